This is an optimization exercise on Yosys and OpenROAD, whose aim is a short achievable clock period and few clock cycles, not a production implementation. The RTL was checked by simulation tests, not by an equivalence proof against the original design. The runs stand in the order in which they began. Some may have run side by side, so a run need not build on the results above it, and the first need not be the original design. Not every run is shown, and edits may drop behaviour that the tests do not exercise. Power is estimated from default activity; no workload was simulated.

File: flow/design.v
package rv_pkg;
  localparam int xlen = 64;
  localparam int ilen = 32;
  localparam logic [xlen-1:0] reset_pc = 64'h0000_0000_8000_0000;
  typedef enum logic [6:0] {
    op_imm    = 7'b0010011,
    op_lui    = 7'b0110111,
    op_auipc  = 7'b0010111,
    op_jal    = 7'b1101111,
    op_jalr   = 7'b1100111,
    op_system = 7'b1110011,
    op_store  = 7'b0100011
  } opcode_e;
  typedef enum logic [7:0] {
    exu_nop    = 8'h00,
    exu_add    = 8'h01,
    exu_add_pc = 8'h10
  } exu_op_e;
  typedef enum logic [1:0] {
    st_fetch = 2'b00,
    st_exec  = 2'b01,
    st_halt  = 2'b10
  } fetch_state_e;
endpackage
import rv_pkg::*;
module core_top
(
  input  logic            clk,
  input  logic            rst,
  input  logic            ibus_ack,
  input  logic [ilen-1:0] ibus_dat_rd,
  output logic            ibus_cyc,
  output logic            ibus_stb,
  output logic            ibus_we,
  output logic [xlen-1:0] ibus_adr,
  output logic            retire_valid,
  output logic [xlen-1:0] retire_pc,
  output logic [4:0]      retire_rd,
  output logic            retire_we,
  output logic [xlen-1:0] retire_data,
  output logic            halted,
  output logic            illegal
);
  logic            cyc_q;
  logic [63:0]     adr_q;
  logic            fe_halt_q;    
  logic            fe_wait_q;    
  logic [63:0]     ev_q;
  logic [4:0]      ev_rd_q;
  logic            ev_ok_q;
  assign ibus_cyc = cyc_q;
  assign ibus_stb = cyc_q;
  assign ibus_we  = 1'b0;
  assign ibus_adr = adr_q;
  logic        ack;
  logic [31:0] w;
  assign ack = cyc_q & ibus_ack;
  assign w   = ibus_dat_rd;
  logic [6:0] op;
  logic [4:0] rd, rs1;
  logic [2:0] f3;
  assign op  = w[6:0];
  assign rd  = w[11:7];
  assign f3  = w[14:12];
  assign rs1 = w[19:15];
  logic is_addi, is_lui, is_auipc, is_jal, is_jalr, is_ebreak, is_wr;
  assign is_addi   = (op == 7'b0010011) && (f3 == 3'b000);
  assign is_lui    = (op == 7'b0110111);
  assign is_auipc  = (op == 7'b0010111);
  assign is_jal    = (op == 7'b1101111);
  assign is_jalr   = (op == 7'b1100111) && (f3 == 3'b000);
  assign is_ebreak = (w == 32'h0010_0073);
  assign is_wr     = is_addi | is_lui | is_auipc | is_jal | is_jalr;
  logic [63:0] adr_p4;
  assign adr_p4 = adr_q + 64'd4;
  logic [20:0] imm_j;
  assign imm_j = {w[31], w[19:12], w[20], w[30:21], 1'b0};
  logic [21:0] jl;
  assign jl = {1'b0, adr_q[20:0]} + {1'b0, imm_j};
  logic [42:0] jh, jh_p1, jh_m1;
  assign jh    = adr_q[63:21];
  assign jh_p1 = adr_q[63:21] + 43'd1;
  assign jh_m1 = adr_q[63:21] - 43'd1;
  logic [63:0] t_jal;
  always_comb begin
    case ({jl[21], imm_j[20]})
      2'b10:   t_jal = {jh_p1, jl[20:0]};
      2'b01:   t_jal = {jh_m1, jl[20:0]};
      default: t_jal = {jh, jl[20:0]};
    endcase
  end
  logic [20:0] ul;
  assign ul = {1'b0, adr_q[31:12]} + {1'b0, w[31:12]};
  logic [31:0] uh, uh_p1, uh_m1;
  assign uh    = adr_q[63:32];
  assign uh_p1 = adr_q[63:32] + 32'd1;
  assign uh_m1 = adr_q[63:32] - 32'd1;
  logic [63:0] v_auipc;
  always_comb begin
    case ({ul[20], w[31]})
      2'b10:   v_auipc = {uh_p1, ul[19:0], adr_q[11:0]};
      2'b01:   v_auipc = {uh_m1, ul[19:0], adr_q[11:0]};
      default: v_auipc = {uh, ul[19:0], adr_q[11:0]};
    endcase
  end
  logic [63:0] v_lui;
  assign v_lui = {{32{w[31]}}, w[31:12], 12'b0};
  logic [63:0] ev_next;
  always_comb begin
    if (is_lui)        ev_next = v_lui;
    else if (is_auipc) ev_next = v_auipc;
    else               ev_next = adr_p4;
  end
  logic rs1_zero, rs1_ev, jalr_fast;
  assign rs1_zero  = (rs1 == 5'd0);
  assign rs1_ev    = ev_ok_q && (rs1 == ev_rd_q);
  assign jalr_fast = rs1_zero | rs1_ev;
  logic [12:0] rl;
  assign rl = {1'b0, ev_q[11:0]} + {1'b0, w[31:20]};
  logic [51:0] rh, rh_p1, rh_m1;
  assign rh    = ev_q[63:12];
  assign rh_p1 = ev_q[63:12] + 52'd1;
  assign rh_m1 = ev_q[63:12] - 52'd1;
  logic [63:0] t_jalr_ev, t_jalr;
  always_comb begin
    case ({rl[12], w[31]})
      2'b10:   t_jalr_ev = {rh_p1, rl[11:0]};
      2'b01:   t_jalr_ev = {rh_m1, rl[11:0]};
      default: t_jalr_ev = {rh, rl[11:0]};
    endcase
  end
  assign t_jalr = rs1_zero ? {{52{w[31]}}, w[31:21], 1'b0}
                           : {t_jalr_ev[63:1], 1'b0};
  logic        x_valid;
  logic [63:0] x_pc;
  logic [4:0]  x_rd;
  logic        x_we;
  logic        x_halt;
  logic        x_ill;
  logic        x_addi;
  logic        x_jslow;
  logic [11:0] x_imm;
  logic [31:0] x_rs1_oh;
  logic [31:0] x_rd_oh;
  logic [63:0] x_ev;
  logic [63:0] regs [32];
  logic [63:0] rs1v;
  always_comb begin
    rs1v = '0;
    for (int i = 1; i < 32; i++) begin
      rs1v = rs1v | (regs[i] & {64{x_rs1_oh[i]}});
    end
  end
  logic [63:0] x_sum, x_res;
  assign x_sum = rs1v + {{52{x_imm[11]}}, x_imm};
  assign x_res = x_addi ? x_sum : x_ev;
  always_ff @(posedge clk) begin
    if (rst) begin
      cyc_q     <= 1'b0;
      adr_q     <= reset_pc;
      fe_halt_q <= 1'b0;
      fe_wait_q <= 1'b0;
      ev_ok_q   <= 1'b0;
      ev_rd_q   <= 5'd0;
      ev_q      <= '0;
    end else begin
      if (fe_halt_q) begin
        cyc_q <= 1'b0;
      end else if (fe_wait_q) begin
        adr_q     <= {x_sum[63:1], 1'b0};
        cyc_q     <= 1'b1;
        fe_wait_q <= 1'b0;
      end else if (!cyc_q) begin
        cyc_q <= 1'b1;
      end else if (ack) begin
        if (!is_wr) begin
          cyc_q     <= 1'b0;
          fe_halt_q <= 1'b1;
        end else if (is_jal) begin
          adr_q <= t_jal;
        end else if (is_jalr) begin
          if (jalr_fast) begin
            adr_q <= t_jalr;
          end else begin
            cyc_q     <= 1'b0;
            fe_wait_q <= 1'b1;
          end
        end else begin
          adr_q <= adr_p4;
        end
      end
      if (ack) begin
        ev_q    <= ev_next;
        ev_rd_q <= rd;
        ev_ok_q <= (is_lui | is_auipc | is_jal | is_jalr) & (rd != 5'd0);
      end
    end
  end
  always_ff @(posedge clk) begin
    if (rst) begin
      x_valid <= 1'b0;
    end else begin
      x_valid <= ack;
    end
  end
  always_ff @(posedge clk) begin
    x_pc    <= adr_q;
    x_rd    <= rd;
    x_we    <= is_wr;
    x_halt  <= ~is_wr;
    x_ill   <= ~is_wr & ~is_ebreak;
    x_addi  <= is_addi;
    x_jslow <= is_jalr & ~jalr_fast;
    x_imm   <= w[31:20];
    x_ev    <= ev_next;
    for (int i = 0; i < 32; i++) begin
      x_rs1_oh[i] <= (rs1 == 5'(i)) & (i != 0);
      x_rd_oh[i]  <= (rd == 5'(i)) & (i != 0) & is_wr;
    end
  end
  always_ff @(posedge clk) begin
    if (rst) begin
      for (int i = 0; i < 32; i++) begin
        regs[i] <= '0;
      end
    end else if (x_valid) begin
      for (int i = 1; i < 32; i++) begin
        if (x_rd_oh[i]) regs[i] <= x_res;
      end
    end
  end
  logic r_halt, r_ill;
  always_ff @(posedge clk) begin
    if (rst) begin
      retire_valid <= 1'b0;
      r_halt       <= 1'b0;
      r_ill        <= 1'b0;
      halted       <= 1'b0;
      illegal      <= 1'b0;
    end else begin
      retire_valid <= x_valid;
      r_halt       <= x_valid & x_halt;
      r_ill        <= x_valid & x_ill;
      if (retire_valid & r_halt) begin
        halted  <= 1'b1;
        illegal <= r_ill;
      end
    end
  end
  always_ff @(posedge clk) begin
    retire_pc   <= x_pc;
    retire_rd   <= x_rd;
    retire_we   <= x_we;
    retire_data <= x_res;
  end
endmodule
File: flow/constraint.sdc
create_clock -name core_clock -period 12.0 [get_ports {clk}]
set_input_delay 2.4000 -clock core_clock [delete_from_list [all_inputs] [get_ports {clk}]]
set_output_delay 2.4000 -clock core_clock [all_outputs]
set_load 0.01 [all_outputs]
File: flow/run.sh
#!/bin/bash
# synth_recipe.tcl (not shown) runs the flow's synth.tcl, then flattens the netlist and writes it again
# the make line also repeats each setting of config.mk as NAME=value (left out here)
make -C /OpenROAD-flow-scripts/flow DESIGN_CONFIG=/design/flow/config.mk WORK_HOME=/design/flow/orfs CLKGATE_MAP_FILE= SYNTH_SCRIPT=/design/flow/synth_recipe.tcl finish
File: flow/config.mk
export PLATFORM = sky130hd
export DESIGN_NAME = core_top
export DESIGN_NICKNAME = core_top
export VERILOG_FILES = /design/flow/design.v
export SDC_FILE = /design/flow/constraint.sdc
export NUM_CORES = 4
export LEC_CHECK = 0
export CAP_MARGIN = 20
export CORE_MARGIN = 2
export CORE_UTILIZATION = 40
export SLEW_MARGIN = 20
==> metrics.json, run 1 <==
{
  "clock_tree_from_tritoncts": {"value": "done"},
  "cap_violations": {"value": 0},
  "total_number_of_clock_tree_sinks": {"value": 2469},
  "fin_setup_tns": {"value": 0, "unit": "ns"},
  "insertion_delay": {"value": 0.89, "unit": "ns"},
  "placement.cell_area": {"value": 112000, "unit": "µm²"},
  "area_delta_synth_final": {"value": 13.8, "unit": "%"},
  "dominant_combinational_cell_family_by_area_after_synthesis": {"value": "compound AO/OA/AOI/OAI gates"},
  "synth.mux.area_fraction": {"value": 0.714, "unit": "%"},
  "vias": {"value": 103815},
  "route.detailed.drc": {"value": 0},
  "yosys.cell_types.count": {"value": 98},
  "finalNetCount": {"value": 12477},
  "period_needed": {"value": 9.32, "unit": "ns"},
  "chip_width": {"value": 522, "unit": "µm"},
  "xor_and_xnor_fraction_of_the_mapped_netlist_area": {"value": 1.97, "unit": "%"},
  "post_synth_inst_count": {"value": 12701},
  "number_of_gates_resized_after_cts": {"value": 0},
  "timing.hold.worst.class": {"value": "reg -> reg"},
  "clock-root-buffer": {"value": "sky130_fd_sc_hd__clkbuf_16"},
  "postSynth.topFlopCell": {"value": "sky130_fd_sc_hd__dfxtp_1"},
  "initial_drt_pass_iterations": {"value": 11},
  "dpl.hpwl": {"value": 299000, "unit": "µm"},
  "globalRouteOverflowTotal": {"value": 0},
  "worstPathBufferInverterCount": {"value": 2},
  "cts.hold.buffers_added": {"value": 0},
  "final-hold-violation-count": {"value": 0},
  "cellPowerDensity": {"value": 146, "unit": "nW/µm²"},
  "first_global_vias": {"value": 96462},
  "detail_route.iter0.violations": {"value": 15266},
  "clock-skew-final": {"value": 0.0509, "unit": "ns"},
  "max-clock-path-buffers": {"value": 4},
  "rsz0062_at_grt": {"value": "false"},
  "io_pins": {"value": 239},
  "gr-usage-all-layers": {"value": 35.0, "unit": "%"},
  "fillerInstances": {"value": 25624},
  "power.static_leakage": {"value": 43.9, "unit": "nW"},
  "die_area": {"value": 272000, "unit": "µm²"},
  "timing.critical_path.max_delay_family": {"value": "compound AO/OA/AOI/OAI gates"},
  "maxClockFrequency": {"value": 0.107, "unit": "GHz"},
  "rows": {"value": 190},
  "worst-path-stages": {"value": 22},
  "drt_wl_total": {"value": 498000, "unit": "µm"},
  "pin_count_of_the_biggest_net_entering_global_routing": {"value": 274},
  "cts.clk_slew.worst_paths": {"value": 0.06, "unit": "ns"},
  "post_route_cells_drive_above_1_share": {"value": 7.50, "unit": "%"},
  "run_status": {"value": "finished clean"},
  "combPwrFrac": {"value": 4.0, "unit": "%"},
  "combined_area_of_the_multi_input_logic_cells": {"value": 53300, "unit": "µm²"},
  "initial_utilization": {"value": 40.1, "unit": "%"},
  "numPortBuffers": {"value": 235},
  "seq_power_share": {"value": 46.3, "unit": "%"},
  "grt_antenna_before_repair": {"value": 38},
  "netSwitchingFraction": {"value": 23.5, "unit": "%"},
  "ant_nets": {"value": 0},
  "worst_ep_required_time": {"value": 12.82, "unit": "ns"},
  "pwr-share-clk": {"value": 49.7, "unit": "%"},
  "worstMarginPinSlew": {"value": 1.35, "unit": "ns"},
  "worst_slew_margin_rel": {"value": 9.52, "unit": "%"},
  "final_non_filler_cell_area": {"value": 122000, "unit": "µm²"},
  "timing.final.setup_violations": {"value": 0},
  "critical_path.max_stage_delay": {"value": 0.73, "unit": "ns"},
  "vdd_ir_drop_max": {"value": 0.000124, "unit": "V"},
  "gp_congestion": {"value": 0.967},
  "synth_fa_ha_area_share": {"value": 2.90, "unit": "%"},
  "internal_power": {"value": 13.7, "unit": "mW"},
  "std_cell_core_area": {"value": 267000, "unit": "µm²"},
  "synth-simple-area-share": {"value": 14.0, "unit": "%"},
  "synthesis.yosys.warnings": {"value": 2},
  "timing.setup.critical_path_class": {"value": "in -> reg"},
  "worst_hold_path.num_cells": {"value": 0},
  "async_reset_ff_share": {"value": 0, "unit": "%"},
  "avgRoutedWirePerCell": {"value": 31.2, "unit": "µm"},
  "netlist_area": {"value": 107000, "unit": "µm²"},
  "cp.arrival": {"value": 10.14, "unit": "ns"},
  "number_of_register_bits_inferred_by_synthesis": {"value": 2469},
  "die_height": {"value": 522, "unit": "µm"},
  "timing.critical_path.to_type": {"value": "flip-flop"},
  "viasPerCell": {"value": 6.50},
  "cts_htree_levels": {"value": 5},
  "synthesis.area_per_instance": {"value": 8.44, "unit": "µm²"},
  "critical-path-slowest-cell": {"value": "sky130_fd_sc_hd__clkdlybuf4s50_1"},
  "tritoncts.num_buffers": {"value": 282},
  "crit_path_launch_type": {"value": "primary input"},
  "timing.final.max_slew_violations": {"value": 0},
  "layout_worst_path_cycle_share": {"value": 77.7, "unit": "%"},
  "critical_path_peak_fanout": {"value": 22},
  "power_switching": {"value": 4.20, "unit": "mW"},
  "grt_first_pass_wirelength": {"value": 701000, "unit": "µm"},
  "synth_compound_area_share": {"value": 29.3, "unit": "%"},
  "synth.yosys.seq_area_share": {"value": 46.1, "unit": "%"},
  "final-seq-area": {"value": 49600, "unit": "µm²"},
  "synth-edff-count": {"value": 0},
  "cts.repair_timing.setup_buffer_count": {"value": 0},
  "worst_r2r_path_depth": {"value": 17},
  "timing.critical_path.cells": {"value": "clkdlybuf4s50_1, ha_1, o21a_1, o21ai_0, a21oi_1, a211oi_1, o211ai_1, a31o_2, a21oi_1, ha_1, buf_4, ha_1, a21o_1, a21oi_1, o21bai_1, a31o_2, nor3_1, o41ai_1, a31oi_1, mux2_2, o21ai_0, o21ba_2"}
}
## area by class of cell
type                            instances  share of cell area (%)
Sequential cell                      2469                    40.6
Clock buffer                          401                    6.74
Antenna cell                           21                  0.0431
Tap cell                             3552                    3.64
Timing Repair Buffer                  493                    3.94
Clock inverter                         86                   0.914
Multi-Input combinational cell       8814                    43.7
Inverter                              138                   0.431
## sequential cells by signal, summed over array words and instances, names as in the netlist, 12 cells and up
register and cells:
retire_pc 63, regs 1984, ev_q 64, x_pc 63, x_ev 64, x_imm 12, adr_q 63, x_rd_oh 31
retire_data 64, x_rs1_oh 31
## power by group through the flow
| stage | clock (mW) | sequential [mW] | combinational, mW |
|---|---|---|---|
| floorplan | 0 | 8.41 | 0.431 |
| global route | 9.26 | 8.26 | 0.742 |
| CTS | 8.93 | 8.26 | 0.683 |
| detailed placement | 0 | 8.45 | 0.681 |
| global placement | 0 | 8.45 | 0.676 |
| finish | 8.88 | 8.27 | 0.709 |
## final timing paths
check	startpoint	endpoint	slack [ns]
worst max-delay path	ibus_dat_rd[15]	ev_q[60]	2.68
worst min-delay path	x_pc[12]	retire_pc[12]	0.32
worst max register to register	x_rs1_oh[24]	regs[21][55]	4.28
worst min register to register	x_pc[12]	retire_pc[12]	0.32
## cell families after synthesis
kind of cell               count (synthesis)
AOI/OAI and AO/OA                       4785
xor gates and xnor gates                 241
adders and majority gates                244
buffers and inverters                   1421
DFF                                     2469
muxes                                     75
other                                      1
and+or+nand+nor                         3465
## metal layers
layer	vias to the layer above	part of all wire, %	track usage, %
li1	45337	-	-
met1	50194	40	46.2
met2	6661	42	52.4
met3	1601	11	8.27
met4	22	6.3	19.0
met5	-	0.051	0.228
## synth_stat cells, types with 119 or more instances
cell,count,area [µm²]
sky130_fd_sc_hd__nor2_1,1742,6540
sky130_fd_sc_hd__nand4_1,125,782
sky130_fd_sc_hd__a211oi_1,1019,7650
sky130_fd_sc_hd__nand3_1,311,1560
sky130_fd_sc_hd__a22oi_1,650,4880
sky130_fd_sc_hd__dfxtp_1,2469,49400
sky130_fd_sc_hd__xor2_1,119,1040
sky130_fd_sc_hd__o21ai_0,1062,5320
sky130_fd_sc_hd__nand2_1,817,3070
sky130_fd_sc_hd__ha_1,237,2970
sky130_fd_sc_hd__a221oi_1,195,1710
sky130_fd_sc_hd__inv_1,137,514
sky130_fd_sc_hd__a22o_1,134,1170
sky130_fd_sc_hd__a21oi_1,1119,5600
sky130_fd_sc_hd__clkbuf_1,1132,4250
sky130_fd_sc_hd__xnor2_1,122,1070
## cells in the final DEF, fill, tap and decap left out, drive strengths merged, types with 30 or more instances in the layout
master,Yosys,layout
inv,137,146
clkdlybuf4s50,0,234
mux2i,66,66
a221oi,196,196
nand4,125,125
clkinv,1,50
o21a,40,40
a211oi,1048,1048
o21ai,1079,1079
nand2,818,818
a22o,134,134
or3,31,31
o211ai,38,38
o31ai,31,31
nor2b,30,30
ha,237,237
a22oi,650,650
nand3,311,311
dfxtp,2469,2469
xnor2,122,122
and2,58,58
a21o,93,93
nand2b,37,37
and3,47,47
clkbuf,1133,403
xor2,119,119
nor3,105,105
nor2,1747,1747
or4,70,70
a31oi,61,61
a222oi,64,64
buf,150,257
a21oi,1119,1119
## stage by stage
stage	setup WS [ns]	hold WS (ns)	power [mW]	utilization, %	cells
4_1_cts	2.89	0.319	17.9	45.5	15938
6_report	2.68	0.320	17.9	45.6	15974
3_3_place_gp	1.85	0.310	9.12	41.9	15445
2_1_floorplan	3.81	0.310	8.84	-	12704
3_5_place_dp	1.98	0.312	9.13	42.0	15451
5_1_grt	2.32	0.326	18.3	45.6	15954
Testbench counts, summed over its fixed seeds: cycles 22,742.
==> run 2, diff against run 1 <==
==> flow/design.v (replaced) <==
package rv_pkg;
  localparam int xlen = 64;
  localparam int ilen = 32;
  localparam logic [xlen-1:0] reset_pc = 64'h0000_0000_8000_0000;
  typedef enum logic [6:0] {
    op_imm    = 7'b0010011,
    op_lui    = 7'b0110111,
    op_auipc  = 7'b0010111,
    op_jal    = 7'b1101111,
    op_jalr   = 7'b1100111,
    op_system = 7'b1110011,
    op_store  = 7'b0100011
  } opcode_e;
  typedef enum logic [7:0] {
    exu_nop    = 8'h00,
    exu_add    = 8'h01,
    exu_add_pc = 8'h10
  } exu_op_e;
  typedef enum logic [1:0] {
    st_fetch = 2'b00,
    st_exec  = 2'b01,
    st_halt  = 2'b10
  } fetch_state_e;
endpackage
import rv_pkg::*;
module core_top
(
  input  logic            clk,
  input  logic            rst,
  input  logic            ibus_ack,
  input  logic [ilen-1:0] ibus_dat_rd,
  output logic            ibus_cyc,
  output logic            ibus_stb,
  output logic            ibus_we,
  output logic [xlen-1:0] ibus_adr,
  output logic            retire_valid,
  output logic [xlen-1:0] retire_pc,
  output logic [4:0]      retire_rd,
  output logic            retire_we,
  output logic [xlen-1:0] retire_data,
  output logic            halted,
  output logic            illegal
);
  logic            cyc_q;
  logic [63:0]     adr_q;
  logic            fe_halt_q;    
  logic            fe_wait_q;    
  logic            fe_fix_q;     
  logic            fix_up_q;     
  logic            fix_lo_q;     
  logic            x_valid;
  logic [63:0]     x_pc;
  logic [31:0]     x_w;
  logic [63:0]     x_rs1v;
  logic [63:0]     regs [32];
  logic [31:0]     rvalid;
  assign ibus_cyc = cyc_q;
  assign ibus_stb = cyc_q;
  assign ibus_we  = 1'b0;
  assign ibus_adr = adr_q;
  logic [6:0] x_op;
  logic [4:0] x_rd;
  logic       x_addi, x_lui, x_auipc, x_ebreak, x_wr, x_early;
  logic [31:0] x_wsel_q;
  assign x_op = x_w[6:0];
  assign x_rd = x_w[11:7];
  logic [63:0] x_uimm, x_ev;
  assign x_uimm = {{32{x_w[31]}}, x_w[31:12], 12'b0};
  always_comb begin
    if (x_lui)        x_ev = x_uimm;
    else if (x_auipc) x_ev = x_pc + x_uimm;
    else              x_ev = x_pc + 64'd4;
  end
  logic [63:0] x_sum, x_res;
  assign x_sum = x_rs1v + {{52{x_w[31]}}, x_w[31:20]};
  assign x_res = x_addi ? x_sum : x_ev;
  logic        ack;
  logic [31:0] w;
  assign ack = cyc_q & ibus_ack;
  assign w   = ibus_dat_rd;
  logic [4:0] rs1;
  logic       is_addi, is_lui, is_auipc, is_jal, is_jalr, is_wr;
  assign rs1      = w[19:15];
  assign is_addi  = (w[6:0] == 7'b0010011) && (w[14:12] == 3'b000);
  assign is_lui   = (w[6:0] == 7'b0110111);
  assign is_auipc = (w[6:0] == 7'b0010111);
  assign is_jal   = (w[6:0] == 7'b1101111);
  assign is_jalr  = (w[6:0] == 7'b1100111) && (w[14:12] == 3'b000);
  assign is_wr    = is_addi | is_lui | is_auipc | is_jal | is_jalr;
  logic [63:0] adr_p4;
  assign adr_p4 = adr_q + 64'd4;
  logic [20:0] imm_j;
  logic [21:0] jl;
  logic        jal_fix;
  assign imm_j   = {w[31], w[19:12], w[20], w[30:21], 1'b0};
  assign jl      = {1'b0, adr_q[20:0]} + {1'b0, imm_j};
  assign jal_fix = jl[21] ^ imm_j[20];
  logic        jalr_fast;
  logic [12:0] rl;
  logic        jalr_fix;
  assign jalr_fast = x_valid && x_early && (x_rd != 5'd0) && (rs1 == x_rd);
  assign rl        = {1'b0, x_ev[11:0]} + {1'b0, w[31:20]};
  assign jalr_fix  = rl[12] ^ w[31];
  logic [31:0] rsel;
  logic [63:0] rmux;
  logic        byp;
  always_comb begin
    for (int i = 0; i < 32; i++) begin
      rsel[i] = (rs1 == 5'(i)) && (i != 0) && rvalid[i];
    end
    rmux = '0;
    for (int i = 1; i < 32; i++) begin
      rmux = rmux | (regs[i] & {64{rsel[i]}});
    end
  end
  assign byp = x_valid && x_wr && (x_rd != 5'd0) && (rs1 == x_rd);
  logic [63:0] adr_fix;
  always_comb begin
    if (fix_lo_q) begin
      adr_fix = fix_up_q ? {adr_q[63:12] + 52'd1, adr_q[11:0]}
                         : {adr_q[63:12] - 52'd1, adr_q[11:0]};
    end else begin
      adr_fix = fix_up_q ? {adr_q[63:21] + 43'd1, adr_q[20:0]}
                         : {adr_q[63:21] - 43'd1, adr_q[20:0]};
    end
  end
  logic stop;
  assign stop = ~is_wr | (is_jalr & ~jalr_fast) | (is_jal & jal_fix)
              | (is_jalr & jalr_fast & jalr_fix);
  always_ff @(posedge clk) begin
    if (rst) begin
      adr_q <= reset_pc;
    end else if (fe_wait_q) begin
      adr_q <= {x_sum[63:1], 1'b0};
    end else if (fe_fix_q) begin
      adr_q <= adr_fix;
    end else if (ack) begin
      if (w[6]) begin
        if (w[3]) adr_q <= {adr_q[63:21], jl[20:0]};
        else      adr_q <= {x_ev[63:12], rl[11:1], 1'b0};
      end else begin
        adr_q <= adr_p4;
      end
    end
  end
  always_ff @(posedge clk) begin
    if (rst) begin
      cyc_q     <= 1'b0;
      fe_halt_q <= 1'b0;
      fe_wait_q <= 1'b0;
      fe_fix_q  <= 1'b0;
    end else begin
      cyc_q     <= ~fe_halt_q & ~(ack & stop);
      fe_wait_q <= ack & is_jalr & ~jalr_fast;
      fe_fix_q  <= ack & ((is_jal & jal_fix) | (is_jalr & jalr_fast & jalr_fix));
      if (ack & ~is_wr) fe_halt_q <= 1'b1;
    end
  end
  always_ff @(posedge clk) begin
    fix_up_q <= w[3] ? jl[21] : rl[12];
    fix_lo_q <= ~w[3];
  end
  always_ff @(posedge clk) begin
    if (rst) begin
      x_valid <= 1'b0;
    end else begin
      x_valid <= ack;
    end
  end
  always_ff @(posedge clk) begin
    x_pc   <= adr_q;
    x_w    <= w;
    x_rs1v <= byp ? x_res : rmux;
    x_addi   <= is_addi;
    x_lui    <= is_lui;
    x_auipc  <= is_auipc;
    x_ebreak <= (w == 32'h0010_0073);
    x_wr     <= is_wr;
    x_early  <= is_lui | is_auipc | is_jal | is_jalr;
    for (int i = 0; i < 32; i++) begin
      x_wsel_q[i] <= is_wr && (w[11:7] == 5'(i)) && (i != 0);
    end
  end
  logic [31:0] x_wsel;
  assign x_wsel = x_wsel_q & {32{x_valid}};
  always_ff @(posedge clk) begin
    if (rst) begin
      rvalid <= '0;
    end else begin
      rvalid <= rvalid | x_wsel;
    end
  end
  always_ff @(posedge clk) begin
    for (int i = 1; i < 32; i++) begin
      if (x_wsel[i]) regs[i] <= x_res;
    end
  end
  logic r_halt, r_ill;
  always_ff @(posedge clk) begin
    if (rst) begin
      retire_valid <= 1'b0;
      r_halt       <= 1'b0;
      r_ill        <= 1'b0;
      halted       <= 1'b0;
      illegal      <= 1'b0;
    end else begin
      retire_valid <= x_valid;
      r_halt       <= x_valid & ~x_wr;
      r_ill        <= x_valid & ~x_wr & ~x_ebreak;
      if (retire_valid & r_halt) begin
        halted  <= 1'b1;
        illegal <= r_ill;
      end
    end
  end
  always_ff @(posedge clk) begin
    retire_pc   <= x_pc;
    retire_rd   <= x_rd;
    retire_we   <= x_wr;
    retire_data <= x_res;
  end
endmodule
==> flow/flow/run.sh (new file) <==
#!/bin/bash
# Standard ORFS layout, with two changes in how it is made:
#  - synthesis maps adders to plain gates for ABC (no full-adder cells) and
#    gives ABC a tight delay target; the registers are the same as the
#    standard synthesis's;
#  - timing repair aims for extra setup slack, since the design's clock is
#    far slower than the design and the standard repair would do nothing.
set -euo pipefail
MARGIN=${MARGIN:-8.2}
bash standard.sh ADDER_MAP_FILE= ABC_CLOCK_PERIOD_IN_PS=1000 synth > synth.log 2>&1
bash standard.sh SETUP_SLACK_MARGIN=$MARGIN finish > layout.log 2>&1
==> flow/standard.sh (new file) <==
#!/bin/bash
# synth_recipe.tcl (not shown) runs the flow's synth.tcl, then flattens the netlist and writes it again
# the make line also repeats each setting of config.mk as NAME=value (left out here)
make -C /OpenROAD-flow-scripts/flow DESIGN_CONFIG=/design/flow/config.mk WORK_HOME=/design/flow/orfs CLKGATE_MAP_FILE= SYNTH_SCRIPT=/design/flow/synth_recipe.tcl "${@:-finish}"
--- a/flow/config.mk
+++ b/flow/config.mk
@@ -8,4 +8,4 @@
 export CAP_MARGIN = 20
 export CORE_MARGIN = 2
-export CORE_UTILIZATION = 40
+export CORE_UTILIZATION = 50
 export SLEW_MARGIN = 20
removed: flow/run.sh
==> run 2 against run 1 <==
Critical endpoint is now cyc_q. Critical path depth decreased by 10. Sequential share of layout area rose by 14 points. Flip-flop and latch count is 54 lower. Register-to-register slack better by 3.8 ns. Via count shrank 24%. Clock skew grew 0.016 ns. Utilization up 19 points.
==> metrics.json, run 2 <==
{
  "run_status": {"value": "finished clean"},
  "number_of_register_bits_inferred_by_synthesis": {"value": 2415},
  "most-common-layout-cells": {"value": "sky130_fd_sc_hd__edfxtp_1, sky130_fd_sc_hd__buf_4, sky130_fd_sc_hd__nor2_1"},
  "die_height": {"value": 447, "unit": "µm"},
  "netSwitchingFraction": {"value": 22.9, "unit": "%"},
  "gr-usage-all-layers": {"value": 45.3, "unit": "%"},
  "post_route_cells_drive_above_1_share": {"value": 30.3, "unit": "%"},
  "power_switching": {"value": 4.09, "unit": "mW"},
  "rows": {"value": 162},
  "first_global_vias": {"value": 70899},
  "clock-root-buffer": {"value": "sky130_fd_sc_hd__clkbuf_16"},
  "most_common_cell_after_layout_fill_and_taps_aside": {"value": "sky130_fd_sc_hd__edfxtp_1"},
  "critical_path_peak_fanout": {"value": 6},
  "cap_violations": {"value": 0},
  "dpl.hpwl": {"value": 226000, "unit": "µm"},
  "grt_first_pass_wirelength": {"value": 615000, "unit": "µm"},
  "detail_route.iter0.violations": {"value": 14354},
  "vias": {"value": 78713},
  "synth_largest_area_cell": {"value": "sky130_fd_sc_hd__edfxtp_1"},
  "top_register": {"value": "regs"},
  "io_pins": {"value": 239},
  "total_number_of_clock_tree_sinks": {"value": 2415},
  "yosys.cell_types.count": {"value": 111},
  "synth-edff-count": {"value": 1984},
  "insertion_delay": {"value": 0.92, "unit": "ns"},
  "vdd_ir_drop_max": {"value": 0.000140, "unit": "V"},
  "clock_tree_from_tritoncts": {"value": "done"},
  "timing.final.setup_violations": {"value": 0},
  "chip_width": {"value": 447, "unit": "µm"},
  "synth.yosys.seq_area_share": {"value": 69.5, "unit": "%"},
  "gp_congestion": {"value": 0.976},
  "std_cell_core_area": {"value": 195000, "unit": "µm²"},
  "largest_reg_flops": {"value": 1984},
  "numPortBuffers": {"value": 237},
  "finalNetCount": {"value": 7912},
  "initial_utilization": {"value": 50.4, "unit": "%"},
  "seq_power_share": {"value": 51.1, "unit": "%"},
  "period_needed": {"value": 4.35, "unit": "ns"},
  "cp.arrival": {"value": 5.17, "unit": "ns"},
  "post_synth_inst_count": {"value": 7099},
  "route.detailed.drc": {"value": 0},
  "synthesis.yosys.warnings": {"value": 2},
  "globalRouteOverflowTotal": {"value": 0},
  "timing.final.max_slew_violations": {"value": 0},
  "synthesis.area_per_instance": {"value": 13.8, "unit": "µm²"},
  "grt_antenna_before_repair": {"value": 30},
  "cts_htree_levels": {"value": 4},
  "pin_count_of_the_biggest_net_entering_global_routing": {"value": 72},
  "fin_setup_tns": {"value": 0, "unit": "ns"},
  "viasPerCell": {"value": 7.34},
  "clock-skew-final": {"value": 0.0666, "unit": "ns"},
  "netlist_area": {"value": 98200, "unit": "µm²"},
  "crit_path_launch_type": {"value": "primary input"},
  "grt_busiest_layer": {"value": "met2"},
  "synth_top_area_share": {"value": 60.7, "unit": "%"},
  "cellPowerDensity": {"value": 143, "unit": "nW/µm²"},
  "timing.hold.worst.class": {"value": "reg -> reg"},
  "final-hold-violation-count": {"value": 0},
  "cts.clk_slew.worst_paths": {"value": 0.07, "unit": "ns"},
  "power.static_leakage": {"value": 43.1, "unit": "nW"},
  "timing.setup.critical_path_class": {"value": "in -> reg"},
  "worstMarginPinSlew": {"value": 1.28, "unit": "ns"},
  "ant_nets": {"value": 0},
  "tritoncts.num_buffers": {"value": 235},
  "internal_power": {"value": 13.8, "unit": "mW"},
  "use_met3": {"value": 13.8, "unit": "%"},
  "global_route.usage.met2": {"value": 66.3, "unit": "%"},
  "worst_slew_margin_rel": {"value": 14.6, "unit": "%"},
  "grt.met1_usage": {"value": 59.0, "unit": "%"},
  "area_delta_synth_final": {"value": 27.5, "unit": "%"},
  "rsz0062_at_grt": {"value": "true"},
  "async_reset_ff_share": {"value": 0, "unit": "%"},
  "post_synth_most_frequent_cells": {"value": "sky130_fd_sc_hd__edfxtp_1, sky130_fd_sc_hd__dfxtp_1, sky130_fd_sc_hd__nor2_1, sky130_fd_sc_hd__a22oi_1, sky130_fd_sc_hd__clkbuf_1"},
  "max-clock-path-buffers": {"value": 3},
  "pwr-share-clk": {"value": 43.1, "unit": "%"},
  "maxClockFrequency": {"value": 0.230, "unit": "GHz"},
  "rrSetupSlack": {"value": 8.10, "unit": "ns"},
  "avgRoutedWirePerCell": {"value": 43.7, "unit": "µm"},
  "worst_ep_required_time": {"value": 12.81, "unit": "ns"},
  "initial_drt_pass_iterations": {"value": 8},
  "utilization": {"value": 64.2, "unit": "%"},
  "layout_worst_path_cycle_share": {"value": 36.3, "unit": "%"},
  "combPwrFrac": {"value": 5.8, "unit": "%"},
  "drt_wl_total": {"value": 469000, "unit": "µm"},
  "timing.critical_path.to_type": {"value": "flip-flop"},
  "postSynth.topFlopCell": {"value": "sky130_fd_sc_hd__edfxtp_1"},
  "die_area": {"value": 200000, "unit": "µm²"},
  "post-synth-top-count-cell": {"value": "sky130_fd_sc_hd__edfxtp_1"},
  "synth.area.top_cells": {"value": "sky130_fd_sc_hd__edfxtp_1, sky130_fd_sc_hd__dfxtp_1, sky130_fd_sc_hd__a22oi_1"}
}
[run 2: path summary, 6_finish.rpt]
kind	start	to	cells after the start
max	ibus_dat_rd[21]	cyc_q	12
min	x_w[8]	retire_rd[1]	0
max reg2reg	x_rs1v[24]	regs[1][46]	11
min reg2reg	x_w[8]	retire_rd[1]	0
[run 2: what timing repair did]
item                                    4_1_cts  5_1_grt
hold endpoints to repair                      0        0
setup buffers                               405      173
gates resized for setup                    1806      384
endpoints found under the setup margin     2024     1524
pin swaps                                   229      219
hold buffers                                  0        0
gates cloned                                 80       24
[run 2: layout make-up]
type / instances / area, µm²
timing repair inverter: 1 / 5.00
inverter: 56 / 225
antenna: 10 / 25.0
clock buffer: 318 / 6660
multi-input combinational: 4130 / 33400
timing repair buffer: 1038 / 11600
clock inverter: 130 / 1350
tap: 2624 / 3280
fill: 14190 / 69700
sequential: 2415 / 68700
[run 2: stage by stage]
stage	instance area (µm²)	total power, mW	hold slack (ns)	instances	worst slack [ns]
floorplan	101000	9.77	0.326	7099	7.04
global placement	105000	10.1	0.365	9580	5.49
detailed placement	105000	10.1	0.367	9581	5.45
CTS	121000	17.7	0.375	10514	7.71
global route	125000	18.2	0.394	10713	7.60
finish	125000	17.9	0.380	10722	7.65
[run 2: kinds of logic (layout without fill, tap and decap cells)]
family	count (synthesis)	count (layout)	synth area share (%)
flip-flops	2415	2415	69.5
AO/OA/AOI/OAI	1902	1909	15.0
AND/OR/NAND/NOR	1715	1750	8.86
buffers and inverters	603	1543	2.42
XOR/XNOR	348	348	3.10
multiplexers	87	94	0.910
adder cells (fa/ha/maj)	28	28	0.290
other	1	11	0.00382
[run 2: power by group through the flow]
stage	clock network, mW	registers [mW]	logic, mW
after detailed placement	0	9.34	0.765
after global placement	0	9.34	0.760
after global routing	7.99	9.13	1.07
final	7.69	9.13	1.03
after CTS	7.66	9.13	0.932
after floorplan	0	9.29	0.481
[run 2: worst max-delay path, stage by stage]
cell and delay [ns]:
sky130_fd_sc_hd__buf_12 0.12, sky130_fd_sc_hd__o211a_4 0.26, sky130_fd_sc_hd__o31ai_4 0.22, sky130_fd_sc_hd__o311ai_2 0.17
sky130_fd_sc_hd__a311oi_2 0.28, sky130_fd_sc_hd__a22oi_2 0.10, sky130_fd_sc_hd__maj3_2 0.33, sky130_fd_sc_hd__maj3_2 0.36
sky130_fd_sc_hd__a221oi_4 0.38, sky130_fd_sc_hd__or4_4 0.21, sky130_fd_sc_hd__a31oi_1 0.09, sky130_fd_sc_hd__o31ai_1 0.24
[run 2: layer usage]
metal  share of wire (%)  vias up
li1                    -    30113
met1                  34    39249
met2                  42     7545
met3                  16     1792
met4                 8.5       14
met5               0.021        -
Testbench counts for the RTL of run 2, summed over its fixed seeds: cycles 22,742.
==> run 3, diff against run 2 <==
==> flow/design.v (replaced) <==
package rv_pkg;
  localparam int xlen = 64;
  localparam int ilen = 32;
  localparam logic [xlen-1:0] reset_pc = 64'h0000_0000_8000_0000;
  typedef enum logic [6:0] {
    op_imm    = 7'b0010011,
    op_lui    = 7'b0110111,
    op_auipc  = 7'b0010111,
    op_jal    = 7'b1101111,
    op_jalr   = 7'b1100111,
    op_system = 7'b1110011,
    op_store  = 7'b0100011
  } opcode_e;
  typedef enum logic [7:0] {
    exu_nop    = 8'h00,
    exu_add    = 8'h01,
    exu_add_pc = 8'h10
  } exu_op_e;
  typedef enum logic [1:0] {
    st_fetch = 2'b00,
    st_exec  = 2'b01,
    st_halt  = 2'b10
  } fetch_state_e;
endpackage
module fe_lo
(
  input  logic [11:0] adr,
  input  logic [11:0] p4,
  input  logic [11:0] evlo,
  input  logic [31:0] w,
  input  logic        jalr_fast,
  output logic [11:0] nx,
  output logic        redo
);
  logic [11:0] jl, rl;
  logic        jl_co, rl_co, jal_redo, jalr_redo;
  ks_add #(.W(12)) u_jl (
    .a (adr),
    .b ({w[20], w[30:21], 1'b0}),
    .ci(1'b0),
    .s (jl),
    .co(jl_co)
  );
  ks_add #(.W(12)) u_rl (
    .a (evlo),
    .b (w[31:20]),
    .ci(1'b0),
    .s (rl),
    .co(rl_co)
  );
  assign jal_redo  = (jl_co ^ w[20])
                   | ~(({w[31], w[19:12], w[20]} == 10'h3ff) | ({w[31], w[19:12], w[20]} == 10'h000));
  assign jalr_redo = ~jalr_fast | (rl_co ^ w[31]);
  assign redo      = w[3] ? jal_redo : jalr_redo;
  always_comb begin
    if (w[6]) nx = w[3] ? jl : {rl[11:1], 1'b0};
    else      nx = p4;
  end
endmodule
module ks_add #(parameter int W = 64)
(
  input  logic [W-1:0] a,
  input  logic [W-1:0] b,
  input  logic         ci,
  output logic [W-1:0] s,
  output logic         co
);
  localparam int L = (W > 32) ? 6 : (W > 16) ? 5 : (W > 8) ? 4 : (W > 4) ? 3 : (W > 2) ? 2 : 1;
  logic [W-1:0] g [L+1];
  logic [W-1:0] p [L+1];
  always_comb begin
    g[0] = a & b;
    p[0] = a ^ b;
    g[0][0] = (a[0] & b[0]) | ((a[0] ^ b[0]) & ci);
    for (int l = 1; l <= L; l++) begin
      for (int i = 0; i < W; i++) begin
        if (i >= (1 << (l - 1))) begin
          g[l][i] = g[l-1][i] | (p[l-1][i] & g[l-1][i - (1 << (l - 1))]);
          p[l][i] = p[l-1][i] & p[l-1][i - (1 << (l - 1))];
        end else begin
          g[l][i] = g[l-1][i];
          p[l][i] = p[l-1][i];
        end
      end
    end
    s[0] = p[0][0] ^ ci;
    for (int i = 1; i < W; i++) begin
      s[i] = p[0][i] ^ g[L][i-1];
    end
    co = g[L][W-1];
  end
endmodule
import rv_pkg::*;
module core_top
(
  input  logic            clk,
  input  logic            rst,
  input  logic            ibus_ack,
  input  logic [ilen-1:0] ibus_dat_rd,
  output logic            ibus_cyc,
  output logic            ibus_stb,
  output logic            ibus_we,
  output logic [xlen-1:0] ibus_adr,
  output logic            retire_valid,
  output logic [xlen-1:0] retire_pc,
  output logic [4:0]      retire_rd,
  output logic            retire_we,
  output logic [xlen-1:0] retire_data,
  output logic            halted,
  output logic            illegal
);
  logic            cyc_q;        
  logic [63:0]     adr_q;
  logic [63:0]     adr_o_q;      
  logic            fe_halt_q;    
  logic            d_valid;
  logic [63:0]     d_pc;
  logic [31:0]     d_w;
  logic [31:0]     d_rs1_oh;
  logic [11:0]     d_evlo;       
  logic            d_addi, d_lui, d_auipc, d_jal, d_jalr, d_wr, d_early, d_ebreak;
  logic            d_redo;       
  logic [31:0]     d_wsel;
  logic            x_valid;
  logic [63:0]     x_pc;
  logic [31:0]     x_w;
  logic [63:0]     x_rs1v;
  logic [63:0]     x_ev;
  logic            x_addi, x_wr, x_ebreak, x_redo_r;
  logic [31:0]     x_wsel;
  logic            r_wb;
  logic [31:0]     r_wsel;
  logic [4:0]      r_rd;
  logic [63:0]     r_res;
  logic            r_halt, r_ill;
  logic [63:0]     regs [32];
  logic [31:0]     rvalid;
  assign ibus_cyc = cyc_q;
  assign ibus_stb = cyc_q;
  assign ibus_we  = 1'b0;
  assign ibus_adr = adr_o_q;
  logic [4:0]  x_rd;
  logic [63:0] x_sum, x_res;
  logic        x_sum_co;
  assign x_rd = x_w[11:7];
  ks_add #(.W(64)) u_sum (
    .a (x_rs1v),
    .b ({{52{x_w[31]}}, x_w[31:20]}),
    .ci(1'b0),
    .s (x_sum),
    .co(x_sum_co)
  );
  assign x_res = x_addi ? x_sum : x_ev;
  logic [4:0] d_rd, d_rs1;
  assign d_rd  = d_w[11:7];
  assign d_rs1 = d_w[19:15];
  logic [63:0] d_uimm, d_ev, d_p4;
  logic [51:0] d_auipc_hi;
  logic        d_auipc_co, d_p4_co;
  assign d_uimm = {{32{d_w[31]}}, d_w[31:12], 12'b0};
  ks_add #(.W(52)) u_auipc (
    .a (d_pc[63:12]),
    .b ({{32{d_w[31]}}, d_w[31:12]}),
    .ci(1'b0),
    .s (d_auipc_hi),
    .co(d_auipc_co)
  );
  ks_add #(.W(62)) u_d_p4 (
    .a (d_pc[63:2]),
    .b (62'd0),
    .ci(1'b1),
    .s (d_p4[63:2]),
    .co(d_p4_co)
  );
  assign d_p4[1:0] = d_pc[1:0];
  always_comb begin
    if (d_lui)        d_ev = d_uimm;
    else if (d_auipc) d_ev = {d_auipc_hi, d_pc[11:0]};
    else              d_ev = d_p4;
  end
  logic [63:0] d_jt;
  logic        d_jt_co;
  ks_add #(.W(64)) u_jt (
    .a (d_pc),
    .b ({{44{d_w[31]}}, d_w[19:12], d_w[20], d_w[30:21], 1'b0}),
    .ci(1'b0),
    .s (d_jt),
    .co(d_jt_co)
  );
  logic [63:0] rmux, d_rs1v;
  logic        hx, hr;
  always_comb begin
    rmux = '0;
    for (int i = 1; i < 32; i++) begin
      rmux = rmux | (regs[i] & {64{d_rs1_oh[i] & rvalid[i]}});
    end
  end
  assign hx     = x_valid && x_wr && (x_rd != 5'd0) && (d_rs1 == x_rd);
  assign hr     = r_wb && (d_rs1 == r_rd);
  assign d_rs1v = hx ? x_res : (hr ? r_res : rmux);
  logic redir_x, redir_d, stop_d, wait_d, kill;
  assign redir_x = x_valid & x_redo_r;
  assign redir_d = d_valid & d_jal & d_redo;
  assign stop_d  = d_valid & ~d_wr;
  assign wait_d  = d_valid & d_jalr & d_redo;
  assign kill    = redir_x | redir_d | stop_d | wait_d | fe_halt_q;
  logic        ack;
  logic [31:0] w;
  assign ack = ibus_ack;
  assign w   = ibus_dat_rd;
  logic [4:0] rs1;
  logic       is_addi, is_lui, is_auipc, is_jal, is_jalr, is_wr;
  assign rs1      = w[19:15];
  assign is_addi  = (w[6:0] == 7'b0010011) && (w[14:12] == 3'b000);
  assign is_lui   = (w[6:0] == 7'b0110111);
  assign is_auipc = (w[6:0] == 7'b0010111);
  assign is_jal   = (w[6:0] == 7'b1101111);
  assign is_jalr  = (w[6:0] == 7'b1100111) && (w[14:12] == 3'b000);
  assign is_wr    = is_addi | is_lui | is_auipc | is_jal | is_jalr;
  logic        jalr_fast, redo;
  logic [63:0] adr_p4, adr_nx;
  logic        adr_p4_co;
  logic [11:0] nx_lo;
  assign jalr_fast = d_valid && d_early && (d_rd != 5'd0) && (rs1 == d_rd);
  ks_add #(.W(62)) u_adr_p4 (
    .a (adr_q[63:2]),
    .b (62'd0),
    .ci(1'b1),
    .s (adr_p4[63:2]),
    .co(adr_p4_co)
  );
  assign adr_p4[1:0] = adr_q[1:0];
  fe_lo u_fe_lo (
    .adr      (adr_q[11:0]),
    .p4       (adr_p4[11:0]),
    .evlo     (d_evlo),
    .w        (w),
    .jalr_fast(jalr_fast),
    .nx       (nx_lo),
    .redo     (redo)
  );
  assign adr_nx = {w[6] ? (w[3] ? adr_q[63:12] : d_ev[63:12]) : adr_p4[63:12], nx_lo};
  logic [63:0] adr_next;
  always_comb begin
    if (redir_x)      adr_next = {x_sum[63:1], 1'b0};
    else if (redir_d) adr_next = d_jt;
    else              adr_next = adr_nx;
  end
  always_ff @(posedge clk) begin
    if (rst) begin
      adr_q <= reset_pc;
    end else if (redir_x | redir_d | ack) begin
      adr_q <= adr_next;
    end
  end
  always_ff @(posedge clk) begin
    if (rst | fe_halt_q) begin
      adr_o_q <= reset_pc;
    end else if (redir_x | redir_d | ack) begin
      adr_o_q <= adr_next;
    end
  end
  always_ff @(posedge clk) begin
    if (rst) begin
      cyc_q     <= 1'b0;
      fe_halt_q <= 1'b0;
      d_valid   <= 1'b0;
    end else begin
      cyc_q     <= ~fe_halt_q & ~stop_d & ~wait_d & (~redir_d | ibus_ack);
      fe_halt_q <= fe_halt_q | stop_d;
      d_valid   <= ack & ~kill;
    end
  end
  always_ff @(posedge clk) begin
    d_pc     <= adr_q;
    d_w      <= w;
    d_evlo   <= is_lui ? 12'd0 : (is_auipc ? adr_q[11:0] : adr_p4[11:0]);
    d_addi   <= is_addi;
    d_lui    <= is_lui;
    d_auipc  <= is_auipc;
    d_jal    <= is_jal;
    d_jalr   <= is_jalr;
    d_wr     <= is_wr;
    d_early  <= is_lui | is_auipc | is_jal | is_jalr;
    d_ebreak <= (w == 32'h0010_0073);
    d_redo   <= redo;
    for (int i = 0; i < 32; i++) begin
      d_rs1_oh[i] <= (rs1 == 5'(i)) && (i != 0);
      d_wsel[i]   <= is_wr && (w[11:7] == 5'(i)) && (i != 0);
    end
  end
  always_ff @(posedge clk) begin
    if (rst) begin
      x_valid <= 1'b0;
    end else begin
      x_valid <= d_valid;
    end
  end
  always_ff @(posedge clk) begin
    x_pc     <= d_pc;
    x_w      <= d_w;
    x_rs1v   <= d_rs1v;
    x_ev     <= d_ev;
    x_addi   <= d_addi;
    x_wr     <= d_wr;
    x_ebreak <= d_ebreak;
    x_redo_r <= d_jalr & d_redo;
    x_wsel   <= d_wsel;
  end
  always_ff @(posedge clk) begin
    if (rst) begin
      r_wb <= 1'b0;
    end else begin
      r_wb <= x_valid & x_wr & (x_rd != 5'd0);
    end
  end
  always_ff @(posedge clk) begin
    r_wsel <= x_wsel & {32{x_valid}};
    r_rd   <= x_rd;
    r_res  <= x_res;
  end
  always_ff @(posedge clk) begin
    if (rst) begin
      rvalid <= '0;
    end else begin
      rvalid <= rvalid | (r_wsel & {32{r_wb}});
    end
  end
  always_ff @(posedge clk) begin
    for (int i = 1; i < 32; i++) begin
      if (r_wb & r_wsel[i]) regs[i] <= r_res;
    end
  end
  always_ff @(posedge clk) begin
    if (rst) begin
      retire_valid <= 1'b0;
      r_halt       <= 1'b0;
      r_ill        <= 1'b0;
      halted       <= 1'b0;
      illegal      <= 1'b0;
    end else begin
      retire_valid <= x_valid;
      r_halt       <= x_valid & ~x_wr;
      r_ill        <= x_valid & ~x_wr & ~x_ebreak;
      if (r_halt) begin
        halted  <= 1'b1;
        illegal <= r_ill;
      end
    end
  end
  always_ff @(posedge clk) begin
    retire_pc   <= x_pc;
    retire_rd   <= x_rd;
    retire_we   <= x_wr;
    retire_data <= x_res;
  end
endmodule
==> flow/flow/run.sh (replaced) <==
#!/bin/bash
# Standard ORFS layout, with two changes in how it is made:
#  - synthesis keeps the in-to-register logic cone (fe_lo) as a
#    module of its own while ABC maps it, so it gets its own shortest
#    depth, and maps adders to plain gates (no full-adder cells); the design
#    is flattened before the layout as in the standard synthesis, and the
#    registers are the same;
#  - timing repair aims for extra setup slack, since the design's clock is
#    far slower than the design and the standard repair would do nothing.
set -euo pipefail
MARGIN=${MARGIN:-8.5}
bash standard.sh ADDER_MAP_FILE= "SYNTH_KEEP_MODULES=fe_lo" synth > synth.log 2>&1
bash standard.sh SETUP_SLACK_MARGIN=$MARGIN finish > layout.log 2>&1
--- a/flow/config.mk
+++ b/flow/config.mk
@@ -8,4 +8,4 @@
 export CAP_MARGIN = 20
 export CORE_MARGIN = 2
-export CORE_UTILIZATION = 50
+export CORE_UTILIZATION = 45
 export SLEW_MARGIN = 20
==> run 3 against run 2 <==
Critical path depth down 10. Combinational power up 34%. Via count is 1.9% higher. Flip-flop and latch count is 319 higher. Critical endpoint is now retire_data[56]. Count of clock-buffer cells in the layout grew 101.
==> metrics.json, run 3 <==
{
  "run_status": {"value": "finished clean"},
  "placement.cell_area": {"value": 114000, "unit": "µm²"},
  "worst_ep_required_time": {"value": 9.60, "unit": "ns"},
  "numPortBuffers": {"value": 237},
  "synth_largest_area_cell": {"value": "sky130_fd_sc_hd__edfxtp_1"},
  "detailedPlace.worstSlack": {"value": 6.39, "unit": "ns"},
  "drt_wl_total": {"value": 455000, "unit": "µm"},
  "yosys.cell_types.count": {"value": 123},
  "timing.final.setup_violations": {"value": 0},
  "gp_congestion": {"value": 0.977},
  "dpl.hpwl": {"value": 254000, "unit": "µm"},
  "clock_tree_from_tritoncts": {"value": "done"},
  "period_needed": {"value": 4.04, "unit": "ns"},
  "grt_first_pass_wirelength": {"value": 616000, "unit": "µm"},
  "detail_route.iter0.violations": {"value": 13235},
  "tritoncts.num_buffers": {"value": 301},
  "chip_width": {"value": 492, "unit": "µm"},
  "async_reset_ff_share": {"value": 0, "unit": "%"},
  "most-common-layout-cells": {"value": "sky130_fd_sc_hd__edfxtp_1, sky130_fd_sc_hd__dfxtp_1, sky130_fd_sc_hd__buf_4"},
  "final_non_filler_cell_area": {"value": 132000, "unit": "µm²"},
  "io_pins": {"value": 239},
  "rsz0062_at_grt": {"value": "true"},
  "top_register": {"value": "regs"},
  "worst_hold_slack": {"value": 0.314, "unit": "ns"},
  "cts_htree_levels": {"value": 5},
  "timing.hold.worst.class": {"value": "reg -> reg"},
  "synth_top_area_share": {"value": 55.5, "unit": "%"},
  "timing.critical_path.cells": {"value": "buf_12, buf_6"},
  "cts.hold.buffers_added": {"value": 0},
  "netlist_area": {"value": 107000, "unit": "µm²"},
  "die_height": {"value": 492, "unit": "µm"},
  "cap_violations": {"value": 0},
  "critical-path-slowest-cell": {"value": "sky130_fd_sc_hd__dfxtp_4"},
  "total_number_of_clock_tree_sinks": {"value": 2734},
  "postSynth.topFlopCell": {"value": "sky130_fd_sc_hd__edfxtp_1"},
  "synthesis.yosys.warnings": {"value": 15},
  "cp.arrival": {"value": 1.64, "unit": "ns"},
  "timing.critical_path.to_type": {"value": "output pin"},
  "gr-usage-all-layers": {"value": 36.1, "unit": "%"},
  "insertion_delay": {"value": 0.95, "unit": "ns"},
  "first_global_vias": {"value": 74916},
  "fillerInstances": {"value": 19085},
  "post_synth_inst_count": {"value": 7897},
  "maxClockFrequency": {"value": 0.247, "unit": "GHz"},
  "synth-edff-count": {"value": 1984},
  "critical_path_peak_fanout": {"value": 2},
  "area_delta_synth_final": {"value": 23.3, "unit": "%"},
  "pin_count_of_the_biggest_net_entering_global_routing": {"value": 67},
  "worstMarginPinSlew": {"value": 1.18, "unit": "ns"},
  "route.detailed.drc": {"value": 0},
  "synth.yosys.seq_area_share": {"value": 69.5, "unit": "%"},
  "final-hold-violation-count": {"value": 0},
  "most_common_cell_after_layout_fill_and_taps_aside": {"value": "sky130_fd_sc_hd__edfxtp_1"},
  "vdd_ir_drop_max": {"value": 0.000143, "unit": "V"},
  "synthesis.area_per_instance": {"value": 13.6, "unit": "µm²"},
  "worstPathBufferInverterCount": {"value": 2},
  "post-synth-top-count-cell": {"value": "sky130_fd_sc_hd__edfxtp_1"},
  "worst_slew_margin_rel": {"value": 20.9, "unit": "%"},
  "globalRouteOverflowTotal": {"value": 0},
  "rows": {"value": 179},
  "initial_drt_pass_iterations": {"value": 6},
  "timing.setup.critical_path_class": {"value": "reg -> out"},
  "initial_utilization": {"value": 45.2, "unit": "%"},
  "number_of_register_bits_inferred_by_synthesis": {"value": 2734},
  "layout_worst_path_cycle_share": {"value": 33.7, "unit": "%"},
  "largest_reg_flops": {"value": 1984},
  "utilization": {"value": 55.7, "unit": "%"},
  "std_cell_core_area": {"value": 238000, "unit": "µm²"},
  "avgRoutedWirePerCell": {"value": 38.3, "unit": "µm"},
  "timing.final.max_slew_violations": {"value": 0},
  "fin_setup_tns": {"value": 0, "unit": "ns"},
  "timing.critical_path.max_delay_family": {"value": "flip-flops"},
  "post_synth_most_frequent_cells": {"value": "sky130_fd_sc_hd__edfxtp_1, sky130_fd_sc_hd__dfxtp_1, sky130_fd_sc_hd__nor2_1, sky130_fd_sc_hd__nand2_1, sky130_fd_sc_hd__a22oi_1"},
  "clock-skew-final": {"value": 0.0638, "unit": "ns"},
  "synth.area.top_cells": {"value": "sky130_fd_sc_hd__edfxtp_1, sky130_fd_sc_hd__dfxtp_1, sky130_fd_sc_hd__a22oi_1"},
  "post_route_cells_drive_above_1_share": {"value": 24.8, "unit": "%"},
  "cellPowerDensity": {"value": 157, "unit": "nW/µm²"},
  "post-place-cells": {"value": 10958},
  "finalNetCount": {"value": 8509},
  "clock-root-buffer": {"value": "sky130_fd_sc_hd__clkbuf_16"},
  "die_area": {"value": 242000, "unit": "µm²"},
  "power.static_leakage": {"value": 45.5, "unit": "nW"},
  "total_power": {"value": 20.8, "unit": "mW"},
  "grt_antenna_before_repair": {"value": 24},
  "final-instance-count-excl-fill": {"value": 11869},
  "critical_path.max_stage_delay": {"value": 0.47, "unit": "ns"},
  "vias": {"value": 80213},
  "cts.clk_slew.worst_paths": {"value": 0.06, "unit": "ns"},
  "max-clock-path-buffers": {"value": 4},
  "viasPerCell": {"value": 6.76},
  "crit_path_launch_type": {"value": "flip-flop"},
  "post-route-worst-setup-slack": {"value": 7.96, "unit": "ns"},
  "ant_nets": {"value": 0}
}
[run 3: area by class of cell]
class                           count  area (µm²)  share of cell area [%]
Clock inverter                    106        1000                   0.758
Clock buffer                      419        8460                    6.39
Multi-Input combinational cell   4533       33500                    25.4
Timing Repair Buffer              843        9750                    7.37
Tap cell                         3167        3960                    2.99
Sequential cell                  2734       75300                    56.9
Antenna cell                        6        15.0                  0.0113
Inverter                           61         270                   0.204
[run 3: logic make-up after synthesis]
group,share of synthesized area (%)
xor gates and xnor gates,2.88
and+or+nand+nor,8.91
muxes,1.39
adders and majority gates,0.200
buffers and inverters,2.39
AOI/OAI and AO/OA,14.7
other,0.00349
DFF,69.5
[run 3: final timing paths]
kind | from | to | slack [ns] | cells past startpoint
max | retire_data[56] | retire_data[56] | 7.96 | 2
min | d_wsel[11] | x_wsel[11] | 0.31 | 0
max reg2reg | rvalid[8] | x_rs1v[17] | 8.37 | 9
min reg2reg | d_wsel[11] | x_wsel[11] | 0.31 | 0
[run 3: what timing repair did]
action                      CTS  global route
resized for setup          1962           354
pin swaps                    61           128
gates cloned                 56             6
setup endpoints to repair   529           366
setup buffers               216           101
[run 3: power breakdown]
| group | internal, mW | total [mW] | switching, mW |
|---|---|---|---|
| clock | 5.28 | 9.04 | 3.76 |
| sequential | 10.2 | 10.4 | 0.156 |
| combinational | 0.566 | 1.38 | 0.816 |
| total | 16.1 | 20.8 | 4.73 |
[run 3: modules after synthesis (local to each module, per instance)]
module	flops+latches	cells	area [µm²]
core_top	2734	7670	106000
fe_lo	0	227	1450
[run 3: metal layers]
| layer | vias up | share of wire [%] | global-route usage [%] |
|---|---|---|---|
| met3 | 1112 | 12 | 7.54 |
| met2 | 6031 | 44 | 55.2 |
| li1 | 32276 | - | - |
| met1 | 40774 | 38 | 49.6 |
| met5 | - | 0.030 | 0 |
| met4 | 20 | 5.6 | 16.9 |
Testbench counts for the RTL of run 3, summed over its fixed seeds: cycles 22,870.
==> run 4, diff against run 3 <==
--- a/flow/design.v
+++ b/flow/design.v
@@ -317,6 +317,8 @@
   always_ff @(posedge clk) begin
     r_wsel <= x_wsel & {32{x_valid}};
-    r_rd   <= x_rd;
-    r_res  <= x_res;
+    if (x_valid & x_wr) begin
+      r_rd  <= x_rd;
+      r_res <= x_res;
+    end
   end
   always_ff @(posedge clk) begin
--- a/flow/config.mk
+++ b/flow/config.mk
@@ -9,3 +9,5 @@
 export CORE_MARGIN = 2
 export CORE_UTILIZATION = 45
+export CTS_CLUSTER_DIAMETER = 100
+export CTS_CLUSTER_SIZE = 20
 export SLEW_MARGIN = 20
==> run 4 against run 3 <==
Still clean on timing, DRC and antenna. First-iteration DRC count is 5.9% higher. Cell count is 1.2% lower. Die area is 2.4% higher. Non-clock buffer count is 111 lower. Critical endpoint is now retire_data[35]. Largest power group unchanged.
==> metrics.json, run 4 <==
{
  "run_status": {"value": "finished clean"},
  "numPortBuffers": {"value": 237},
  "detail_route.iter0.violations": {"value": 14022},
  "max-clock-path-buffers": {"value": 3},
  "cp.arrival": {"value": 1.40, "unit": "ns"},
  "rsz0062_at_grt": {"value": "true"},
  "final-hold-violation-count": {"value": 0},
  "async_reset_ff_share": {"value": 0, "unit": "%"},
  "yosys.cell_types.count": {"value": 121},
  "vdd_ir_drop_max": {"value": 0.000133, "unit": "V"},
  "total_power": {"value": 17.3, "unit": "mW"},
  "power.static_leakage": {"value": 42.0, "unit": "nW"},
  "top_register": {"value": "regs"},
  "ant_nets": {"value": 0},
  "rows": {"value": 181},
  "timing.setup.critical_path_class": {"value": "reg -> out"},
  "netlist_area": {"value": 110000, "unit": "µm²"},
  "post_synth_inst_count": {"value": 8122},
  "post-place-cells": {"value": 11173},
  "synthesis.area_per_instance": {"value": 13.5, "unit": "µm²"},
  "pwr-share-clk": {"value": 33.9, "unit": "%"},
  "synth_largest_area_cell": {"value": "sky130_fd_sc_hd__edfxtp_1"},
  "post-synth-top-count-cell": {"value": "sky130_fd_sc_hd__edfxtp_1"},
  "area_delta_synth_final": {"value": 16.2, "unit": "%"},
  "critical_path.max_stage_delay": {"value": 0.42, "unit": "ns"},
  "critical-path-slowest-cell": {"value": "sky130_fd_sc_hd__dfxtp_4"},
  "grt_first_pass_wirelength": {"value": 587000, "unit": "µm"},
  "synth.area.top_cells": {"value": "sky130_fd_sc_hd__edfxtp_1, sky130_fd_sc_hd__dfxtp_1, sky130_fd_sc_hd__a22oi_1"},
  "initial_utilization": {"value": 45.2, "unit": "%"},
  "netSwitchingFraction": {"value": 22.7, "unit": "%"},
  "synth.yosys.seq_area_share": {"value": 69.8, "unit": "%"},
  "gp_congestion": {"value": 0.965},
  "maxClockFrequency": {"value": 0.263, "unit": "GHz"},
  "timing.hold.worst.class": {"value": "reg -> reg"},
  "pin_count_of_the_biggest_net_entering_global_routing": {"value": 61},
  "fin_setup_tns": {"value": 0, "unit": "ns"},
  "route.detailed.drc": {"value": 0},
  "clock-skew-final": {"value": 0.0424, "unit": "ns"},
  "critical_path_peak_fanout": {"value": 1},
  "cts.clk_slew.worst_paths": {"value": 0.08, "unit": "ns"},
  "std_cell_core_area": {"value": 243000, "unit": "µm²"},
  "initial_drt_pass_iterations": {"value": 9},
  "seq_power_share": {"value": 60.3, "unit": "%"},
  "synth_top_area_share": {"value": 56.1, "unit": "%"},
  "post_route_cells_drive_above_1_share": {"value": 21.6, "unit": "%"},
  "grt_antenna_before_repair": {"value": 15},
  "cts_htree_levels": {"value": 4},
  "most_common_cell_after_layout_fill_and_taps_aside": {"value": "sky130_fd_sc_hd__edfxtp_1"},
  "gr-usage-all-layers": {"value": 33.5, "unit": "%"},
  "die_height": {"value": 498, "unit": "µm"},
  "tritoncts.num_buffers": {"value": 162},
  "final-instance-count-excl-fill": {"value": 11730},
  "worstPathBufferInverterCount": {"value": 1},
  "combPwrFrac": {"value": 5.8, "unit": "%"},
  "die_area": {"value": 248000, "unit": "µm²"},
  "period_needed": {"value": 3.80, "unit": "ns"},
  "most-common-layout-cells": {"value": "sky130_fd_sc_hd__edfxtp_1, sky130_fd_sc_hd__a22oi_1, sky130_fd_sc_hd__dfxtp_1"},
  "cts.hold.buffers_added": {"value": 0},
  "drt_wl_total": {"value": 435000, "unit": "µm"},
  "finalNetCount": {"value": 8484},
  "avgRoutedWirePerCell": {"value": 37.1, "unit": "µm"},
  "largest_reg_flops": {"value": 1984},
  "crit_path_launch_type": {"value": "flip-flop"},
  "cap_violations": {"value": 0},
  "viasPerCell": {"value": 6.80},
  "io_pins": {"value": 239},
  "insertion_delay": {"value": 0.87, "unit": "ns"},
  "post_synth_most_frequent_cells": {"value": "sky130_fd_sc_hd__edfxtp_1, sky130_fd_sc_hd__dfxtp_1, sky130_fd_sc_hd__a22oi_1, sky130_fd_sc_hd__nor2_1, sky130_fd_sc_hd__nand2_1"},
  "worst_slew_margin_rel": {"value": 13.9, "unit": "%"},
  "synthesis.yosys.warnings": {"value": 15},
  "total_number_of_clock_tree_sinks": {"value": 2803},
  "chip_width": {"value": 498, "unit": "µm"},
  "timing.critical_path.cells": {"value": "buf_6"},
  "timing.final.setup_violations": {"value": 0},
  "clock-root-buffer": {"value": "sky130_fd_sc_hd__clkbuf_16"},
  "timing.critical_path.to_type": {"value": "output pin"},
  "internal_power": {"value": 13.4, "unit": "mW"},
  "worstMarginPinSlew": {"value": 1.29, "unit": "ns"},
  "cellPowerDensity": {"value": 135, "unit": "nW/µm²"},
  "timing.critical_path.max_delay_family": {"value": "flip-flops"},
  "number_of_register_bits_inferred_by_synthesis": {"value": 2803},
  "first_global_vias": {"value": 73826},
  "layout_worst_path_cycle_share": {"value": 31.7, "unit": "%"},
  "globalRouteOverflowTotal": {"value": 0},
  "timing.final.max_slew_violations": {"value": 0},
  "synth-edff-count": {"value": 2053},
  "dpl.hpwl": {"value": 249000, "unit": "µm"},
  "vias": {"value": 79723},
  "postSynth.topFlopCell": {"value": "sky130_fd_sc_hd__edfxtp_1"},
  "power_switching": {"value": 3.92, "unit": "mW"},
  "clock_tree_from_tritoncts": {"value": "done"},
  "utilization": {"value": 52.6, "unit": "%"},
  "worst_ep_required_time": {"value": 9.60, "unit": "ns"}
}
[run 4: changes by cell type in the layout (fill, tap and decap cells not counted), moves of 54 or more]
| cell | previous run | this run |
|---|---|---|
| sky130_fd_sc_hd__clkbuf_16 | 314 | 178 |
| sky130_fd_sc_hd__nand3_1 | 163 | 231 |
| sky130_fd_sc_hd__edfxtp_1 | 1984 | 2053 |
| sky130_fd_sc_hd__a221oi_1 | 285 | 215 |
| sky130_fd_sc_hd__a22o_1 | 272 | 218 |
| sky130_fd_sc_hd__a22oi_1 | 380 | 507 |
[run 4: cells by family after synthesis]
kind of cell,synth area share [%]
and+or+nand+nor,9.24
AOI/OAI and AO/OA,14.3
buffers and inverters,2.33
DFF,69.8
other,0.00341
xor gates and xnor gates,2.78
adders and majority gates,0.175
muxes,1.37
[run 4: per-module statistics from Yosys, one instance, submodules excluded]
module	flip-flops and latches	cell area (µm²)	cells inside
fe_lo	0	1450	227
core_top	2803	108000	7895
[run 4: routing by layer]
metal	routed length (µm)	vias to the layer above	share of wire (%)	track usage (%)
met2	189000	5740	43	49.9
met5	17	-	0.0039	0
met4	18300	4	4.2	12.4
met1	174000	40897	40	48.1
met3	54400	796	13	7.39
li1	-	32286	-	-
[run 4: final cells by class]
cell class	instances	area (µm²)
clock inverter	21	310
inverter	68	277
clock buffer	212	4390
antenna	10	25.0
multi-input combinational	4681	34200
timing repair inverter	1	5.00
fill	20437	115000
timing repair buffer	732	7230
sequential	2803	77300
tap	3202	4010
[run 4: through the flow]
| step | setup WS [ns] | instance area [µm²] | hold WS, ns |
|---|---|---|---|
| detailed placement | 6.12 | 116000 | 0.312 |
| global route | 8.14 | 128000 | 0.327 |
| global placement | 6.22 | 116000 | 0.310 |
| CTS | 8.16 | 125000 | 0.329 |
| floorplan | 7.87 | 111000 | 0.310 |
| finish | 8.20 | 128000 | 0.322 |
[run 4: worst paths after layout]
check / start / endpoint / slack [ns] / cells after the start
setup / recovery: retire_data[35] / retire_data[35] / 8.20 / 1
hold / removal: x_pc[7] / retire_pc[7] / 0.32 / 0
setup reg to reg: d_pc[40] / adr_o_q[53] / 8.30 / 12
hold reg to reg: x_pc[7] / retire_pc[7] / 0.32 / 0
[run 4: what timing repair did]
action | CTS | global route
setup buffers | 169 | 114
gates cloned | 11 | 9
resized for setup | 1689 | 416
endpoints found under the hold margin | 0 | 0
pin swaps | 114 | 160
endpoints found under the setup margin | 534 | 398
[run 4: power groups by stage]
| stage | Sequential [mW] | Combinational [mW] | Clock (mW) |
|---|---|---|---|
| 2_1_floorplan | 10.6 | 0.495 | 0 |
| 3_3_place_gp | 10.7 | 0.751 | 0 |
| 3_5_place_dp | 10.7 | 0.750 | 0 |
| 4_1_cts | 10.4 | 0.878 | 5.88 |
| 5_1_grt | 10.4 | 1.04 | 6.21 |
| 6_report | 10.4 | 1.00 | 5.86 |
Testbench counts for the RTL of run 4, summed over its fixed seeds: cycles 22,870.
==> run 5, diff against run 4 <==
--- a/flow/design.v
+++ b/flow/design.v
@@ -241,22 +241,30 @@
   );
   assign adr_nx = {w[6] ? (w[3] ? adr_q[63:12] : d_ev[63:12]) : adr_p4[63:12], nx_lo};
-  logic [63:0] adr_next;
+  logic [63:0] adr_early;
+  logic        take_nx;
   always_comb begin
-    if (redir_x)      adr_next = {x_sum[63:1], 1'b0};
-    else if (redir_d) adr_next = d_jt;
-    else              adr_next = adr_nx;
+    if (redir_x)      adr_early = {x_sum[63:1], 1'b0};
+    else if (redir_d) adr_early = d_jt;
+    else              adr_early = adr_q;
   end
+  assign take_nx = ack & ~redir_x & ~redir_d;
   always_ff @(posedge clk) begin
     if (rst) begin
       adr_q <= reset_pc;
-    end else if (redir_x | redir_d | ack) begin
-      adr_q <= adr_next;
+    end else begin
+      adr_q <= take_nx ? adr_nx : adr_early;
     end
   end
+  logic [63:0] adr_o_early;
+  always_comb begin
+    if (redir_x)      adr_o_early = {x_sum[63:1], 1'b0};
+    else if (redir_d) adr_o_early = d_jt;
+    else              adr_o_early = adr_o_q;
+  end
   always_ff @(posedge clk) begin
     if (rst | fe_halt_q) begin
       adr_o_q <= reset_pc;
-    end else if (redir_x | redir_d | ack) begin
-      adr_o_q <= adr_next;
+    end else begin
+      adr_o_q <= take_nx ? adr_nx : adr_o_early;
     end
   end
--- a/flow/config.mk
+++ b/flow/config.mk
@@ -8,5 +8,5 @@
 export CAP_MARGIN = 20
 export CORE_MARGIN = 2
-export CORE_UTILIZATION = 45
+export CORE_UTILIZATION = 55
 export CTS_CLUSTER_DIAMETER = 100
 export CTS_CLUSTER_SIZE = 20
==> run 5 against run 4 <==
Worst setup slack worse by 0.0089 ns. Global-route usage is 5.6 points higher. First-iteration DRC count is 7.4% lower. Sequential power hardly changed. Register-to-register slack better by 0.08 ns. Synthesized cell count is 1.7% lower. Utilization is 11 points higher. Count of clock-buffer cells in the layout is 10 lower. Routed wire length is 5.9% lower. Critical path depth stayed put. Critical path type unchanged. Largest cell class unchanged.
==> metrics.json, run 5 <==
{
  "cellPowerDensity": {"value": 138, "unit": "nW/µm²"},
  "grt_antenna_before_repair": {"value": 16},
  "grt_first_pass_wirelength": {"value": 556000, "unit": "µm"},
  "finalNetCount": {"value": 8244},
  "numPortBuffers": {"value": 237},
  "initial_utilization": {"value": 55.3, "unit": "%"},
  "cp.arrival": {"value": 1.41, "unit": "ns"},
  "timing.setup.critical_path_class": {"value": "reg -> out"},
  "initial_drt_pass_iterations": {"value": 9},
  "drt_wl_total": {"value": 409000, "unit": "µm"},
  "gr-usage-all-layers": {"value": 39.1, "unit": "%"},
  "viasPerCell": {"value": 7.08},
  "final-hold-violation-count": {"value": 0},
  "post_synth_inst_count": {"value": 7986},
  "detail_route.iter0.violations": {"value": 12982},
  "post_synth_most_frequent_cells": {"value": "sky130_fd_sc_hd__edfxtp_1, sky130_fd_sc_hd__dfxtp_1, sky130_fd_sc_hd__nor2_1, sky130_fd_sc_hd__a22oi_1, sky130_fd_sc_hd__clkbuf_1"},
  "clock-root-buffer": {"value": "sky130_fd_sc_hd__clkbuf_16"},
  "top_register": {"value": "regs"},
  "crit_path_launch_type": {"value": "flip-flop"},
  "critical-path-slowest-cell": {"value": "sky130_fd_sc_hd__dfxtp_4"},
  "placement.cell_area": {"value": 115000, "unit": "µm²"},
  "post_route_cells_drive_above_1_share": {"value": 20.4, "unit": "%"},
  "synth_top_area_share": {"value": 56.5, "unit": "%"},
  "die_height": {"value": 449, "unit": "µm"},
  "post-synth-top-count-cell": {"value": "sky130_fd_sc_hd__edfxtp_1"},
  "clock_tree_from_tritoncts": {"value": "done"},
  "worst_slew_margin_rel": {"value": 20.4, "unit": "%"},
  "cts.clk_slew.worst_paths": {"value": 0.09, "unit": "ns"},
  "netlist_area": {"value": 109000, "unit": "µm²"},
  "timing.hold.worst.class": {"value": "reg -> reg"},
  "run_status": {"value": "finished clean"},
  "ant_nets": {"value": 0},
  "area_delta_synth_final": {"value": 14.2, "unit": "%"},
  "avgRoutedWirePerCell": {"value": 37.5, "unit": "µm"},
  "postSynth.topFlopCell": {"value": "sky130_fd_sc_hd__edfxtp_1"},
  "maxClockFrequency": {"value": 0.262, "unit": "GHz"},
  "total_number_of_clock_tree_sinks": {"value": 2803},
  "synth.area.top_cells": {"value": "sky130_fd_sc_hd__edfxtp_1, sky130_fd_sc_hd__dfxtp_1, sky130_fd_sc_hd__a22oi_1"},
  "global_route.usage.met2": {"value": 57.5, "unit": "%"},
  "chip_width": {"value": 449, "unit": "µm"},
  "cap_violations": {"value": 0},
  "dpl.hpwl": {"value": 233000, "unit": "µm"},
  "max-clock-path-buffers": {"value": 3},
  "route.detailed.drc": {"value": 0},
  "insertion_delay": {"value": 0.87, "unit": "ns"},
  "synthesis.area_per_instance": {"value": 13.7, "unit": "µm²"},
  "number_of_register_bits_inferred_by_synthesis": {"value": 2803},
  "timing.critical_path.max_delay_family": {"value": "flip-flops"},
  "std_cell_core_area": {"value": 197000, "unit": "µm²"},
  "clock-skew-final": {"value": 0.0546, "unit": "ns"},
  "critical_path_peak_fanout": {"value": 2},
  "worstPathBufferInverterCount": {"value": 1},
  "pin_count_of_the_biggest_net_entering_global_routing": {"value": 74},
  "rsz0062_at_grt": {"value": "true"},
  "grt.met1_usage": {"value": 55.9, "unit": "%"},
  "most_common_cell_after_layout_fill_and_taps_aside": {"value": "sky130_fd_sc_hd__edfxtp_1"},
  "rows": {"value": 163},
  "synth.yosys.seq_area_share": {"value": 70.3, "unit": "%"},
  "fin_setup_tns": {"value": 0, "unit": "ns"},
  "gp_congestion": {"value": 0.950},
  "io_pins": {"value": 239},
  "worst_ep_required_time": {"value": 9.60, "unit": "ns"},
  "power.static_leakage": {"value": 41.3, "unit": "nW"},
  "die_area": {"value": 202000, "unit": "µm²"},
  "grt_busiest_layer": {"value": "met2"},
  "synthesis.yosys.warnings": {"value": 15},
  "largest_reg_flops": {"value": 1984},
  "first_global_vias": {"value": 71170},
  "timing.final.setup_violations": {"value": 0},
  "period_needed": {"value": 3.81, "unit": "ns"},
  "vdd_ir_drop_max": {"value": 0.000152, "unit": "V"},
  "timing.critical_path.cells": {"value": "buf_6"},
  "critical_path.max_stage_delay": {"value": 0.43, "unit": "ns"},
  "most-common-layout-cells": {"value": "sky130_fd_sc_hd__edfxtp_1, sky130_fd_sc_hd__dfxtp_1, sky130_fd_sc_hd__nor2_1"},
  "final_non_filler_cell_area": {"value": 125000, "unit": "µm²"},
  "timing.final.max_slew_violations": {"value": 0},
  "globalRouteOverflowTotal": {"value": 0},
  "layout_worst_path_cycle_share": {"value": 31.8, "unit": "%"},
  "synth_largest_area_cell": {"value": "sky130_fd_sc_hd__edfxtp_1"},
  "yosys.cell_types.count": {"value": 109},
  "worstMarginPinSlew": {"value": 1.19, "unit": "ns"},
  "vias": {"value": 77327},
  "tritoncts.num_buffers": {"value": 160},
  "async_reset_ff_share": {"value": 0, "unit": "%"},
  "timing.critical_path.to_type": {"value": "output pin"},
  "cts_htree_levels": {"value": 4},
  "synth-edff-count": {"value": 2053},
  "cts.hold.buffers_added": {"value": 0},
  "use_met3": {"value": 7.27, "unit": "%"},
  "rrSetupSlack": {"value": 8.38, "unit": "ns"}
}
run 5: cell types whose count changed in the layout (fill, tap and decap cells not counted), sizes merged, moves of 35 or more:
cell,delta
a22oi,-42
buf,-106
o21ai,-48
nand2,-57
nor2,+54
a31oi,+35
run 5: timing repair:
item                        CTS  global route
cloned                        9             5
setup buffers                97           110
gates resized for setup    1604           388
setup endpoints to repair   528           358
pin swaps                    82           143
run 5: routing by layer:
metal	vias to the layer above	wire length (µm)
met3	902	49400
li1	31564	-
met2	5766	179000
met1	39089	157000
met5	-	41
met4	6	23900
run 5: per-module statistics from Yosys (local to each module, per instance):
| module | copies in the design | cell area [µm²] |
|---|---|---|
| core_top | 1 | 108000 |
| fe_lo | 1 | 1450 |
run 5: through the flow:
stage	cells	hold WS [ns]	worst slack [ns]	utilization [%]	power (mW)
global route	10909	0.326	8.17	63.1	17.6
global placement	10463	0.310	6.54	58.1	11.5
floorplan	7986	0.310	7.87	-	11.2
finish	10923	0.310	8.19	63.2	17.2
detailed placement	10463	0.312	6.63	58.1	11.5
CTS	10788	0.320	8.14	61.7	17.1
run 5: final cells by class:
cell class                      instances  area, µm²
Clock buffer                          202       4250
Tap cell                             2640       3300
Clock inverter                         17        298
Fill cell                           14789      72600
Antenna cell                           17       42.5
Multi-Input combinational cell       4568      33300
Sequential cell                      2803      77200
Timing Repair Buffer                  620       5870
Inverter                               56        234
run 5: logic make-up (layout without fill, tap and decap cells):
kind of cell	count (synthesis)	count (layout)	share of synthesized area, %
multiplexers	151	151	1.50
AND/OR/NAND/NOR	1912	1916	8.61
flip-flops	2803	2803	70.3
AO/OA/AOI/OAI	2107	2107	14.2
XOR/XNOR	371	371	2.99
adder cells (fa/ha/maj)	22	22	0.204
buffers and inverters	619	895	2.26
other	1	18	0.00344
run 5: path summary, 6_finish.rpt:
check / from / end / cells after the start
max: cyc_q / ibus_cyc / 1
min: d_wsel[16] / x_wsel[16] / 0
max reg2reg: d_w[29] / adr_o_q[61] / 14
min reg2reg: d_wsel[16] / x_wsel[16] / 0
run 5: report_power, final:
group	internal, mW	switching [mW]
combinational	0.424	0.618
sequential	10.3	0.145
clock	2.52	3.14
Testbench counts for the RTL of run 5, summed over its fixed seeds: cycles 22,870.
==> run 6, diff against run 5 <==
--- a/flow/design.v
+++ b/flow/design.v
@@ -26,9 +26,10 @@
 (
   input  logic [11:0] adr,
-  input  logic [11:0] p4,
+  input  logic [63:0] adr_hi_in,
+  input  logic [63:0] p4,
   input  logic [11:0] evlo,
   input  logic [31:0] w,
   input  logic        jalr_fast,
-  output logic [11:0] nx,
+  output logic [63:0] nx,
   output logic        redo
 );
@@ -54,5 +55,5 @@
   assign redo      = w[3] ? jal_redo : jalr_redo;
   always_comb begin
-    if (w[6]) nx = w[3] ? jl : {rl[11:1], 1'b0};
+    if (w[6]) nx = {adr_hi_in[63:12], w[3] ? jl : {rl[11:1], 1'b0}};
     else      nx = p4;
   end
@@ -114,4 +115,7 @@
   logic [63:0]     adr_o_q;      
   logic            fe_halt_q;    
+  logic            fe_wait_q;    
+  logic            redir_q;      
+  logic [63:0]     tgt_q;
   logic            d_valid;
   logic [63:0]     d_pc;
@@ -127,5 +131,5 @@
   logic [63:0]     x_rs1v;
   logic [63:0]     x_ev;
-  logic            x_addi, x_wr, x_ebreak, x_redo_r;
+  logic            x_addi, x_wr, x_ebreak, x_jal, x_redo;
   logic [31:0]     x_wsel;
   logic            r_wb;
@@ -152,4 +156,13 @@
   );
   assign x_res = x_addi ? x_sum : x_ev;
+  logic [63:0] x_jt;
+  logic        x_jt_co;
+  ks_add #(.W(64)) u_jt (
+    .a (x_pc),
+    .b ({{44{x_w[31]}}, x_w[19:12], x_w[20], x_w[30:21], 1'b0}),
+    .ci(1'b0),
+    .s (x_jt),
+    .co(x_jt_co)
+  );
   logic [4:0] d_rd, d_rs1;
   assign d_rd  = d_w[11:7];
@@ -179,13 +192,4 @@
     else              d_ev = d_p4;
   end
-  logic [63:0] d_jt;
-  logic        d_jt_co;
-  ks_add #(.W(64)) u_jt (
-    .a (d_pc),
-    .b ({{44{d_w[31]}}, d_w[19:12], d_w[20], d_w[30:21], 1'b0}),
-    .ci(1'b0),
-    .s (d_jt),
-    .co(d_jt_co)
-  );
   logic [63:0] rmux, d_rs1v;
   logic        hx, hr;
@@ -199,10 +203,9 @@
   assign hr     = r_wb && (d_rs1 == r_rd);
   assign d_rs1v = hx ? x_res : (hr ? r_res : rmux);
-  logic redir_x, redir_d, stop_d, wait_d, kill;
-  assign redir_x = x_valid & x_redo_r;
-  assign redir_d = d_valid & d_jal & d_redo;
-  assign stop_d  = d_valid & ~d_wr;
-  assign wait_d  = d_valid & d_jalr & d_redo;
-  assign kill    = redir_x | redir_d | stop_d | wait_d | fe_halt_q;
+  logic stop_d, wait_d, kill, hi_mis;
+  assign hi_mis = (x_ev[63:12] != d_pc[63:12]);
+  assign stop_d = d_valid & ~d_wr;
+  assign wait_d = d_valid & ((d_jal & d_redo) | (d_jalr & (d_redo | hi_mis)));
+  assign kill   = stop_d | wait_d | fe_wait_q | fe_halt_q;
   logic        ack;
   logic [31:0] w;
@@ -221,5 +224,5 @@
   logic [63:0] adr_p4, adr_nx;
   logic        adr_p4_co;
-  logic [11:0] nx_lo;
+  logic [63:0] nx;
   assign jalr_fast = d_valid && d_early && (d_rd != 5'd0) && (rs1 == d_rd);
   ks_add #(.W(62)) u_adr_p4 (
@@ -233,38 +236,29 @@
   fe_lo u_fe_lo (
     .adr      (adr_q[11:0]),
-    .p4       (adr_p4[11:0]),
+    .adr_hi_in(adr_q),
+    .p4       (adr_p4),
     .evlo     (d_evlo),
     .w        (w),
     .jalr_fast(jalr_fast),
-    .nx       (nx_lo),
+    .nx       (nx),
     .redo     (redo)
   );
-  assign adr_nx = {w[6] ? (w[3] ? adr_q[63:12] : d_ev[63:12]) : adr_p4[63:12], nx_lo};
-  logic [63:0] adr_early;
-  logic        take_nx;
-  always_comb begin
-    if (redir_x)      adr_early = {x_sum[63:1], 1'b0};
-    else if (redir_d) adr_early = d_jt;
-    else              adr_early = adr_q;
-  end
-  assign take_nx = ack & ~redir_x & ~redir_d;
+  assign adr_nx = nx;
   always_ff @(posedge clk) begin
     if (rst) begin
       adr_q <= reset_pc;
-    end else begin
-      adr_q <= take_nx ? adr_nx : adr_early;
+    end else if (redir_q) begin
+      adr_q <= tgt_q;
+    end else if (ack) begin
+      adr_q <= adr_nx;
     end
   end
-  logic [63:0] adr_o_early;
-  always_comb begin
-    if (redir_x)      adr_o_early = {x_sum[63:1], 1'b0};
-    else if (redir_d) adr_o_early = d_jt;
-    else              adr_o_early = adr_o_q;
-  end
   always_ff @(posedge clk) begin
     if (rst | fe_halt_q) begin
       adr_o_q <= reset_pc;
-    end else begin
-      adr_o_q <= take_nx ? adr_nx : adr_o_early;
+    end else if (redir_q) begin
+      adr_o_q <= tgt_q;
+    end else if (ack) begin
+      adr_o_q <= adr_nx;
     end
   end
@@ -273,12 +267,19 @@
       cyc_q     <= 1'b0;
       fe_halt_q <= 1'b0;
+      fe_wait_q <= 1'b0;
+      redir_q   <= 1'b0;
       d_valid   <= 1'b0;
     end else begin
-      cyc_q     <= ~fe_halt_q & ~stop_d & ~wait_d & (~redir_d | ibus_ack);
+      cyc_q     <= ~fe_halt_q & ~stop_d & ~wait_d & (~fe_wait_q | redir_q);
       fe_halt_q <= fe_halt_q | stop_d;
+      fe_wait_q <= (fe_wait_q | wait_d) & ~redir_q;
+      redir_q   <= x_valid & x_redo;
       d_valid   <= ack & ~kill;
     end
   end
   always_ff @(posedge clk) begin
+    tgt_q <= x_jal ? x_jt : {x_sum[63:1], 1'b0};
+  end
+  always_ff @(posedge clk) begin
     d_pc     <= adr_q;
     d_w      <= w;
@@ -313,5 +314,6 @@
     x_wr     <= d_wr;
     x_ebreak <= d_ebreak;
-    x_redo_r <= d_jalr & d_redo;
+    x_jal    <= d_jal;
+    x_redo   <= (d_jal & d_redo) | (d_jalr & (d_redo | hi_mis));
     x_wsel   <= d_wsel;
   end
--- a/flow/config.mk
+++ b/flow/config.mk
@@ -8,5 +8,5 @@
 export CAP_MARGIN = 20
 export CORE_MARGIN = 2
-export CORE_UTILIZATION = 55
+export CORE_UTILIZATION = 50
 export CTS_CLUSTER_DIAMETER = 100
 export CTS_CLUSTER_SIZE = 20
==> run 6 against run 5 <==
Fmax is 1.5% lower. Non-clock buffer count fell by 24. Cell area is 1.3% higher. Via count decreased by 0.44%. Count of clock-buffer cells in the layout is 3 higher. Critical path type unchanged. Highest routed layer unchanged.
==> metrics.json, run 6 <==
{
  "drt_wl_total": {"value": 413000, "unit": "µm"},
  "pin_count_of_the_biggest_net_entering_global_routing": {"value": 103},
  "chip_width": {"value": 477, "unit": "µm"},
  "post-synth-top-count-cell": {"value": "sky130_fd_sc_hd__edfxtp_1"},
  "critical_path.reg2reg.startpoint": {"value": "rvalid[8]"},
  "worstMarginPinSlew": {"value": 1.22, "unit": "ns"},
  "cap_violations": {"value": 0},
  "period_needed": {"value": 3.87, "unit": "ns"},
  "power_switching": {"value": 3.64, "unit": "mW"},
  "cp.arrival": {"value": 1.47, "unit": "ns"},
  "critical_path.max_stage_delay": {"value": 0.45, "unit": "ns"},
  "final-hold-violation-count": {"value": 0},
  "cts.hold.buffers_added": {"value": 0},
  "layout_worst_path_cycle_share": {"value": 32.2, "unit": "%"},
  "detail_route.iter0.violations": {"value": 12373},
  "route.detailed.drc": {"value": 0},
  "worst_slew_margin_rel": {"value": 18.8, "unit": "%"},
  "worst_r2r_path_depth": {"value": 9},
  "die_height": {"value": 477, "unit": "µm"},
  "crit_path_launch_type": {"value": "flip-flop"},
  "placement.cell_area": {"value": 117000, "unit": "µm²"},
  "rrSetupSlack": {"value": 8.43, "unit": "ns"},
  "synth_top_area_share": {"value": 55.2, "unit": "%"},
  "top_register": {"value": "regs"},
  "worst-path-stages": {"value": 1},
  "total_number_of_clock_tree_sinks": {"value": 2878},
  "tritoncts.num_buffers": {"value": 166},
  "max-clock-path-buffers": {"value": 3},
  "netSwitchingFraction": {"value": 21.4, "unit": "%"},
  "utilization": {"value": 56.8, "unit": "%"},
  "clock-root-buffer": {"value": "sky130_fd_sc_hd__clkbuf_16"},
  "most-common-layout-cells": {"value": "sky130_fd_sc_hd__edfxtp_1, sky130_fd_sc_hd__dfxtp_1, sky130_fd_sc_hd__nor2_1"},
  "synth_largest_area_cell": {"value": "sky130_fd_sc_hd__edfxtp_1"},
  "clock_tree_from_tritoncts": {"value": "done"},
  "globalRouteOverflowTotal": {"value": 0},
  "run_status": {"value": "finished clean"},
  "post_synth_most_frequent_cells": {"value": "sky130_fd_sc_hd__edfxtp_1, sky130_fd_sc_hd__dfxtp_1, sky130_fd_sc_hd__nor2_1, sky130_fd_sc_hd__clkbuf_1, sky130_fd_sc_hd__a221oi_1"},
  "synth.yosys.seq_area_share": {"value": 69.9, "unit": "%"},
  "initial_utilization": {"value": 50.3, "unit": "%"},
  "largest_reg_flops": {"value": 1984},
  "grt_antenna_before_repair": {"value": 30},
  "number_of_register_bits_inferred_by_synthesis": {"value": 2878},
  "post_synth_inst_count": {"value": 8087},
  "worstPathBufferInverterCount": {"value": 1},
  "netlist_area": {"value": 112000, "unit": "µm²"},
  "power.static_leakage": {"value": 41.2, "unit": "nW"},
  "synthesis.area_per_instance": {"value": 13.8, "unit": "µm²"},
  "numPortBuffers": {"value": 237},
  "critical-path-slowest-cell": {"value": "sky130_fd_sc_hd__dfxtp_4"},
  "timing.final.max_slew_violations": {"value": 0},
  "most_common_cell_after_layout_fill_and_taps_aside": {"value": "sky130_fd_sc_hd__edfxtp_1"},
  "fin_setup_tns": {"value": 0, "unit": "ns"},
  "final_non_filler_cell_area": {"value": 126000, "unit": "µm²"},
  "dpl.hpwl": {"value": 238000, "unit": "µm"},
  "cts.clk_slew.worst_paths": {"value": 0.10, "unit": "ns"},
  "critical_path_peak_fanout": {"value": 1},
  "post_route_cells_drive_above_1_share": {"value": 18.5, "unit": "%"},
  "vias": {"value": 76985},
  "timing.critical_path.to_type": {"value": "output pin"},
  "ant_nets": {"value": 0},
  "worst_ep_required_time": {"value": 9.60, "unit": "ns"},
  "async_reset_ff_share": {"value": 0, "unit": "%"},
  "seq_power_share": {"value": 62.4, "unit": "%"},
  "critical_path.startpoint": {"value": "retire_data[48]"},
  "postSynth.topFlopCell": {"value": "sky130_fd_sc_hd__edfxtp_1"},
  "std_cell_core_area": {"value": 222000, "unit": "µm²"},
  "cellPowerDensity": {"value": 135, "unit": "nW/µm²"},
  "insertion_delay": {"value": 0.88, "unit": "ns"},
  "synth.area.top_cells": {"value": "sky130_fd_sc_hd__edfxtp_1, sky130_fd_sc_hd__dfxtp_1, sky130_fd_sc_hd__a221oi_1"},
  "gr-usage-all-layers": {"value": 35.1, "unit": "%"},
  "clock-skew-final": {"value": 0.0470, "unit": "ns"},
  "timing.hold.worst.class": {"value": "reg -> reg"},
  "first_global_vias": {"value": 71049},
  "area_delta_synth_final": {"value": 12.9, "unit": "%"},
  "rows": {"value": 173},
  "gp_congestion": {"value": 0.949},
  "total_power": {"value": 17.0, "unit": "mW"},
  "viasPerCell": {"value": 6.79},
  "synthesis.yosys.warnings": {"value": 15},
  "synth-edff-count": {"value": 2053},
  "vdd_ir_drop_max": {"value": 0.000140, "unit": "V"},
  "grt_first_pass_wirelength": {"value": 566000, "unit": "µm"},
  "rsz0062_at_grt": {"value": "true"},
  "combPwrFrac": {"value": 3.2, "unit": "%"},
  "io_pins": {"value": 239},
  "cts_htree_levels": {"value": 4},
  "maxClockFrequency": {"value": 0.259, "unit": "GHz"},
  "timing.final.setup_violations": {"value": 0},
  "timing.setup.critical_path_class": {"value": "reg -> out"},
  "internal_power": {"value": 13.4, "unit": "mW"},
  "initial_drt_pass_iterations": {"value": 8},
  "avgRoutedWirePerCell": {"value": 36.4, "unit": "µm"},
  "pwr-share-clk": {"value": 34.4, "unit": "%"},
  "timing.critical_path.max_delay_family": {"value": "flip-flops"},
  "timing.critical_path.cells": {"value": "buf_6"},
  "finalNetCount": {"value": 8329},
  "die_area": {"value": 227000, "unit": "µm²"},
  "timing.rr.end": {"value": "x_rs1v[51]"},
  "worstSetupEndpoint": {"value": "retire_data[48]"},
  "yosys.cell_types.count": {"value": 117}
}
run 6: cell count changes in the layout (fill, tap and decap cells not counted), sizes merged, moves of 51 or more:
cell | previous run | this run
nand2b | 39 | 154
a211oi | 39 | 146
a21oi | 336 | 240
a22o | 237 | 307
a22oi | 472 | 312
dfxtp | 750 | 825
a31oi | 143 | 86
a221oi | 261 | 327
nand2 | 370 | 319
nand3 | 233 | 163
run 6: how the worst min path moves through the flow:
stage	startpoint	endpoint	depth (start not counted)
CTS	d_wsel[1]	x_wsel[1]	0
floorplan	d_addi	x_addi	0
global route	d_wsel[22]	x_wsel[22]	0
detailed placement	d_wsel[20]	x_wsel[20]	0
finish	d_wsel[29]	x_wsel[29]	0
global placement	d_wsel[4]	x_wsel[4]	0
run 6: final cells by class:
| type | instances | area (µm²) |
|---|---|---|
| clock buffer | 205 | 4410 |
| clock inverter | 19 | 239 |
| antenna | 10 | 25.0 |
| timing repair buffer | 596 | 5580 |
| sequential | 2878 | 78700 |
| fill | 17861 | 96100 |
| inverter | 91 | 344 |
| tap | 2975 | 3720 |
| multi-input combinational | 4561 | 33200 |
run 6: per-module statistics from Yosys, one instance, submodules excluded:
module	flops+latches	times used	area, µm²
fe_lo	0	1	1950
core_top	2878	1	110000
run 6: through the flow:
step,cells,worst slack [ns],hold WS [ns]
finish,11335,8.13,0.328
global route,11326,8.12,0.336
CTS,11216,8.09,0.329
detailed placement,10898,6.43,0.312
global placement,10896,6.30,0.312
floorplan,8087,7.71,0.310
run 6: power groups by stage:
stage	Combinational [mW]	Sequential, mW	Clock [mW]
5_1_grt	0.574	10.6	6.21
3_3_place_gp	0.439	10.9	0
3_5_place_dp	0.436	10.9	0
4_1_cts	0.483	10.6	5.87
6_report	0.542	10.6	5.85
2_1_floorplan	0.302	10.8	0
run 6: repair_timing:
| item | 4_1_cts | 5_1_grt |
|---|---|---|
| setup buffers | 89 | 94 |
| gates cloned | 5 | 3 |
| gates resized for setup | 1451 | 317 |
| pin swaps | 61 | 109 |
| setup endpoints to repair | 542 | 402 |
| endpoints found under the hold margin | 0 | 0 |
run 6: kinds of logic after synthesis:
| group | after synthesis | share of synthesized area [%] |
|---|---|---|
| mux | 192 | 1.88 |
| other cells | 1 | 0.00335 |
| fa+ha+maj | 33 | 0.302 |
| xor+xnor | 436 | 3.45 |
| compound gates | 1997 | 13.5 |
| simple gates | 1900 | 8.62 |
| buf+inv | 650 | 2.27 |
| flops | 2878 | 69.9 |
run 6: layer usage:
layer	track usage (%)	up-vias	part of all wire (%)
li1	-	31755	-
met4	12.0	10	3.9
met5	0	-	0.016
met1	49.2	39277	39
met3	6.52	769	11
met2	55.0	5174	46
Testbench counts for the RTL of run 6, summed over its fixed seeds: cycles 22,870.

==> afterwards: timing with drivers on the ports <==
How much do the figures lean on ideal ports? The routed layouts below were timed once more, with nothing changed but the port constraints.
Step 1 (the two cells are an assumption about what drives the block):
set clk [get_ports {clk}]
set_driving_cell -lib_cell sky130_fd_sc_hd__clkbuf_16 $clk
set_driving_cell -lib_cell sky130_fd_sc_hd__buf_2 [delete_from_list [all_inputs] $clk]
Step 2, shift: input delay + t, output delay - t, t = (earliest + latest rising clock arrival at the registers) / 2. This alone moves slack from input paths to output paths.
a / b / c = no drivers / after step 1 / after step 2; a / b = the first two.
run	t (ns)	slack for setup (ns)	cell pins on the clock port's net
run 1	0.984	2.680 / 2.775 / 1.790	1
run 2	0.972	7.649 / 7.694 / 6.722	1
run 3	1.014	7.957 / 7.861 / 7.385	1
run 4	0.941	8.198 / 8.104 / 7.465	1
run 5	0.943	8.189 / 8.093 / 7.419	1
run 6	0.950	8.132 / 8.044 / 7.480	1
After both steps setup and hold are still met in every run listed. For run 2, which loses most, drivers alone change the setup slack by +0.045 ns; drivers and shift together by -0.927 ns.
